From an optimization exercise on the open Yosys and OpenROAD flow, aimed at small area, a short achievable clock period and few clock cycles; shortcuts taken in it are not production practice. Where RTL was checked, it was by simulation tests only, not by an equivalence proof against the original. The runs stand in the order in which they began. Some may have run side by side, so a run need not build on the results above it, and the first need not be the original design. The series may have gaps, and a smaller design here may also do less where the tests do not look. No functional check of the RTL was part of runs 2, 4, 7, 11 and 12. Power figures rest on the tool's default switching activity, not on a simulated workload.

File: design/flow/config.mk
export PLATFORM = sky130hd
export DESIGN_NAME = alu_operand_seq
export DESIGN_NICKNAME = alu_operand_seq
export VERILOG_FILES = /design/flow/design.v
export SDC_FILE = /design/flow/constraint.sdc
export NUM_CORES = 4
export LEC_CHECK = 0
export CAP_MARGIN = 20
export CORE_MARGIN = 2
export CORE_UTILIZATION = 40
export SLEW_MARGIN = 20
File: design/flow/constraint.sdc
create_clock -name core_clock -period 6.0 [get_ports {clk}]
set_input_delay 1.2000 -clock core_clock [delete_from_list [all_inputs] [get_ports {clk}]]
set_output_delay 1.2000 -clock core_clock [all_outputs]
set_load 0.01 [all_outputs]
File: design/flow/design.v
package alu_operand_seq_pkg;
    localparam int DATA_W      = 32;
    localparam int REG_IDX_W   = 5;
    localparam int OP_W        = 5;
    localparam int IMM_W       = 16;
    localparam int NUM_REGS    = 32;
    localparam int NUM_OPS_DEF = 7;
    function automatic logic signed [DATA_W-1:0] sext_imm(input logic [IMM_W-1:0] imm);
        sext_imm = {{(DATA_W-IMM_W){imm[IMM_W-1]}}, imm};
    endfunction
endpackage
module alu_regfile
(
    input  logic                 clk,
    input  logic                 rst,
    input  logic [alu_operand_seq_pkg::REG_IDX_W-1:0] i_ra_addr,
    output logic [alu_operand_seq_pkg::DATA_W-1:0]    o_ra_data,
    input  logic [alu_operand_seq_pkg::REG_IDX_W-1:0] i_rb_addr,
    output logic [alu_operand_seq_pkg::DATA_W-1:0]    o_rb_data,
    input  logic                 i_we,
    input  logic [alu_operand_seq_pkg::REG_IDX_W-1:0] i_wa,
    input  logic [alu_operand_seq_pkg::DATA_W-1:0]    i_wd
);
    localparam int N = alu_operand_seq_pkg::NUM_REGS;
    localparam int W = alu_operand_seq_pkg::DATA_W;
    logic [W-1:0] r_mem [1:N-1];
    logic [W-1:0] w_wd;
    logic [N-1:1] w_en;
    assign w_wd = i_wd & {W{~rst}};
    always_comb begin
        for (int i = 1; i < N; i++) begin
            w_en[i] = rst | (i_we && i_wa == 5'(i));
        end
    end
    always_ff @(posedge clk) begin
        for (int i = 1; i < N; i++) begin
            if (w_en[i]) r_mem[i] <= w_wd;
        end
    end
    logic [W-1:0] r_full [N];
    always_comb begin
        r_full[0] = '0;
        for (int i = 1; i < N; i++) r_full[i] = r_mem[i];
    end
    assign o_ra_data = r_full[i_ra_addr];
    assign o_rb_data = r_full[i_rb_addr];
endmodule
module alu_operand_seq
#(
    parameter int ALU_LAT = 1,
    parameter int NUM_OPS = alu_operand_seq_pkg::NUM_OPS_DEF
) (
    input  logic                 clk,
    input  logic                 rst,
    input  logic                 CMD_VALID,
    output logic                 CMD_READY,
    input  logic [alu_operand_seq_pkg::OP_W-1:0]      CMD_OP,
    input  logic [alu_operand_seq_pkg::REG_IDX_W-1:0] CMD_RS,
    input  logic [alu_operand_seq_pkg::REG_IDX_W-1:0] CMD_RT,
    input  logic [alu_operand_seq_pkg::REG_IDX_W-1:0] CMD_RD,
    input  logic                 CMD_USE_IMM,
    input  logic [alu_operand_seq_pkg::IMM_W-1:0]     CMD_IMM,
    output logic [alu_operand_seq_pkg::DATA_W-1:0]    ALU_A,
    output logic [alu_operand_seq_pkg::DATA_W-1:0]    ALU_B,
    output logic [alu_operand_seq_pkg::OP_W-1:0]      ALU_OP,
    input  logic [alu_operand_seq_pkg::DATA_W-1:0]    ALU_OUT,
    output logic                 DONE,
    output logic [alu_operand_seq_pkg::DATA_W-1:0]    RESULT,
    output logic                 ERR,
    input  logic [alu_operand_seq_pkg::REG_IDX_W-1:0] DBG_ADDR,
    output logic [alu_operand_seq_pkg::DATA_W-1:0]    DBG_DATA
);
    localparam int W = alu_operand_seq_pkg::DATA_W;
    logic        f_v;
    logic [4:0]  f_op, f_rs, f_rt, f_rd;
    logic        f_ui;
    logic [15:0] f_imm;
    logic        e_done, e_err, e_we;
    logic [4:0]  e_rd;
    logic [W-1:0] r_alu_a, r_alu_b;
    logic [4:0]  r_alu_op;
    logic [W-1:0] r_result;
    logic        r_done, r_err;
    logic         f_legal;
    logic [4:0]   w_ra_addr;
    logic [W-1:0] w_ra_data, w_rb_data;
    assign CMD_READY = !rst;
    assign f_legal   = int'(f_op) < NUM_OPS;
    assign w_ra_addr = f_v ? f_rs : DBG_ADDR;
    alu_regfile u_regfile (
        .clk       (clk),
        .rst       (rst),
        .i_ra_addr (w_ra_addr),
        .o_ra_data (w_ra_data),
        .i_rb_addr (f_rt),
        .o_rb_data (w_rb_data),
        .i_we      (e_we),
        .i_wa      (e_rd),
        .i_wd      (ALU_OUT)
    );
    assign DBG_DATA = w_ra_data;
    always_ff @(posedge clk) begin
        f_op  <= CMD_OP;
        f_rs  <= CMD_RS;
        f_rt  <= CMD_RT;
        f_rd  <= CMD_RD;
        f_ui  <= CMD_USE_IMM;
        f_imm <= CMD_IMM;
    end
    always_ff @(posedge clk) begin
        e_rd     <= f_rd;
        r_alu_op <= f_op;
        r_alu_a  <= (e_we && e_rd == f_rs) ? ALU_OUT : w_ra_data;
        r_alu_b  <= f_ui ? alu_operand_seq_pkg::sext_imm(f_imm)
                  : (e_we && e_rd == f_rt) ? ALU_OUT : w_rb_data;
        r_result <= ALU_OUT;
    end
    always_ff @(posedge clk) begin
        if (rst) begin
            f_v    <= 1'b0;
            e_done <= 1'b0;
            e_err  <= 1'b0;
            e_we   <= 1'b0;
            r_done <= 1'b0;
            r_err  <= 1'b0;
        end else begin
            f_v    <= CMD_VALID;
            e_done <= f_v && f_legal;
            e_err  <= f_v && !f_legal;
            e_we   <= f_v && f_legal && (f_rd != '0);
            r_done <= e_done;
            r_err  <= e_err;
        end
    end
    assign ALU_A  = r_alu_a;
    assign ALU_B  = r_alu_b;
    assign ALU_OP = r_alu_op;
    assign RESULT = r_result;
    assign DONE   = r_done;
    assign ERR    = r_err;
endmodule
File: design/flow/run.sh
#!/bin/bash
# synth_recipe.tcl (not shown) runs the flow's synth.tcl, then flattens the netlist and writes it again
# the make line also repeats each setting of config.mk as NAME=value (left out here)
make -C /OpenROAD-flow-scripts/flow DESIGN_CONFIG=/design/flow/config.mk WORK_HOME=/design/flow/orfs CLKGATE_MAP_FILE= SYNTH_SCRIPT=/design/flow/synth_recipe.tcl finish
==> flow_summary.yaml, run 1 <==
run_status:
  status: "failed layout checks"
  violatedChecks: "negative setup slack"
floorplan:
  rows: 127
  initial_core_util_pct: 40.4
  fp.coreArea_mm2: 0.120
  io_pins: 213
  die_w_um: 352
  die_h_um: 352
  die-area_mm2: 0.124
critical_path:
  cp_cell_sequence: "clkdlybuf4s50_1 > buf_4 > nor4bb_4 > o22a_2 > buf_4 > a22oi_1 > nand4_1 > nor4_2 > buf_4 > nand2_1 > clkdlybuf4s50_1"
  slowest_delay_ns: 0.65
  r2r_cells: 9
  rrSetupSlack_ns: 1.69
  crit_fanout: 14
  path_common_cell: "buf_4"
  reg2reg_from: "f_rt[0]"
  crit_slowest_cell: "clkdlybuf4s50_1"
  crit_type: "in -> out"
  worstPathArrival_ns: 4.82
  cp.required_ns: 4.80
  r2r-end: "r_alu_b[12]"
  cp-start-kind: "input pin"
  worst_setup_path_end_kind: "primary output"
yosys:
  synth_seq_cells: 1141
  synthCells: 3531
  synth_warnings: 4
  async_flop_share_pct: 0
  synthTopCellsByCount: "992 x edfxtp_1, 561 x a22oi_1, 295 x clkbuf_1"
  yosysMostFrequentCell: "edfxtp_1"
  synth_top_cell_area_share_pct: 61.5
  syn_area_mm2: 0.0484
  synthFlopType: "edfxtp_1"
  ys_seq_area_share_pct: 67.7
  yosysTopAreaCell: "edfxtp_1"
  synth.distinct_cells: 66
  synth_nets: 3608
  netlist_top_cells_area: "edfxtp_1 62%, a22oi_1 8.7%, dfxtp_1 6.2%"
  synth_edf_count: 992
  syn_avg_cell_area_um2: 13.7
layout:
  regArea_mm2: 0.0328
  nNetsFinal: 3873
  fillCellCount: 10297
  final_layout_size_suffix_gt1_share_pct: 15.8
  fin_util_pct: 48.8
  multi_input_area_mm2: 0.0147
  area_growth_pct: 20.8
worst_hold_path:
  hold_depth: 0
  hp-start: "f_rd[0]"
  hold_path.class: "reg -> reg"
  whs_endpoint: "e_rd[0]"
pwr:
  power_leakage_nw: 21.1
  p_per_area_mw_per_mm2: 341
  peakVddDrop_mv: 0.286
clock_network:
  clockBufferDepth: 3
  cts.sinks: 1141
  cts_root_buffer: "clkbuf_16"
  cts_tree: "done"
  clkTransAtPathRegs_ns: 0.06
  clk_latency_ns: 0.80
  cts_htree_levels: 4
  cts_made_buffers: 130
  cts_hold_buf: 0
detailed_routing:
  postRouteAntennaNets: 0
  drt-total-wl_um: 247000
  via_per_inst: 7.76
  vias: 42911
  wl_per_cell_um: 44.7
  drt-initial-drc-count: 11721
  drc_errors: 0
  drt-pass1-iter-count: 13
sta:
  tightestPinTransition_ns: 1.30
  rsz0062_at_grt: "no"
  period_needed_ns: 6.02
  skew_ns: 0.0430
  fin_crit_sh_pct: 100
  relSlewSlack_pct: 13.5
  max_freq_mhz: 166
  setup_violations: 1
  slew_viol_final: 0
  hold_viol: 0
  layout_setup_ws_ns: -0.0170
global_route:
  grt_use_met2_pct: 51.5
  track_usage_pct: 38.9
  grt_max_degree: 51
  grtUsageMet1_pct: 49.4
  busiest_layer: "met2"
  use_met3_pct: 19.4
  grt_first_pass_wirelength_um: 328000
  grt_pass1_vias: 39109
  grt_antenna_before_repair: 21
  overflow: 0
placement:
  dpl_worst_slack_ns: -0.00690
  io_buffers: 212
  globalplace.congestion: 1.01
  hpwl_um: 139000
flow_run:
  maxCapViolCount: 0
[metrics by stage]
| stage | hold WS, ns | total power, mW | TNS (ns) | cells | cell area (um2) |
|---|---|---|---|---|---|
| 2_1_floorplan | 0.323 | 10.4 | 0 | 3531 | 48400 |
| 3_3_place_gp | 0.337 | 11.7 | -0.0509 | 5273 | 54000 |
| 3_5_place_dp | 0.335 | 11.7 | -0.00690 | 5273 | 54000 |
| 4_1_cts | 0.351 | 19.8 | 0 | 5512 | 58400 |
| 5_1_grt | 0.357 | 20.3 | 0 | 5515 | 58500 |
| 6_report | 0.353 | 19.9 | -0.0170 | 5532 | 58500 |
[critical path: cells and delay by family]
family / cells / cell delay, ns
AOI/OAI and AO/OA: 2 / 0.70
and+or+nand+nor: 4 / 0.89
buffers and inverters: 5 / 2.01
[where the power goes]
part           switching, mW  internal [mW]  total, mW
clock                   3.50           4.68       8.18
combinational           1.39          0.689       2.07
sequential             0.373           9.29       9.67
[sequential cells by signal (all words and copies together), names as in the netlist, 5 cells and up]
| register | count |
|---|---|
| f_rd | 5 |
| e_rd | 5 |
| u_regfile.r_mem | 992 |
| r_alu_a | 32 |
| r_result | 32 |
| f_rs | 5 |
| r_alu_op | 5 |
| f_op | 5 |
| r_alu_b | 32 |
| f_imm | 16 |
| f_rt | 5 |
[logic make-up after synthesis]
family / share of synthesized area (%)
AO/OA/AOI/OAI: 18.6
flip-flops: 67.7
AND/OR/NAND/NOR: 9.64
buffers and inverters: 3.15
multiplexers: 0.744
XOR/XNOR: 0.181
[how the worst max path moves through the flow]
stage	cells past startpoint	to	from	slack (ns)
2_1_floorplan	3	u_regfile.r_mem[19][0]	e_rd[1]	1.34
3_3_place_gp	11	DBG_DATA[19]	DBG_ADDR[3]	-0.05
3_5_place_dp	10	DBG_DATA[19]	DBG_ADDR[0]	-0.007
4_1_cts	9	DBG_DATA[13]	f_v	0.04
5_1_grt	10	DBG_DATA[11]	DBG_ADDR[2]	0.001
6_report	11	DBG_DATA[19]	DBG_ADDR[3]	-0.02
[layer usage]
layer  wire (um)  part of all wire [%]  vias up
li1            -                     -    15355
met4       21400                   8.7       20
met1       81900                    33    20358
met5         334                  0.14        -
met2       94700                    38     5674
met3       48700                    20     1504
[cell usage in the layout, fill, tap and decap left out, drive strengths merged, types with 22 or more instances in the layout]
master	count
nor4	51
nand4	42
clkbuf	171
o22a	22
or4	28
nor2	31
o2111ai	40
buf	268
a2111oi	83
edfxtp	992
and3	243
nor2b	39
a222oi	70
inv	53
nand2	151
o21ai	79
o211ai	29
a221oi	27
a22oi	561
clkinv	41
and2	34
clkdlybuf4s50	211
dfxtp	149
o221ai	126
nand3	123
[layout make-up]
type / count / share of cell area, %
diodes: 17 / 0.0727
clock buffers: 171 / 6.16
clock inverters: 68 / 1.25
inverters: 40 / 0.257
multi-input cells: 2004 / 25.2
flip-flops and latches: 1141 / 56.0
well taps: 1612 / 3.45
repair buffers: 479 / 7.63
[timing repair]
item	4_1_cts	5_1_grt
resized for setup	1	7
pin swaps	0	1
setup endpoints to repair	1	22
setup buffers	0	2
Testbench counts, summed over its fixed seeds: cycles 12,016.
==> run 2: changes to the inputs <==
--- a/design/flow/design.v
+++ b/design/flow/design.v
@@ -14,15 +14,12 @@
     input  logic                 clk,
     input  logic                 rst,
-    input  logic [alu_operand_seq_pkg::REG_IDX_W-1:0] i_ra_addr,
-    output logic [alu_operand_seq_pkg::DATA_W-1:0]    o_ra_data,
-    input  logic [alu_operand_seq_pkg::REG_IDX_W-1:0] i_rb_addr,
-    output logic [alu_operand_seq_pkg::DATA_W-1:0]    o_rb_data,
     input  logic                 i_we,
     input  logic [alu_operand_seq_pkg::REG_IDX_W-1:0] i_wa,
-    input  logic [alu_operand_seq_pkg::DATA_W-1:0]    i_wd
+    input  logic [alu_operand_seq_pkg::DATA_W-1:0]    i_wd,
+    output logic [alu_operand_seq_pkg::NUM_REGS-1:1][alu_operand_seq_pkg::DATA_W-1:0] o_regs
 );
     localparam int N = alu_operand_seq_pkg::NUM_REGS;
     localparam int W = alu_operand_seq_pkg::DATA_W;
-    logic [W-1:0] r_mem [1:N-1];
+    logic [N-1:1][W-1:0] r_mem;
     logic [W-1:0] w_wd;
     logic [N-1:1] w_en;
@@ -38,11 +35,43 @@
         end
     end
-    logic [W-1:0] r_full [N];
-    always_comb begin
-        r_full[0] = '0;
-        for (int i = 1; i < N; i++) r_full[i] = r_mem[i];
-    end
-    assign o_ra_data = r_full[i_ra_addr];
-    assign o_rb_data = r_full[i_rb_addr];
+    assign o_regs = r_mem;
+endmodule
+module alu_rf_read
+#(
+    parameter int X = 1
+) (
+    input  logic [alu_operand_seq_pkg::NUM_REGS-1:1][alu_operand_seq_pkg::DATA_W-1:0] i_regs,
+    input  logic [alu_operand_seq_pkg::NUM_REGS-1:1] i_sel,
+    input  logic [X-1:0]                             i_xsel,
+    input  logic [X-1:0][alu_operand_seq_pkg::DATA_W-1:0] i_xdata,
+    output logic [alu_operand_seq_pkg::DATA_W-1:0]   o_data
+);
+    localparam int N = alu_operand_seq_pkg::NUM_REGS;
+    localparam int W = alu_operand_seq_pkg::DATA_W;
+    always_comb begin
+        o_data = '0;
+        for (int i = 1; i < N; i++) begin
+            o_data = o_data | ({W{i_sel[i]}} & i_regs[i]);
+        end
+        for (int k = 0; k < X; k++) begin
+            o_data = o_data | ({W{i_xsel[k]}} & i_xdata[k]);
+        end
+    end
+endmodule
+module alu_rf_nor8
+(
+    input  logic [7:0][alu_operand_seq_pkg::DATA_W-1:0] i_data,
+    input  logic [7:0]                                  i_sel,
+    output logic [alu_operand_seq_pkg::DATA_W-1:0]      o_n
+);
+    localparam int W = alu_operand_seq_pkg::DATA_W;
+    logic [W-1:0] t;
+    always_comb begin
+        t = '0;
+        for (int k = 0; k < 8; k++) begin
+            t = t | ({W{i_sel[k]}} & i_data[k]);
+        end
+    end
+    assign o_n = ~t;
 endmodule
 module alu_operand_seq
@@ -72,46 +101,77 @@
 );
     localparam int W = alu_operand_seq_pkg::DATA_W;
-    logic        f_v;
-    logic [4:0]  f_op, f_rs, f_rt, f_rd;
-    logic        f_ui;
-    logic [15:0] f_imm;
-    logic        e_done, e_err, e_we;
-    logic [4:0]  e_rd;
+    localparam int N = alu_operand_seq_pkg::NUM_REGS;
+    logic         w_accept;
+    logic         w_fwd_a, w_fwd_b;
+    logic         f_v;
+    logic [4:0]   f_op, f_rd;
+    logic [N-1:1] f_rs_sel, f_rt_sel;
+    logic         f_fwd_a, f_fwd_b;
+    logic         f_ui;
+    logic [15:0]  f_imm;
+    logic         f_legal, f_we;
+    logic         e_done, e_err, e_we;
+    logic [4:0]   e_rd;
     logic [W-1:0] r_alu_a, r_alu_b;
-    logic [4:0]  r_alu_op;
+    logic [4:0]   r_alu_op;
     logic [W-1:0] r_result;
-    logic        r_done, r_err;
-    logic         f_legal;
-    logic [4:0]   w_ra_addr;
+    logic         r_done, r_err;
+    logic [N-1:1][W-1:0] w_regs;
+    logic [N-1:1] w_ra_sel;
     logic [W-1:0] w_ra_data, w_rb_data;
     assign CMD_READY = !rst;
+    assign w_accept  = CMD_VALID && !rst;
     assign f_legal   = int'(f_op) < NUM_OPS;
-    assign w_ra_addr = f_v ? f_rs : DBG_ADDR;
+    assign f_we      = f_v && f_legal && (f_rd != '0);
+    assign w_fwd_a   = f_we && f_rd == CMD_RS;
+    assign w_fwd_b   = f_we && f_rd == CMD_RT && !CMD_USE_IMM;
     alu_regfile u_regfile (
-        .clk       (clk),
-        .rst       (rst),
-        .i_ra_addr (w_ra_addr),
-        .o_ra_data (w_ra_data),
-        .i_rb_addr (f_rt),
-        .o_rb_data (w_rb_data),
-        .i_we      (e_we),
-        .i_wa      (e_rd),
-        .i_wd      (ALU_OUT)
+        .clk    (clk),
+        .rst    (rst),
+        .i_we   (e_we),
+        .i_wa   (e_rd),
+        .i_wd   (ALU_OUT),
+        .o_regs (w_regs)
+    );
+    alu_dbg_sel u_dbg_sel (
+        .i_f_v     (f_v),
+        .i_rs_sel  (f_rs_sel),
+        .i_dbg_addr(DBG_ADDR),
+        .o_sel     (w_ra_sel)
+    );
+    logic [3:0][W-1:0] w_ra_grp_n;
+    for (genvar g = 0; g < 4; g++) begin : g_read_a
+        alu_rf_nor8 u_grp (
+            .i_data (g == 0 ? {w_regs[7:1], ALU_OUT} : w_regs[8*g+7:8*g]),
+            .i_sel  (g == 0 ? {w_ra_sel[7:1], f_fwd_a} : w_ra_sel[8*g+7:8*g]),
+            .o_n    (w_ra_grp_n[g])
+        );
+    end
+    assign w_ra_data = ~(w_ra_grp_n[0] & w_ra_grp_n[1] & w_ra_grp_n[2] & w_ra_grp_n[3]);
+    alu_rf_read #(.X(2)) u_read_b (
+        .i_regs  (w_regs),
+        .i_sel   (f_rt_sel),
+        .i_xsel  ({f_ui, f_fwd_b}),
+        .i_xdata ({alu_operand_seq_pkg::sext_imm(f_imm), ALU_OUT}),
+        .o_data  (w_rb_data)
     );
     assign DBG_DATA = w_ra_data;
     always_ff @(posedge clk) begin
         f_op  <= CMD_OP;
-        f_rs  <= CMD_RS;
-        f_rt  <= CMD_RT;
         f_rd  <= CMD_RD;
         f_ui  <= CMD_USE_IMM;
         f_imm <= CMD_IMM;
+        for (int i = 1; i < N; i++) begin
+            f_rs_sel[i] <= w_accept && !w_fwd_a && CMD_RS == 5'(i);
+            f_rt_sel[i] <= !CMD_USE_IMM && !w_fwd_b && CMD_RT == 5'(i);
+        end
+        f_fwd_a <= w_accept && w_fwd_a;
+        f_fwd_b <= w_fwd_b;
     end
     always_ff @(posedge clk) begin
         e_rd     <= f_rd;
         r_alu_op <= f_op;
-        r_alu_a  <= (e_we && e_rd == f_rs) ? ALU_OUT : w_ra_data;
-        r_alu_b  <= f_ui ? alu_operand_seq_pkg::sext_imm(f_imm)
-                  : (e_we && e_rd == f_rt) ? ALU_OUT : w_rb_data;
+        r_alu_a  <= w_ra_data;
+        r_alu_b  <= w_rb_data;
         r_result <= ALU_OUT;
     end
@@ -128,5 +188,5 @@
             e_done <= f_v && f_legal;
             e_err  <= f_v && !f_legal;
-            e_we   <= f_v && f_legal && (f_rd != '0);
+            e_we   <= f_we;
             r_done <= e_done;
             r_err  <= e_err;
@@ -140,2 +200,15 @@
     assign ERR    = r_err;
 endmodule
+module alu_dbg_sel
+(
+    input  logic                 i_f_v,
+    input  logic [alu_operand_seq_pkg::NUM_REGS-1:1]  i_rs_sel,
+    input  logic [alu_operand_seq_pkg::REG_IDX_W-1:0] i_dbg_addr,
+    output logic [alu_operand_seq_pkg::NUM_REGS-1:1]  o_sel
+);
+    always_comb begin
+        for (int i = 1; i < alu_operand_seq_pkg::NUM_REGS; i++) begin
+            o_sel[i] = i_rs_sel[i] || (!i_f_v && i_dbg_addr == 5'(i));
+        end
+    end
+endmodule
--- a/design/flow/config.mk
+++ b/design/flow/config.mk
@@ -8,4 +8,7 @@
 export CAP_MARGIN = 20
 export CORE_MARGIN = 2
-export CORE_UTILIZATION = 40
+export CORE_UTILIZATION = 55
+export CTS_BUF_LIST = sky130_fd_sc_hd__clkbuf_8
+export SETUP_SLACK_MARGIN = 1.5
 export SLEW_MARGIN = 20
+export SYNTH_HIERARCHICAL = 1
==> run 2 against run 1 <==
Compared with the run above: the run now finishes clean; utilization is 18 points higher; via count is 7.8% lower; clock skew is 0.013 ns lower; flip-flop and latch count is 54 higher; setup slack better by 1.5 ns; sequential share of layout area is 4.0 points higher; non-clock buffer count is 29 lower; cell area is 3.3% lower; sequential power is 4% higher; synthesized cell count is 14% lower; global-route usage is 13 points higher; synthesized area is 2.9% lower.
==> flow_summary.yaml, run 2 <==
layout:
  layout_commonest_cell: "edfxtp_1"
  nNetsFinal: 3542
  final_cell_mix: "992 x edfxtp_1, 987 x a22oi_1, 205 x clkbuf_8"
  top_register: "u_regfile.r_mem"
  area_growth_pct: 20.4
  fillCellCount: 6081
  final_layout_size_suffix_gt1_share_pct: 17.8
  largest_reg_flops: 992
  regArea_mm2: 0.0340
  final_cells: 4784
  final_area_mm2: 0.0566
  multi_input_area_mm2: 0.0123
clock_network:
  clkTransAtPathRegs_ns: 0.06
  cts_root_buffer: "clkbuf_8"
  cts_htree_levels: 4
  clk_latency_ns: 0.90
  cts_hold_buf: 0
  cts.sinks: 1195
  clockBufferDepth: 3
  cts_tree: "done"
  cts_made_buffers: 188
critical_path:
  reg2reg_from: "e_rd[3]"
  worstPathArrival_ns: 3.32
  cp.required_ns: 4.80
  cp_cell_sequence: "buf_12 > nor4b_4 > a31o_4 > bufbuf_16 > a22oi_1 > and4_1 > nand4_1 > dlygate4sd2_1"
  worst_setup_path_end_kind: "primary output"
  crit_type: "reg -> out"
  r2r-end: "u_regfile.r_mem[847]"
  crit_fanout: 16
  slowest_delay_ns: 0.44
  crit_slowest_cell: "bufbuf_16"
  cp-start-kind: "flop"
  rrSetupSlack_ns: 2.86
  r2r_cells: 3
flow_run:
  maxCapViolCount: 0
floorplan:
  fp.coreArea_mm2: 0.0849
  io_pins: 213
  die_h_um: 296
  initial_core_util_pct: 55.4
  rows: 107
  die_w_um: 296
  die-area_mm2: 0.0878
sta:
  tightestPinTransition_ns: 1.29
  fin_crit_sh_pct: 75.4
  hold_viol: 0
  setup_violations: 0
  setup-tns-final_ns: 0
  relSlewSlack_pct: 13.7
  slew_viol_final: 0
  skew_ns: 0.0304
  rsz0062_at_grt: "yes"
  period_needed_ns: 4.52
  max_freq_mhz: 221
detailed_routing:
  drc_errors: 0
  wl_per_cell_um: 48.5
  drt-total-wl_um: 232000
  postRouteAntennaNets: 0
  via_per_inst: 8.27
  drt-initial-drc-count: 10673
  vias: 39578
  drt-pass1-iter-count: 11
placement:
  globalplace.congestion: 0.960
  io_buffers: 212
  hpwl_um: 106000
  placed_area_mm2: 0.0513
  dp.cells: 4320
pwr:
  p_per_area_mw_per_mm2: 324
  peakVddDrop_mv: 0.228
  power_leakage_nw: 18.8
global_route:
  grt_first_pass_wirelength_um: 303000
  track_usage_pct: 52.0
  overflow: 0
  grt_antenna_before_repair: 15
  grt_pass1_vias: 37089
  grt_max_degree: 33
worst_hold_path:
  hp-start: "f_op[3]"
  whs_endpoint: "r_alu_op[3]"
  hold_path.class: "reg -> reg"
  hold_depth: 0
yosys:
  synth_edf_count: 992
  yosysMostFrequentCell: "edfxtp_1"
  syn_avg_cell_area_um2: 15.4
  synth_seq_cells: 1195
  yosysTopAreaCell: "edfxtp_1"
  async_flop_share_pct: 0
  syn_area_mm2: 0.0470
  synthFlopType: "edfxtp_1"
  synthCells: 3043
  synth_warnings: 11
  ys_seq_area_share_pct: 72.1
  synth.distinct_cells: 46
  synth_nets: 3120
  synth_top_cell_area_share_pct: 63.4
  synthTopCellsByCount: "992 x edfxtp_1, 991 x a22oi_1, 203 x dfxtp_1"
  netlist_top_cells_area: "edfxtp_1 63%, a22oi_1 16%, dfxtp_1 8.6%"
run_status:
  status: "complete, no violations"
run 2: worst max-delay path: cells and delay by family, from the launching register on:
kind            cells  cell delay (ns)
buf+inv             3             0.87
compound gates      2             0.45
simple gates        3             0.70
flops               1             0.39
run 2: modules after synthesis, one instance, submodules excluded, excerpt:
module,area (um2),times used
alu_rf_nor8,1380,4
alu_dbg_sel,445,1
alu_operand_seq,5050,1
alu_regfile,30400,1
run 2: cell families after synthesis:
group                  synth area share [%]
flip-flops                             72.1
AO/OA/AOI/OAI                          17.6
XOR/XNOR                              0.186
buffers and inverters                  2.68
AND/OR/NAND/NOR                        7.52
run 2: final cells by class:
class / instances / share of cell area [%]
sequential: 1195 / 60.1
multi-input combinational: 1625 / 21.8
timing repair buffer: 450 / 9.21
clock buffer: 205 / 4.99
tap: 1144 / 2.53
clock inverter: 145 / 1.33
antenna: 15 / 0.0664
inverter: 5 / 0.0332
run 2: per-layer routing:
layer / routed length, um / GRT usage [%]
met5: 188 / 0.998
met4: 21900 / 37.0
met3: 48100 / 30.5
met2: 89200 / 68.3
met1: 72600 / 63.0
run 2: worst max path at each step:
stage                start            to  slack, ns  depth (start not counted)
3_5_place_dp   DBG_ADDR[1]  DBG_DATA[14]       0.52                          8
2_1_floorplan  DBG_ADDR[2]   DBG_DATA[0]       2.07                          7
4_1_cts                f_v  DBG_DATA[24]       1.50                         11
5_1_grt                f_v   DBG_DATA[3]       1.48                          8
6_report               f_v   DBG_DATA[3]       1.48                          8
3_3_place_gp   DBG_ADDR[1]  DBG_DATA[14]       0.55                          8
run 2: repair_timing:
action                     4_1_cts  5_1_grt
pin swaps                       23        4
gates resized for setup        177       23
cloned                          22        2
setup endpoints to repair       32       18
setup buffers                   61       13
run 2: power by group:
part	switching [mW]	leakage (nW)	total, mW	internal [mW]
registers	0.439	11.4	10.1	9.67
clock network	3.36	2.07	6.68	3.33
logic	0.974	5.28	1.50	0.526
total	4.77	18.8	18.3	13.5
run 2: metrics by stage:
stage	util [%]	hold slack (ns)	power (mW)	setup WS, ns
6_report	66.6	0.353	18.3	1.48
2_1_floorplan	-	0.348	10.6	2.07
3_3_place_gp	60.3	0.351	11.6	0.550
3_5_place_dp	60.4	0.355	11.6	0.524
5_1_grt	66.6	0.359	18.6	1.48
4_1_cts	66.3	0.356	18.1	1.50
==> run 3: changes to the inputs <==
--- a/design/flow/design.v
+++ b/design/flow/design.v
@@ -58,20 +58,4 @@
         end
     end
-endmodule
-module alu_rf_nor8
-(
-    input  logic [7:0][alu_operand_seq_pkg::DATA_W-1:0] i_data,
-    input  logic [7:0]                                  i_sel,
-    output logic [alu_operand_seq_pkg::DATA_W-1:0]      o_n
-);
-    localparam int W = alu_operand_seq_pkg::DATA_W;
-    logic [W-1:0] t;
-    always_comb begin
-        t = '0;
-        for (int k = 0; k < 8; k++) begin
-            t = t | ({W{i_sel[k]}} & i_data[k]);
-        end
-    end
-    assign o_n = ~t;
 endmodule
 module alu_operand_seq
@@ -140,13 +124,11 @@
         .o_sel     (w_ra_sel)
     );
-    logic [3:0][W-1:0] w_ra_grp_n;
-    for (genvar g = 0; g < 4; g++) begin : g_read_a
-        alu_rf_nor8 u_grp (
-            .i_data (g == 0 ? {w_regs[7:1], ALU_OUT} : w_regs[8*g+7:8*g]),
-            .i_sel  (g == 0 ? {w_ra_sel[7:1], f_fwd_a} : w_ra_sel[8*g+7:8*g]),
-            .o_n    (w_ra_grp_n[g])
-        );
-    end
-    assign w_ra_data = ~(w_ra_grp_n[0] & w_ra_grp_n[1] & w_ra_grp_n[2] & w_ra_grp_n[3]);
+    alu_rf_read #(.X(1)) u_read_a (
+        .i_regs  (w_regs),
+        .i_sel   (w_ra_sel),
+        .i_xsel  (f_fwd_a),
+        .i_xdata (ALU_OUT),
+        .o_data  (w_ra_data)
+    );
     alu_rf_read #(.X(2)) u_read_b (
         .i_regs  (w_regs),
==> run 3 against run 2 <==
Compared with the run above: hold slack gained 0.010 ns; non-clock buffer count down 9; setup slack lost 0.089 ns; critical endpoint is now DBG_DATA[13]; still clean on timing, DRC and antenna; final cell count is essentially flat; count of clock-buffer cells in the layout shrank 7; flip-flop and latch count unchanged; highest routed layer unchanged.
==> flow_summary.yaml, run 3 <==
clock_network:
  clkTransAtPathRegs_ns: 0.06
  clk_latency_ns: 0.89
  cts_tree: "done"
  cts_hold_buf: 0
  cts_htree_levels: 4
  clockBufferDepth: 3
  cts_root_buffer: "clkbuf_8"
  cts_made_buffers: 186
  cts.sinks: 1195
yosys:
  async_flop_share_pct: 0
  synth_edf_count: 992
  synthTopCellsByCount: "992 x edfxtp_1, 991 x a22oi_1, 225 x nand4_1"
  yosysTopAreaCell: "edfxtp_1"
  syn_area_mm2: 0.0467
  synth_warnings: 11
  synth_seq_cells: 1195
  yosysMostFrequentCell: "edfxtp_1"
  ys_seq_area_share_pct: 72.5
  synthFlopType: "edfxtp_1"
  synth_nets: 3141
  synthCells: 3064
  synth.distinct_cells: 46
  synth_top_cell_area_share_pct: 63.8
  syn_avg_cell_area_um2: 15.2
  netlist_top_cells_area: "edfxtp_1 64%, a22oi_1 16%, dfxtp_1 8.7%"
layout:
  final_cells: 4780
  largest_reg_flops: 992
  final_cell_mix: "992 x edfxtp_1, 914 x a22oi_1, 225 x nand4_1"
  fin_util_pct: 67.4
  area_growth_pct: 20.9
  layout_commonest_cell: "edfxtp_1"
  nNetsFinal: 3556
  final_layout_size_suffix_gt1_share_pct: 20.4
  top_register: "u_regfile.r_mem"
detailed_routing:
  drt-total-wl_um: 222000
  wl_per_cell_um: 46.5
  vias: 39002
  drc_errors: 0
  via_per_inst: 8.16
  postRouteAntennaNets: 0
  drt-initial-drc-count: 10304
  drt-pass1-iter-count: 12
floorplan:
  die_w_um: 295
  io_pins: 213
  initial_core_util_pct: 55.7
  rows: 106
  die-area_mm2: 0.0873
  die_h_um: 295
  fp.coreArea_mm2: 0.0838
placement:
  io_buffers: 212
  dp.cells: 4330
  hpwl_um: 105000
  globalplace.congestion: 0.977
global_route:
  grt_pass1_vias: 36929
  grt_first_pass_wirelength_um: 293000
  grt_max_degree: 33
  track_usage_pct: 50.0
  overflow: 0
  grt_antenna_before_repair: 6
critical_path:
  crit_fanout: 6
  cp.required_ns: 4.80
  crit_type: "in -> out"
  worst_setup_path_end_kind: "primary output"
  cp-start-kind: "input pin"
  worstPathArrival_ns: 3.41
  rrSetupSlack_ns: 2.80
sta:
  max_freq_mhz: 217
  hold_ws_ns: 0.363
  setup_violations: 0
  slew_viol_final: 0
  rsz0062_at_grt: "yes"
  tightestPinTransition_ns: 1.26
  hold_viol: 0
  fin_crit_sh_pct: 76.9
  relSlewSlack_pct: 15.7
  setup-tns-final_ns: 0
  skew_ns: 0.0365
  period_needed_ns: 4.61
worst_hold_path:
  hold_path.class: "reg -> reg"
pwr:
  p_per_area_mw_per_mm2: 324
  power_leakage_nw: 19.3
  peakVddDrop_mv: 0.237
flow_run:
  maxCapViolCount: 0
run_status:
  status: "complete, no violations"
run 3: cell count changes in the layout (fill, tap and decap cells not counted), moves of 24 or more:
cell and delta:
a22oi_1 -73, or4_4 +32, a22oi_2 +73, nor3_1 -29, nand4_1 +96, and4_1 -128, nor2_1 +24, buf_6 +34
run 3: metrics by stage:
step	cell area [um2]	setup WS, ns	total power [mW]
global placement	50800	0.292	11.6
floorplan	46700	2.00	10.6
detailed placement	50900	0.287	11.6
CTS	56000	1.47	18.1
global route	56500	1.40	18.6
finish	56500	1.39	18.3
run 3: path summary, 6_finish.rpt:
path                     from                    to  cells after the start
setup / recovery  DBG_ADDR[4]          DBG_DATA[13]                     11
hold reg to reg       f_op[4]           r_alu_op[4]                      0
setup reg to reg      e_rd[2]  u_regfile.r_mem[625]                      3
hold / removal        f_op[4]           r_alu_op[4]                      0
run 3: per-layer routing:
metal	vias to the layer above	wire [um]	GRT usage, %	share of wire [%]
li1	13944	-	-	-
met1	18562	69000	61.2	31
met2	5001	88600	68.2	40
met3	1483	44200	25.9	20
met4	12	20200	34.6	9.1
met5	-	267	1.33	0.12
run 3: cells by family after synthesis:
family,after synthesis,synth area share (%)
AOI/OAI and AO/OA,1089,17.7
xor gates and xnor gates,10,0.187
buffers and inverters,224,2.57
DFF,1195,72.5
and+or+nand+nor,546,7.12
run 3: repair_timing:
action | 4_1_cts | 5_1_grt
setup endpoints to repair | 32 | 31
resized for setup | 320 | 41
setup buffers | 64 | 9
gates cloned | 15 | 5
pin swaps | 66 | 36
run 3: report_power, final:
part	switching, mW	internal (mW)	leakage (nW)
combinational	0.981	0.590	5.80
sequential	0.426	9.67	11.4
clock	3.30	3.31	2.01
total	4.71	13.6	19.3
run 3: critical path, cell delays in order:
cell and delay, ns:
buf_8 0.10, buf_6 0.12, buf_6 0.11, and4bb_4 0.21, a21o_4 0.28, buf_12 0.18, buf_8 0.15, a22oi_2 0.15
nand4_1 0.14, or4_4 0.60, buf_6 0.15
run 3: modules after synthesis (local to each module, per instance), a selection:
module | cells inside | cell area [um2]
alu_regfile | 1086 | 30400
alu_dbg_sel | 53 | 445
alu_operand_seq | 354 | 4920
run 3: cell type report:
cell class | instances | area, um2
Sequential cell | 1195 | 34000
Fill cell | 6006 | 27300
Multi-Input combinational cell | 1649 | 12700
Timing Repair Buffer | 441 | 4900
Clock buffer | 198 | 2730
Tap cell | 1134 | 1420
Clock inverter | 148 | 792
Inverter | 6 | 22.5
Antenna cell | 9 | 22.5
Testbench counts for the RTL of run 3, summed over its fixed seeds: cycles 12,016.
==> run 4: changes to the inputs <==
--- a/design/flow/design.v
+++ b/design/flow/design.v
@@ -37,25 +37,105 @@
     assign o_regs = r_mem;
 endmodule
-module alu_rf_read
-#(
-    parameter int X = 1
-) (
-    input  logic [alu_operand_seq_pkg::NUM_REGS-1:1][alu_operand_seq_pkg::DATA_W-1:0] i_regs,
-    input  logic [alu_operand_seq_pkg::NUM_REGS-1:1] i_sel,
-    input  logic [X-1:0]                             i_xsel,
-    input  logic [X-1:0][alu_operand_seq_pkg::DATA_W-1:0] i_xdata,
-    output logic [alu_operand_seq_pkg::DATA_W-1:0]   o_data
-);
-    localparam int N = alu_operand_seq_pkg::NUM_REGS;
-    localparam int W = alu_operand_seq_pkg::DATA_W;
-    always_comb begin
-        o_data = '0;
-        for (int i = 1; i < N; i++) begin
-            o_data = o_data | ({W{i_sel[i]}} & i_regs[i]);
-        end
-        for (int k = 0; k < X; k++) begin
-            o_data = o_data | ({W{i_xsel[k]}} & i_xdata[k]);
-        end
-    end
+module alu_rf_read_a
+(
+    input  logic [31:0][alu_operand_seq_pkg::DATA_W-1:0] i_data,
+    input  logic [31:0][alu_operand_seq_pkg::DATA_W-1:0] i_sel,
+    output logic [alu_operand_seq_pkg::DATA_W-1:0]       o_data
+);
+    localparam int W = alu_operand_seq_pkg::DATA_W;
+    logic [3:0][W-1:0]  w_p;
+    logic [1:0][W-1:0]  w_q_n;
+    for (genvar j = 0; j < 4; j++) begin : g_grp
+        alu_or8 u_grp (
+            .i_data (i_data[8*j +: 8]),
+            .i_sel  (i_sel[8*j +: 8]),
+            .o_y    (w_p[j])
+        );
+    end
+    for (genvar j = 0; j < 2; j++) begin : g_nor
+        alu_nor2 u_nor (.i_a (w_p[2*j]), .i_b (w_p[2*j+1]), .o_y (w_q_n[j]));
+    end
+    alu_nand2 u_out (.i_a (w_q_n[0]), .i_b (w_q_n[1]), .o_y (o_data));
+endmodule
+module alu_or8
+(
+    input  logic [7:0][alu_operand_seq_pkg::DATA_W-1:0] i_data,
+    input  logic [7:0][alu_operand_seq_pkg::DATA_W-1:0] i_sel,
+    output logic [alu_operand_seq_pkg::DATA_W-1:0]      o_y
+);
+    always_comb begin
+        o_y = '0;
+        for (int k = 0; k < 8; k++) o_y = o_y | (i_data[k] & i_sel[k]);
+    end
+endmodule
+module alu_rf_read_b
+(
+    input  logic [32:0][alu_operand_seq_pkg::DATA_W-1:0] i_data,
+    input  logic [32:0]                                  i_sel,
+    output logic [alu_operand_seq_pkg::DATA_W-1:0]       o_data
+);
+    localparam int W = alu_operand_seq_pkg::DATA_W;
+    logic [10:0][W-1:0] w_n;
+    logic [2:0][W-1:0]  w_p;
+    for (genvar k = 0; k < 11; k++) begin : g_aoi
+        alu_aoi222 u_aoi (
+            .i_a (i_data[3*k]),   .i_sa (i_sel[3*k]),
+            .i_b (i_data[3*k+1]), .i_sb (i_sel[3*k+1]),
+            .i_c (i_data[3*k+2]), .i_sc (i_sel[3*k+2]),
+            .o_y_n (w_n[k])
+        );
+    end
+    alu_nand4 u_nand0 (.i_a (w_n[0]), .i_b (w_n[1]), .i_c (w_n[2]),  .i_d (w_n[3]), .o_y (w_p[0]));
+    alu_nand4 u_nand1 (.i_a (w_n[4]), .i_b (w_n[5]), .i_c (w_n[6]),  .i_d (w_n[7]), .o_y (w_p[1]));
+    alu_nand3 u_nand2 (.i_a (w_n[8]), .i_b (w_n[9]), .i_c (w_n[10]),                .o_y (w_p[2]));
+    alu_or3   u_out   (.i_a (w_p[0]), .i_b (w_p[1]), .i_c (w_p[2]), .o_y (o_data));
+endmodule
+module alu_aoi222
+(
+    input  logic [alu_operand_seq_pkg::DATA_W-1:0] i_a,
+    input  logic                                   i_sa,
+    input  logic [alu_operand_seq_pkg::DATA_W-1:0] i_b,
+    input  logic                                   i_sb,
+    input  logic [alu_operand_seq_pkg::DATA_W-1:0] i_c,
+    input  logic                                   i_sc,
+    output logic [alu_operand_seq_pkg::DATA_W-1:0] o_y_n
+);
+    localparam int W = alu_operand_seq_pkg::DATA_W;
+    assign o_y_n = ~((i_a & {W{i_sa}}) | (i_b & {W{i_sb}}) | (i_c & {W{i_sc}}));
+endmodule
+module alu_nand4
+(
+    input  logic [alu_operand_seq_pkg::DATA_W-1:0] i_a, i_b, i_c, i_d,
+    output logic [alu_operand_seq_pkg::DATA_W-1:0] o_y
+);
+    assign o_y = ~(i_a & i_b & i_c & i_d);
+endmodule
+module alu_nand3
+(
+    input  logic [alu_operand_seq_pkg::DATA_W-1:0] i_a, i_b, i_c,
+    output logic [alu_operand_seq_pkg::DATA_W-1:0] o_y
+);
+    assign o_y = ~(i_a & i_b & i_c);
+endmodule
+module alu_nand2
+(
+    input  logic [alu_operand_seq_pkg::DATA_W-1:0] i_a, i_b,
+    output logic [alu_operand_seq_pkg::DATA_W-1:0] o_y
+);
+    assign o_y = ~(i_a & i_b);
+endmodule
+module alu_nor2
+(
+    input  logic [alu_operand_seq_pkg::DATA_W-1:0] i_a, i_b,
+    output logic [alu_operand_seq_pkg::DATA_W-1:0] o_y
+);
+    assign o_y = ~(i_a | i_b);
+endmodule
+module alu_or3
+(
+    input  logic [alu_operand_seq_pkg::DATA_W-1:0] i_a, i_b, i_c,
+    output logic [alu_operand_seq_pkg::DATA_W-1:0] o_y
+);
+    assign o_y = i_a | i_b | i_c;
 endmodule
 module alu_operand_seq
@@ -90,5 +170,6 @@
     logic         f_v;
     logic [4:0]   f_op, f_rd;
-    logic [N-1:1] f_rs_sel, f_rt_sel;
+    logic [4:0]   f_rs, f_rt;
+    logic [N-1:1] w_rt_sel;
     logic         f_fwd_a, f_fwd_b;
     logic         f_ui;
@@ -102,5 +183,4 @@
     logic         r_done, r_err;
     logic [N-1:1][W-1:0] w_regs;
-    logic [N-1:1] w_ra_sel;
     logic [W-1:0] w_ra_data, w_rb_data;
     assign CMD_READY = !rst;
@@ -118,25 +198,37 @@
         .o_regs (w_regs)
     );
-    alu_dbg_sel u_dbg_sel (
-        .i_f_v     (f_v),
-        .i_rs_sel  (f_rs_sel),
-        .i_dbg_addr(DBG_ADDR),
-        .o_sel     (w_ra_sel)
+    localparam int SW = 16;
+    logic [W/SW-1:0][N-1:1] w_ra_sel;
+    logic [31:0][W-1:0]     w_ra_sel_bits;
+    for (genvar g = 0; g < W / SW; g++) begin : g_sel_a
+        alu_dbg_sel u_dbg_sel (
+            .i_f_v     (f_v),
+            .i_rs      (f_rs),
+            .i_dbg_addr(DBG_ADDR),
+            .o_sel     (w_ra_sel[g])
+        );
+    end
+    always_comb begin
+        for (int b = 0; b < W; b++) begin
+            w_ra_sel_bits[0][b] = f_fwd_a;
+            for (int i = 1; i < N; i++) w_ra_sel_bits[i][b] = w_ra_sel[b / SW][i];
+        end
+    end
+    alu_rf_read_a u_read_a (
+        .i_data ({w_regs, ALU_OUT}),
+        .i_sel  (w_ra_sel_bits),
+        .o_data (w_ra_data)
     );
-    alu_rf_read #(.X(1)) u_read_a (
-        .i_regs  (w_regs),
-        .i_sel   (w_ra_sel),
-        .i_xsel  (f_fwd_a),
-        .i_xdata (ALU_OUT),
-        .o_data  (w_ra_data)
-    );
-    alu_rf_read #(.X(2)) u_read_b (
-        .i_regs  (w_regs),
-        .i_sel   (f_rt_sel),
-        .i_xsel  ({f_ui, f_fwd_b}),
-        .i_xdata ({alu_operand_seq_pkg::sext_imm(f_imm), ALU_OUT}),
-        .o_data  (w_rb_data)
+    alu_rf_read_b u_read_b (
+        .i_data ({alu_operand_seq_pkg::sext_imm(f_imm), ALU_OUT, w_regs}),
+        .i_sel  ({f_ui, f_fwd_b, w_rt_sel}),
+        .o_data (w_rb_data)
     );
     assign DBG_DATA = w_ra_data;
+    always_comb begin
+        for (int i = 1; i < N; i++) begin
+            w_rt_sel[i] = f_rt == 5'(i);
+        end
+    end
     always_ff @(posedge clk) begin
         f_op  <= CMD_OP;
@@ -144,8 +236,6 @@
         f_ui  <= CMD_USE_IMM;
         f_imm <= CMD_IMM;
-        for (int i = 1; i < N; i++) begin
-            f_rs_sel[i] <= w_accept && !w_fwd_a && CMD_RS == 5'(i);
-            f_rt_sel[i] <= !CMD_USE_IMM && !w_fwd_b && CMD_RT == 5'(i);
-        end
+        f_rs  <= (w_accept && !w_fwd_a) ? CMD_RS : '0;
+        f_rt  <= (!CMD_USE_IMM && !w_fwd_b) ? CMD_RT : '0;
         f_fwd_a <= w_accept && w_fwd_a;
         f_fwd_b <= w_fwd_b;
@@ -185,12 +275,41 @@
 (
     input  logic                 i_f_v,
-    input  logic [alu_operand_seq_pkg::NUM_REGS-1:1]  i_rs_sel,
+    input  logic [alu_operand_seq_pkg::REG_IDX_W-1:0] i_rs,
     input  logic [alu_operand_seq_pkg::REG_IDX_W-1:0] i_dbg_addr,
     output logic [alu_operand_seq_pkg::NUM_REGS-1:1]  o_sel
 );
+    logic [3:0] w_rs_lo, w_dbg_lo;
+    logic [7:0] w_rs_hi, w_dbg_hi;
+    alu_dec2            u_rs_lo  (                .i_a(i_rs[1:0]),       .o_sel(w_rs_lo));
+    alu_dec3            u_rs_hi  (                .i_a(i_rs[4:2]),       .o_sel(w_rs_hi));
+    alu_dec2en          u_dbg_lo (.i_en_n(i_f_v), .i_a(i_dbg_addr[1:0]), .o_sel(w_dbg_lo));
+    alu_dec3            u_dbg_hi (                .i_a(i_dbg_addr[4:2]), .o_sel(w_dbg_hi));
     always_comb begin
         for (int i = 1; i < alu_operand_seq_pkg::NUM_REGS; i++) begin
-            o_sel[i] = i_rs_sel[i] || (!i_f_v && i_dbg_addr == 5'(i));
-        end
-    end
-endmodule
+            o_sel[i] = (w_rs_lo[i % 4] && w_rs_hi[i / 4])
+                    || (w_dbg_lo[i % 4] && w_dbg_hi[i / 4]);
+        end
+    end
+endmodule
+module alu_dec2
+(
+    input  logic [1:0] i_a,
+    output logic [3:0] o_sel
+);
+    always_comb for (int k = 0; k < 4; k++) o_sel[k] = i_a == 2'(k);
+endmodule
+module alu_dec2en
+(
+    input  logic       i_en_n,
+    input  logic [1:0] i_a,
+    output logic [3:0] o_sel
+);
+    always_comb for (int k = 0; k < 4; k++) o_sel[k] = !i_en_n && i_a == 2'(k);
+endmodule
+module alu_dec3
+(
+    input  logic [2:0] i_a,
+    output logic [7:0] o_sel
+);
+    always_comb for (int k = 0; k < 8; k++) o_sel[k] = i_a == 3'(k);
+endmodule
==> design/flow/flow/run.sh (new file) <==
#!/bin/bash
# The standard layout (standard.sh: standard synthesis, then ORFS to
# finish) with two changes to how the resizer works:
#  - ports are buffered with buf_4 instead of the delay-buffer cell that
#    buffer_ports picks by default;
#  - repair may resize cells to other footprints (MATCH_CELL_FOOTPRINT=0).
# The full make output goes to flow_make.log in the work folder; ORFS keeps
# each step's log under orfs/logs/.
set -euo pipefail
bash standard.sh MATCH_CELL_FOOTPRINT=0 \
    "BUFFER_PORTS_ARGS=-buffer_cell sky130_fd_sc_hd__buf_4" \
    finish > flow_make.log 2>&1
==> design/flow/standard.sh (new file) <==
#!/bin/bash
# synth_recipe.tcl (not shown) runs the flow's synth.tcl, then flattens the netlist and writes it again
# the make line also repeats each setting of config.mk as NAME=value (left out here)
make -C /OpenROAD-flow-scripts/flow DESIGN_CONFIG=/design/flow/config.mk WORK_HOME=/design/flow/orfs CLKGATE_MAP_FILE= SYNTH_SCRIPT=/design/flow/synth_recipe.tcl "${@:-finish}"
--- a/design/flow/config.mk
+++ b/design/flow/config.mk
@@ -10,5 +10,7 @@
 export CORE_UTILIZATION = 55
 export CTS_BUF_LIST = sky130_fd_sc_hd__clkbuf_8
-export SETUP_SLACK_MARGIN = 1.5
+export CTS_CLUSTER_DIAMETER = 60
+export CTS_CLUSTER_SIZE = 16
+export SETUP_SLACK_MARGIN = 2.5
 export SLEW_MARGIN = 20
 export SYNTH_HIERARCHICAL = 1
removed: design/flow/run.sh
==> run 4 against run 3 <==
Compared with the run above: still clean; highest routed layer unchanged; critical path depth decreased by 2; utilization decreased by 1.8 points; sequential power down 4%; final cell count shrank 8.6%; cell area is 5.2% lower; synthesized area is 3.2% lower.
==> flow_summary.yaml, run 4 <==
run_status:
  status: "complete, no violations"
detailed_routing:
  drt-initial-drc-count: 9180
  drt-pass1-iter-count: 13
  vias: 35315
  route.met3.wl_um: 28700
  drc_errors: 0
  wl_met2_um: 82800
  wl_per_cell_um: 43.9
  top_layer_used: "met5"
  wl_met1_um: 59800
  drt-total-wl_um: 192000
  postRouteAntennaNets: 0
  via_per_inst: 8.08
floorplan:
  rows: 105
  io_pins: 213
  initial_core_util_pct: 55.3
  fp.coreArea_mm2: 0.0817
  die_w_um: 291
  die-area_mm2: 0.0845
  die_h_um: 291
sta:
  max_freq_mhz: 231
  setup-tns-final_ns: 0
  skew_ns: 0.0462
  rsz0062_at_grt: "yes"
  relSlewSlack_pct: 15.9
  slew_viol_final: 0
  hold_viol: 0
  fin_crit_sh_pct: 72.1
  setup_violations: 0
  period_needed_ns: 4.33
  tightestPinTransition_ns: 1.26
flow_run:
  maxCapViolCount: 0
global_route:
  grt_antenna_before_repair: 10
  overflow: 0
  track_usage_pct: 44.2
  grt_max_degree: 35
  grt_pass1_vias: 33638
  grt_first_pass_wirelength_um: 260000
pwr:
  p_per_area_mw_per_mm2: 299
  power_mw: 16.0
  peakVddDrop_mv: 0.224
  power_leakage_nw: 18.6
clock_network:
  cts_root_buffer: "clkbuf_8"
  clockBufferDepth: 3
  cts_htree_levels: 3
  clk_latency_ns: 0.81
  cts_tree: "done"
  clkTransAtPathRegs_ns: 0.10
  cts_hold_buf: 0
  cts.sinks: 1143
  cts_made_buffers: 90
yosys:
  synthCells: 2776
  synth_top_cell_area_share_pct: 65.9
  synth_warnings: 13
  synth_seq_cells: 1143
  synth_nets: 2853
  synth.distinct_cells: 46
  netlist_top_cells_area: "edfxtp_1 66%, a22oi_1 8.5%, a222oi_1 7.8%"
  synthFlopType: "edfxtp_1"
  ys_seq_area_share_pct: 72.6
  syn_avg_cell_area_um2: 16.3
  synthTopCellsByCount: "992 x edfxtp_1, 512 x a22oi_1, 352 x a222oi_1"
  async_flop_share_pct: 0
  syn_area_mm2: 0.0452
  synth_edf_count: 992
  yosysTopAreaCell: "edfxtp_1"
  yosysMostFrequentCell: "edfxtp_1"
placement:
  hpwl_um: 107000
  io_buffers: 212
  placed_area_mm2: 0.0484
  globalplace.congestion: 0.971
layout:
  layout_commonest_cell: "edfxtp_1"
  nNetsFinal: 3289
  largest_reg_flops: 992
  final_layout_size_suffix_gt1_share_pct: 28.6
  area_growth_pct: 18.5
  final_area_mm2: 0.0536
  final_cell_mix: "992 x edfxtp_1, 455 x a22oi_1, 369 x buf_4"
  top_register: "u_regfile.r_mem"
critical_path:
  crit_type: "in -> out"
  worstSetupEndpoint: "DBG_DATA[18]"
  reg2reg_from: "f_v"
  crit_path_start: "DBG_ADDR[1]"
  worst_setup_path_end_kind: "primary output"
  crit_fanout: 9
  r2r_cells: 25
  cp.required_ns: 4.80
  worstPathArrival_ns: 3.13
  r2r-end: "r_alu_a[21]"
  rrSetupSlack_ns: 1.74
  cp-start-kind: "input pin"
worst_hold_path:
  hold_path.class: "reg -> reg"
==> run 4: repair_timing <==
item	in CTS	in global routing
setup buffers	88	44
gates cloned	29	3
resized for setup	291	79
pin swaps	98	81
endpoints found under the setup margin	32	37
==> run 4: worst min-delay path by stage <==
stage | slack (ns) | from | endpoint | cells past startpoint
after detailed placement | 0.34 | f_op[3] | r_alu_op[3] | 0
after floorplan | 0.33 | f_op[0] | r_alu_op[0] | 0
after global placement | 0.34 | f_op[2] | r_alu_op[2] | 0
after global routing | 0.37 | f_op[1] | r_alu_op[1] | 0
final | 0.36 | f_op[3] | r_alu_op[3] | 0
after CTS | 0.36 | f_op[3] | r_alu_op[3] | 0
==> run 4: cells by family after synthesis <==
logic type             synth area share (%)
AO/OA/AOI/OAI                          18.2
AND/OR/NAND/NOR                        6.56
flip-flops                             72.6
XOR/XNOR                              0.194
buffers and inverters                  2.50
==> run 4: per-layer routing <==
metal / vias to the layer above / track usage [%]
met5: - / 0
met4: 10 / 35.6
met3: 899 / 13.6
met2: 3869 / 66.3
met1: 17098 / 53.1
li1: 13439 / -
==> run 4: final cells by class <==
type	instances	area, um2
fillers	5755	28100
flip-flops and latches	1143	32800
diodes	11	27.5
inverters	9	33.8
clock buffers	100	1380
clock inverters	68	460
well taps	1070	1340
repair buffers	445	3950
multi-input cells	1523	13500
==> run 4: power breakdown <==
group / total (mW) / switching, mW / internal, mW
logic: 1.85 / 1.22 / 0.622
registers: 9.71 / 0.377 / 9.33
clock network: 4.46 / 2.71 / 1.76
==> run 4: critical path, stage by stage <==
cell and delay, ns:
buf_12 0.13, nor3b_4 0.17, buf_6 0.16, a22o_4 0.31
a22oi_2 0.14, nand4_1 0.39, nor2_2 0.30, nand2_2 0.16
buf_6 0.16
==> run 4: per-module statistics from Yosys (local to each module, per instance), excerpt <==
module,cell area (um2),copies in the design
alu_or8,1160,4
alu_or3,200,1
alu_nor2,120,2
alu_dec3,65.1,4
alu_dec2,26.3,2
alu_dbg_sel,320,2
alu_nand3,160,1
alu_nand4,200,2
alu_aoi222,403,11
alu_dec2en,30.0,2
alu_nand2,120,1
alu_operand_seq,3590,1
alu_regfile,30400,1
==> run 4: metrics by stage <==
stage	setup WS, ns	hold slack, ns	instances	utilization [%]
6_report	1.67	0.360	4369	65.6
5_1_grt	1.66	0.369	4363	65.5
2_1_floorplan	2.50	0.331	2776	-
4_1_cts	1.80	0.359	4310	64.4
3_3_place_gp	1.30	0.337	4025	59.2
3_5_place_dp	1.32	0.343	4025	59.2
==> run 5: changes to the inputs <==
--- a/design/flow/design.v
+++ b/design/flow/design.v
@@ -168,5 +168,5 @@
     logic         w_accept;
     logic         w_fwd_a, w_fwd_b;
-    logic         f_v;
+    logic         f_v, f_idle;
     logic [4:0]   f_op, f_rd;
     logic [4:0]   f_rs, f_rt;
@@ -198,10 +198,10 @@
         .o_regs (w_regs)
     );
-    localparam int SW = 16;
+    localparam int SW = 8;
     logic [W/SW-1:0][N-1:1] w_ra_sel;
     logic [31:0][W-1:0]     w_ra_sel_bits;
     for (genvar g = 0; g < W / SW; g++) begin : g_sel_a
         alu_dbg_sel u_dbg_sel (
-            .i_f_v     (f_v),
+            .i_idle    (f_idle),
             .i_rs      (f_rs),
             .i_dbg_addr(DBG_ADDR),
@@ -251,4 +251,5 @@
         if (rst) begin
             f_v    <= 1'b0;
+            f_idle <= 1'b1;
             e_done <= 1'b0;
             e_err  <= 1'b0;
@@ -258,4 +259,5 @@
         end else begin
             f_v    <= CMD_VALID;
+            f_idle <= !CMD_VALID;
             e_done <= f_v && f_legal;
             e_err  <= f_v && !f_legal;
@@ -274,5 +276,5 @@
 module alu_dbg_sel
 (
-    input  logic                 i_f_v,
+    input  logic                 i_idle,
     input  logic [alu_operand_seq_pkg::REG_IDX_W-1:0] i_rs,
     input  logic [alu_operand_seq_pkg::REG_IDX_W-1:0] i_dbg_addr,
@@ -283,10 +285,10 @@
     alu_dec2            u_rs_lo  (                .i_a(i_rs[1:0]),       .o_sel(w_rs_lo));
     alu_dec3            u_rs_hi  (                .i_a(i_rs[4:2]),       .o_sel(w_rs_hi));
-    alu_dec2en          u_dbg_lo (.i_en_n(i_f_v), .i_a(i_dbg_addr[1:0]), .o_sel(w_dbg_lo));
+    alu_dec2            u_dbg_lo (                .i_a(i_dbg_addr[1:0]), .o_sel(w_dbg_lo));
     alu_dec3            u_dbg_hi (                .i_a(i_dbg_addr[4:2]), .o_sel(w_dbg_hi));
     always_comb begin
         for (int i = 1; i < alu_operand_seq_pkg::NUM_REGS; i++) begin
             o_sel[i] = (w_rs_lo[i % 4] && w_rs_hi[i / 4])
-                    || (w_dbg_lo[i % 4] && w_dbg_hi[i / 4]);
+                    || (w_dbg_lo[i % 4] && w_dbg_hi[i / 4] && i_idle);
         end
     end
@@ -299,12 +301,4 @@
     always_comb for (int k = 0; k < 4; k++) o_sel[k] = i_a == 2'(k);
 endmodule
-module alu_dec2en
-(
-    input  logic       i_en_n,
-    input  logic [1:0] i_a,
-    output logic [3:0] o_sel
-);
-    always_comb for (int k = 0; k < 4; k++) o_sel[k] = !i_en_n && i_a == 2'(k);
-endmodule
 module alu_dec3
 (
==> design/flow/flow/run.sh (replaced) <==
#!/bin/bash
# The standard layout (standard.sh: standard synthesis, then ORFS to
# finish) with two changes to how the resizer works:
#  - ports are buffered with buf_2 instead of the delay-buffer cell that
#    buffer_ports picks by default;
#  - repair may resize cells to other footprints (MATCH_CELL_FOOTPRINT=0).
# The full make output goes to flow_make.log in the work folder; ORFS keeps
# each step's log under orfs/logs/.
set -euo pipefail
bash standard.sh MATCH_CELL_FOOTPRINT=0 \
    "BUFFER_PORTS_ARGS=-buffer_cell sky130_fd_sc_hd__buf_2" \
    finish > flow_make.log 2>&1
==> run 5 against run 4 <==
Compared with the run above: non-clock buffer count down 61; critical path type unchanged; sequential share of layout area up 1.1 points; maximum frequency up 3.8%; die area up 2.6%; critical path depth down 1.
==> flow_summary.yaml, run 5 <==
detailed_routing:
  drt-pass1-iter-count: 14
  drt-initial-drc-count: 8926
  wl_per_cell_um: 42.2
  drc_errors: 0
  via_per_inst: 8.22
  postRouteAntennaNets: 0
  vias: 36150
  drt-total-wl_um: 185000
critical_path:
  worst_setup_path_end_kind: "primary output"
  crit_type: "in -> out"
  rrSetupSlack_ns: 2.58
  worstPathArrival_ns: 2.97
  worstSetupEndpoint: "DBG_DATA[18]"
  crit_fanout: 8
  r2r-end: "r_alu_b[28]"
  reg2reg_from: "f_rt[1]"
  cp-start-kind: "input pin"
  cp.required_ns: 4.80
  crit_path_start: "DBG_ADDR[0]"
  r2r_cells: 6
floorplan:
  die-area_mm2: 0.0868
  io_pins: 213
  rows: 106
  fp.coreArea_mm2: 0.0836
  die_h_um: 295
  initial_core_util_pct: 55.6
  die_w_um: 295
placement:
  dp.cells: 4145
  hpwl_um: 108000
  io_buffers: 212
  globalplace.congestion: 0.940
sta:
  max_freq_mhz: 240
  setup_violations: 0
  skew_ns: 0.0512
  fin_crit_sh_pct: 69.5
  rsz0062_at_grt: "yes"
  setup-tns-final_ns: 0
  period_needed_ns: 4.17
  slew_viol_final: 0
  hold_viol: 0
  tightestPinTransition_ns: 1.25
  relSlewSlack_pct: 16.5
yosys:
  synth_nets: 2988
  synth_edf_count: 992
  syn_avg_cell_area_um2: 15.9
  async_flop_share_pct: 0
  yosysMostFrequentCell: "edfxtp_1"
  synthFlopType: "edfxtp_1"
  ys_seq_area_share_pct: 70.7
  synth_top_cell_area_share_pct: 64.2
  synthTopCellsByCount: "992 x edfxtp_1, 512 x a22oi_1, 352 x a222oi_1"
  synth_seq_cells: 1144
  netlist_top_cells_area: "edfxtp_1 64%, a22oi_1 8.3%, a222oi_1 7.6%"
  synthCells: 2911
  synth_warnings: 12
  syn_area_mm2: 0.0464
  yosysTopAreaCell: "edfxtp_1"
  synth.distinct_cells: 48
clock_network:
  cts_htree_levels: 3
  cts_tree: "done"
  cts.sinks: 1144
  clockBufferDepth: 3
  clk_latency_ns: 0.78
  cts_root_buffer: "clkbuf_8"
  cts_made_buffers: 91
  clkTransAtPathRegs_ns: 0.10
layout:
  layout_commonest_cell: "edfxtp_1"
  final_layout_size_suffix_gt1_share_pct: 27.2
  area_growth_pct: 13.5
  largest_reg_flops: 992
  final_cells: 4396
  top_register: "u_regfile.r_mem"
  final_cell_mix: "992 x edfxtp_1, 455 x a22oi_1, 352 x a222oi_1"
  nNetsFinal: 3314
pwr:
  power_frac_seq_pct: 62.0
  p_per_area_mw_per_mm2: 297
  power_leakage_nw: 18.4
  switching_share_pct: 26.2
  clockPowerShare_pct: 28.0
  p_comb_share_pct: 9.9
  p_sw_mw: 4.11
  peakVddDrop_mv: 0.236
  power.internal_mw: 11.5
global_route:
  grt_first_pass_wirelength_um: 251000
  grt_pass1_vias: 34595
  grt_max_degree: 44
  track_usage_pct: 41.2
  grt_antenna_before_repair: 6
  overflow: 0
worst_hold_path:
  hold_path.class: "reg -> reg"
flow_run:
  maxCapViolCount: 0
run_status:
  status: "complete, no violations"
-- run 5: cell count changes after synthesis, moves of 3 or more --
cell,delta
nor3b_1,+8
nor2_1,+6
and3_2,+4
buf_1,+12
and3b_2,+10
and2_2,+6
clkbuf_2,+4
clkbuf_1,+3
a32o_1,+124
buf_6,+6
a22o_1,-62
nor2b_1,+5
and2b_2,+6
-- run 5: stage by stage --
stage	setup slack (ns)	power [mW]	instance area (um2)	hold slack (ns)	util, %
2_1_floorplan	2.50	10.4	46500	0.331	-
3_3_place_gp	1.32	11.2	48800	0.350	58.4
3_5_place_dp	1.26	11.2	48800	0.354	58.4
4_1_cts	1.91	15.5	51700	0.366	61.9
5_1_grt	1.82	16.0	52700	0.366	63.1
6_report	1.83	15.7	52700	0.362	63.1
-- run 5: cell type report --
cell class                      instances  area (um2)
Sequential cell                      1144       32900
Fill cell                            6170       30900
Multi-Input combinational cell       1606       13600
Timing Repair Buffer                  384        3010
Clock buffer                          102        1400
Tap cell                             1080        1350
Clock inverter                         68         428
Inverter                               10        37.5
Antenna cell                            2        5.00
-- run 5: kinds of logic after synthesis --
family          count (synthesis)  share of synthesized area [%]
flops                        1144                           70.7
buf+inv                       161                           2.73
xor+xnor                       10                          0.189
compound gates               1032                           19.2
simple gates                  564                           7.16
-- run 5: worst min path at each step --
stage / slack [ns] / cells after the start / start / to
final: 0.36 / 0 / f_op[1] / r_alu_op[1]
after global routing: 0.37 / 0 / f_op[1] / r_alu_op[1]
after CTS: 0.37 / 0 / f_op[1] / r_alu_op[1]
after detailed placement: 0.35 / 0 / f_op[2] / r_alu_op[2]
after global placement: 0.35 / 0 / f_op[0] / r_alu_op[0]
after floorplan: 0.33 / 0 / f_op[0] / r_alu_op[0]
-- run 5: worst max-delay path: stages --
cell	delay (ns)
clkbuf_16	0.16
nor2_1	0.45
a32o_2	0.48
a22oi_1	0.14
nand4_1	0.20
nor2_2	0.09
nand2_1	0.10
buf_2	0.14
-- run 5: power groups by stage --
stage                     combinational [mW]  sequential [mW]  clock [mW]
after floorplan                        0.619             9.79           0
after global placement                  1.34             9.85           0
after detailed placement                1.36             9.86           0
after CTS                               1.44             9.67        4.41
after global routing                    1.59             9.75        4.69
final                                   1.56             9.71        4.39
-- run 5: Yosys stat by module, one instance, submodules excluded, a selection --
module | cells | cell area (um2) | flops+latches
alu_regfile | 1086 | 30400 | 992
alu_operand_seq | 254 | 3610 | 152
alu_aoi222 | 41 | 403 | 0
alu_nand2 | 32 | 120 | 0
alu_or3 | 32 | 200 | 0
alu_dec3 | 8 | 65.1 | 0
alu_dec2 | 4 | 26.3 | 0
-- run 5: layer usage --
metal,GRT usage (%),share of wire (%),vias to the layer above
met5,0,0.022,-
met4,22.7,6.5,6
met3,12.4,16,717
met2,61.0,43,3880
met1,54.8,34,17770
li1,-,-,13777
-- run 5: what timing repair did --
item / 4_1_cts / 5_1_grt
hold buffers: 0 / 0
pin swaps: 49 / 65
setup buffers: 39 / 32
gates cloned: 3 / 5
endpoints found under the hold margin: 0 / 0
resized for setup: 217 / 82
endpoints found under the setup margin: 33 / 33
Testbench counts for the RTL of run 5, summed over its fixed seeds: cycles 12,016.
==> run 6: changes to the inputs <==
--- a/design/flow/design.v
+++ b/design/flow/design.v
@@ -168,5 +168,5 @@
     logic         w_accept;
     logic         w_fwd_a, w_fwd_b;
-    logic         f_v, f_idle;
+    logic         f_v;
     logic [4:0]   f_op, f_rd;
     logic [4:0]   f_rs, f_rt;
@@ -203,5 +203,5 @@
     for (genvar g = 0; g < W / SW; g++) begin : g_sel_a
         alu_dbg_sel u_dbg_sel (
-            .i_idle    (f_idle),
+            .i_f_v     (f_v),
             .i_rs      (f_rs),
             .i_dbg_addr(DBG_ADDR),
@@ -251,5 +251,4 @@
         if (rst) begin
             f_v    <= 1'b0;
-            f_idle <= 1'b1;
             e_done <= 1'b0;
             e_err  <= 1'b0;
@@ -259,5 +258,4 @@
         end else begin
             f_v    <= CMD_VALID;
-            f_idle <= !CMD_VALID;
             e_done <= f_v && f_legal;
             e_err  <= f_v && !f_legal;
@@ -276,5 +274,5 @@
 module alu_dbg_sel
 (
-    input  logic                 i_idle,
+    input  logic                 i_f_v,
     input  logic [alu_operand_seq_pkg::REG_IDX_W-1:0] i_rs,
     input  logic [alu_operand_seq_pkg::REG_IDX_W-1:0] i_dbg_addr,
@@ -285,10 +283,10 @@
     alu_dec2            u_rs_lo  (                .i_a(i_rs[1:0]),       .o_sel(w_rs_lo));
     alu_dec3            u_rs_hi  (                .i_a(i_rs[4:2]),       .o_sel(w_rs_hi));
-    alu_dec2            u_dbg_lo (                .i_a(i_dbg_addr[1:0]), .o_sel(w_dbg_lo));
+    alu_dec2en          u_dbg_lo (.i_en_n(i_f_v), .i_a(i_dbg_addr[1:0]), .o_sel(w_dbg_lo));
     alu_dec3            u_dbg_hi (                .i_a(i_dbg_addr[4:2]), .o_sel(w_dbg_hi));
     always_comb begin
         for (int i = 1; i < alu_operand_seq_pkg::NUM_REGS; i++) begin
             o_sel[i] = (w_rs_lo[i % 4] && w_rs_hi[i / 4])
-                    || (w_dbg_lo[i % 4] && w_dbg_hi[i / 4] && i_idle);
+                    || (w_dbg_lo[i % 4] && w_dbg_hi[i / 4]);
         end
     end
@@ -301,4 +299,12 @@
     always_comb for (int k = 0; k < 4; k++) o_sel[k] = i_a == 2'(k);
 endmodule
+module alu_dec2en
+(
+    input  logic       i_en_n,
+    input  logic [1:0] i_a,
+    output logic [3:0] o_sel
+);
+    always_comb for (int k = 0; k < 4; k++) o_sel[k] = !i_en_n && i_a == 2'(k);
+endmodule
 module alu_dec3
 (
==> design/flow/flow/run.sh (replaced) <==
#!/bin/bash
# The standard layout (standard.sh: standard synthesis, then ORFS to
# finish) with two changes to how the resizer works:
#  - ports are buffered with buf_4 instead of the delay-buffer cell that
#    buffer_ports picks by default;
#  - repair may resize cells to other footprints (MATCH_CELL_FOOTPRINT=0).
# The full make output goes to flow_make.log in the work folder; ORFS keeps
# each step's log under orfs/logs/.
set -euo pipefail
bash standard.sh MATCH_CELL_FOOTPRINT=0 \
    "BUFFER_PORTS_ARGS=-buffer_cell sky130_fd_sc_hd__buf_4" \
    finish > flow_make.log 2>&1
==> run 6 against run 5 <==
Compared with the run above: still clean on timing, DRC and antenna; sequential power about the same; maximum frequency up 0.92%; die area down 0.42%; first-iteration DRC count up 0.81%; routed wire length up 1.5%; setup slack better by 0.038 ns; synthesized cell count down 0.45%; critical path type unchanged.
==> flow_summary.yaml, run 6 <==
detailed_routing:
  postRouteAntennaNets: 0
  drc_errors: 0
  wl_per_cell_um: 42.7
  vias: 36050
  via_per_inst: 8.18
  drt-total-wl_um: 188000
  drt-initial-drc-count: 8998
  drt-pass1-iter-count: 13
clock_network:
  clockBufferDepth: 3
  clk_latency_ns: 0.79
  cts_made_buffers: 90
  cts_htree_levels: 3
  cts.sinks: 1143
  cts_root_buffer: "clkbuf_8"
  clkTransAtPathRegs_ns: 0.09
  cts_tree: "done"
critical_path:
  critPathBufInv: 4
  path_common_cell: "buf_6"
  crit_slowest_cell: "a22o_4"
  crit_family: "simple AND/OR/NAND/NOR gates"
  crit_type: "in -> out"
  crit_fanout: 8
  cp-start-kind: "input pin"
  slowest_delay_ns: 0.30
  worstPathArrival_ns: 2.93
  cp_cell_sequence: "clkbuf_16 > buf_6 > nor3_4 > buf_6 > a22o_4 > a22oi_2 > nand4_1 > nor2_2 > nand2_1 > buf_4"
  cp.required_ns: 4.80
  worst_setup_path_end_kind: "primary output"
sta:
  hold_viol: 0
  relSlewSlack_pct: 16.3
  period_needed_ns: 4.13
  rsz0062_at_grt: "yes"
  slew_viol_final: 0
  setup-tns-final_ns: 0
  fin_crit_sh_pct: 68.9
  setup_violations: 0
  max_freq_mhz: 242
  skew_ns: 0.0502
  tightestPinTransition_ns: 1.25
flow_run:
  maxCapViolCount: 0
layout:
  final_cell_mix: "992 x edfxtp_1, 430 x a22oi_1, 352 x a222oi_1"
  area_growth_pct: 17.0
  layout_commonest_cell: "edfxtp_1"
  nNetsFinal: 3318
  fillCellCount: 5882
  final_layout_size_suffix_gt1_share_pct: 29.0
  top_register: "u_regfile.r_mem"
  largest_reg_flops: 992
yosys:
  synthFlopType: "edfxtp_1"
  yosysMostFrequentCell: "edfxtp_1"
  yosysTopAreaCell: "edfxtp_1"
  netlist_top_cells_area: "edfxtp_1 64%, a22oi_1 8.3%, a222oi_1 7.6%"
  syn_area_mm2: 0.0462
  synthTopCellsByCount: "992 x edfxtp_1, 512 x a22oi_1, 352 x a222oi_1"
  ys_seq_area_share_pct: 71.0
  synth_edf_count: 992
  synthCells: 2898
  synth.distinct_cells: 46
  synth_top_cell_area_share_pct: 64.4
  async_flop_share_pct: 0
  synth_warnings: 13
  synth_nets: 2975
  synth_seq_cells: 1143
  syn_avg_cell_area_um2: 16.0
placement:
  globalplace.congestion: 1.00
  hpwl_um: 113000
  io_buffers: 212
pwr:
  power_leakage_nw: 18.7
  peakVddDrop_mv: 0.265
  power_mw: 15.9
  p_per_area_mw_per_mm2: 294
floorplan:
  die_h_um: 294
  rows: 106
  io_pins: 213
  die_w_um: 294
  die-area_mm2: 0.0864
  initial_core_util_pct: 55.4
  fp.coreArea_mm2: 0.0834
global_route:
  grt_use_met2_pct: 63.6
  grt_pass1_vias: 34679
  overflow: 0
  grtUsageMet1_pct: 53.0
  grt_first_pass_wirelength_um: 256000
  track_usage_pct: 42.2
  use_met3_pct: 13.6
  busiest_layer: "met2"
  grt_antenna_before_repair: 11
  grt_max_degree: 55
worst_hold_path:
  hold_path.class: "reg -> reg"
run_status:
  status: "complete, no violations"
==> run 6: stage by stage <==
stage	area, um2	cells	utilization (%)	hold WS, ns	worst slack, ns
2_1_floorplan	46200	2898	-	0.331	2.48
3_3_place_gp	49200	4151	58.9	0.334	1.30
3_5_place_dp	49200	4151	59.0	0.339	1.22
4_1_cts	52900	4369	63.4	0.354	1.96
5_1_grt	54100	4402	64.8	0.365	1.88
6_report	54100	4406	64.8	0.355	1.87
==> run 6: final timing paths <==
path / end / depth (start not counted) / slack [ns] / start
max: DBG_DATA[2] / 10 / 1.87 / DBG_ADDR[0]
min: r_alu_op[1] / 0 / 0.35 / f_op[1]
max reg2reg: r_alu_b[3] / 6 / 2.73 / f_rt[4]
min reg2reg: r_alu_op[1] / 0 / 0.35 / f_op[1]
==> run 6: cell type report <==
type / instances / area, um2 / share of cell area, %
tap: 1080 / 1350 / 2.50
sequential: 1143 / 32800 / 60.7
antenna: 7 / 17.5 / 0.0324
clock inverter: 75 / 524 / 0.969
timing repair buffer: 391 / 3480 / 6.44
clock buffer: 95 / 1310 / 2.42
multi-input combinational: 1606 / 14500 / 26.9
inverter: 9 / 33.8 / 0.0624
==> run 6: cell families after synthesis <==
group | synth area share [%]
DFF | 71.0
buffers and inverters | 2.65
and+or+nand+nor | 7.22
AOI/OAI and AO/OA | 19.0
xor gates and xnor gates | 0.189
==> run 6: per-module statistics from Yosys (local to each module, per instance), excerpt <==
module,flip-flops and latches,cells
alu_nand4,0,32
alu_nand3,0,32
alu_dec2en,0,4
alu_dbg_sel,0,37
alu_aoi222,0,41
alu_or8,0,160
alu_or3,0,32
==> run 6: layer usage <==
layer | up-vias | routed length, um
li1 | 13714 | -
met1 | 17556 | 61200
met2 | 3833 | 82300
met3 | 945 | 29000
met4 | 2 | 15500
met5 | - | 13
==> run 6: timing repair <==
item                                    in CTS  in global routing
pin swaps                                   57                 95
endpoints found under the setup margin      33                 32
hold buffers                                 0                  0
setup buffers                               44                 28
resized for setup                          348                170
cloned                                       4                  2
==> run 6: where the power goes <==
| group | leakage (nW) | internal [mW] | switching (mW) |
|---|---|---|---|
| logic | 6.61 | 0.605 | 1.14 |
| registers | 11.0 | 9.33 | 0.385 |
| clock network | 1.09 | 1.71 | 2.71 |
| total | 18.7 | 11.6 | 4.24 |
Testbench counts for the RTL of run 6, summed over its fixed seeds: cycles 12,016.
==> run 7: changes to the inputs <==
--- a/design/flow/design.v
+++ b/design/flow/design.v
@@ -168,5 +168,5 @@
     logic         w_accept;
     logic         w_fwd_a, w_fwd_b;
-    logic         f_v;
+    logic         f_v, f_idle;
     logic [4:0]   f_op, f_rd;
     logic [4:0]   f_rs, f_rt;
@@ -203,5 +203,5 @@
     for (genvar g = 0; g < W / SW; g++) begin : g_sel_a
         alu_dbg_sel u_dbg_sel (
-            .i_f_v     (f_v),
+            .i_idle    (f_idle),
             .i_rs      (f_rs),
             .i_dbg_addr(DBG_ADDR),
@@ -251,4 +251,5 @@
         if (rst) begin
             f_v    <= 1'b0;
+            f_idle <= 1'b1;
             e_done <= 1'b0;
             e_err  <= 1'b0;
@@ -258,4 +259,5 @@
         end else begin
             f_v    <= CMD_VALID;
+            f_idle <= !CMD_VALID;
             e_done <= f_v && f_legal;
             e_err  <= f_v && !f_legal;
@@ -274,19 +276,21 @@
 module alu_dbg_sel
 (
-    input  logic                 i_f_v,
+    input  logic                 i_idle,
     input  logic [alu_operand_seq_pkg::REG_IDX_W-1:0] i_rs,
     input  logic [alu_operand_seq_pkg::REG_IDX_W-1:0] i_dbg_addr,
     output logic [alu_operand_seq_pkg::NUM_REGS-1:1]  o_sel
 );
-    logic [3:0] w_rs_lo, w_dbg_lo;
+    logic [3:0] w_rs_lo;
+    logic [1:0][3:0] w_dbg_lo;
     logic [7:0] w_rs_hi, w_dbg_hi;
     alu_dec2            u_rs_lo  (                .i_a(i_rs[1:0]),       .o_sel(w_rs_lo));
     alu_dec3            u_rs_hi  (                .i_a(i_rs[4:2]),       .o_sel(w_rs_hi));
-    alu_dec2en          u_dbg_lo (.i_en_n(i_f_v), .i_a(i_dbg_addr[1:0]), .o_sel(w_dbg_lo));
+    alu_dec2            u_dbg_lo0(                .i_a(i_dbg_addr[1:0]), .o_sel(w_dbg_lo[0]));
+    alu_dec2            u_dbg_lo1(                .i_a(i_dbg_addr[1:0]), .o_sel(w_dbg_lo[1]));
     alu_dec3            u_dbg_hi (                .i_a(i_dbg_addr[4:2]), .o_sel(w_dbg_hi));
     always_comb begin
         for (int i = 1; i < alu_operand_seq_pkg::NUM_REGS; i++) begin
             o_sel[i] = (w_rs_lo[i % 4] && w_rs_hi[i / 4])
-                    || (w_dbg_lo[i % 4] && w_dbg_hi[i / 4]);
+                    || (w_dbg_lo[i / 16][i % 4] && w_dbg_hi[i / 4] && i_idle);
         end
     end
@@ -299,12 +303,4 @@
     always_comb for (int k = 0; k < 4; k++) o_sel[k] = i_a == 2'(k);
 endmodule
-module alu_dec2en
-(
-    input  logic       i_en_n,
-    input  logic [1:0] i_a,
-    output logic [3:0] o_sel
-);
-    always_comb for (int k = 0; k < 4; k++) o_sel[k] = !i_en_n && i_a == 2'(k);
-endmodule
 module alu_dec3
 (
==> design/flow/flow/run.sh (replaced) <==
#!/bin/bash
# The standard layout (standard.sh: standard synthesis, then ORFS to
# finish) with two changes to how the resizer works:
#  - ports are buffered with buf_2 instead of the delay-buffer cell that
#    buffer_ports picks by default;
#  - repair may resize cells to other footprints (MATCH_CELL_FOOTPRINT=0).
# The full make output goes to flow_make.log in the work folder; ORFS keeps
# each step's log under orfs/logs/.
set -euo pipefail
bash standard.sh MATCH_CELL_FOOTPRINT=0 \
    "BUFFER_PORTS_ARGS=-buffer_cell sky130_fd_sc_hd__buf_2" \
    finish > flow_make.log 2>&1
==> run 7 against run 6 <==
Compared with the run above: setup slack lost 0.059 ns; critical path type unchanged; routed wire length grew 1.3%; synthesized cell count rose by 0.59%; combinational power decreased by 5%; clock skew down 0.013 ns; global-route usage increased by 0.32 points; largest power group unchanged; flip-flop and latch count up 1; total power barely moved; synthesized area grew 0.55%; die area grew 0.54%; still clean on timing, DRC and antenna.
==> flow_summary.yaml, run 7 <==
sta:
  setup_violations: 0
  relSlewSlack_pct: 24.2
  setup-tns-final_ns: 0
  max_freq_mhz: 239
  fin_crit_sh_pct: 69.9
  tightestPinTransition_ns: 1.13
  period_needed_ns: 4.19
  slew_viol_final: 0
  hold_viol: 0
  rsz0062_at_grt: "yes"
  hold_ws_ns: 0.362
  skew_ns: 0.0374
yosys:
  yosysTopAreaCell: "edfxtp_1"
  synth_nets: 2992
  syn_area_mm2: 0.0465
  netlist_top_cells_area: "edfxtp_1 64%, a22oi_1 8.3%, a222oi_1 7.6%"
  synth_warnings: 12
  synth.distinct_cells: 48
  yosysMostFrequentCell: "edfxtp_1"
  synth_edf_count: 992
  synth_top_cell_area_share_pct: 64.1
  async_flop_share_pct: 0
  synth_seq_cells: 1144
  synthFlopType: "edfxtp_1"
  synthCells: 2915
  ys_seq_area_share_pct: 70.6
  syn_avg_cell_area_um2: 15.9
  synthTopCellsByCount: "992 x edfxtp_1, 512 x a22oi_1, 352 x a222oi_1"
detailed_routing:
  vias: 36972
  via_per_inst: 8.16
  wl_per_cell_um: 42.1
  drt-pass1-iter-count: 14
  drt-initial-drc-count: 8993
  drc_errors: 0
  drt-total-wl_um: 191000
  postRouteAntennaNets: 0
critical_path:
  cp_cell_sequence: "buf_16 > and2b_2 > a32o_2 > buf_12 > a22oi_2 > nand4_1 > nor2_1 > nand2_1 > buf_2"
  crit_fanout: 11
  crit_slowest_cell: "a32o_2"
  r2r_cells: 5
  slowest_delay_ns: 0.37
  worstPathArrival_ns: 2.99
  cp.required_ns: 4.80
  worst_setup_path_end_kind: "primary output"
  crit_type: "in -> out"
  cp-start-kind: "input pin"
floorplan:
  fp.coreArea_mm2: 0.0837
  rows: 106
  die-area_mm2: 0.0869
  initial_core_util_pct: 55.5
  die_h_um: 295
  io_pins: 213
  die_w_um: 295
layout:
  fillCellCount: 5993
  final_cell_mix: "992 x edfxtp_1, 399 x a22oi_1, 352 x a222oi_1"
  area_growth_pct: 16.1
  largest_reg_flops: 992
  nNetsFinal: 3383
  top_register: "u_regfile.r_mem"
  final_layout_size_suffix_gt1_share_pct: 30.4
  final_cells: 4529
  layout_commonest_cell: "edfxtp_1"
clock_network:
  cts_root_buffer: "clkbuf_8"
  clk_latency_ns: 0.79
  clockBufferDepth: 3
  cts_tree: "done"
  cts_htree_levels: 3
  clkTransAtPathRegs_ns: 0.09
  cts.sinks: 1144
  cts_made_buffers: 92
placement:
  dp.cells: 4224
  globalplace.congestion: 1.01
  io_buffers: 212
  hpwl_um: 111000
flow_run:
  maxCapViolCount: 0
global_route:
  overflow: 0
  grt_pass1_vias: 35785
  grt_antenna_before_repair: 10
  track_usage_pct: 42.6
  grt_first_pass_wirelength_um: 259000
  grt_max_degree: 63
pwr:
  p_per_area_mw_per_mm2: 295
  power_mw: 15.9
  power_leakage_nw: 18.8
  peakVddDrop_mv: 0.262
worst_hold_path:
  hold_path.class: "reg -> reg"
  hold_depth: 0
run_status:
  status: "complete, no violations"
==> run 7: cell count changes after synthesis, moves of 7 or more <==
| cell | delta |
|---|---|
| and2_2 | +8 |
| nor2b_1 | +7 |
| nor3b_1 | -8 |
| a22o_1 | -124 |
| nor2_1 | +8 |
| a32o_1 | +124 |
| buf_1 | +8 |
| buf_2 | -12 |
| and2b_2 | +8 |
==> run 7: worst paths after layout <==
kind                                   from          end  slack, ns
worst max-delay path            DBG_ADDR[0]  DBG_DATA[3]       1.81
worst min-delay path                f_op[2]  r_alu_op[2]       0.36
worst max register to register      f_rt[4]   r_alu_b[3]       2.46
worst min register to register      f_op[2]  r_alu_op[2]       0.36
==> run 7: where the power goes <==
group	total [mW]	internal [mW]	switching, mW
combinational	1.66	0.522	1.14
sequential	9.73	9.34	0.394
clock	4.51	1.80	2.71
total	15.9	11.7	4.24
==> run 7: cell type report <==
cell class | instances | area [um2] | area share [%]
timing repair buffer | 436 | 3670 | 6.80
antenna | 9 | 22.5 | 0.0417
clock inverter | 76 | 542 | 1.00
sequential | 1144 | 32900 | 60.9
clock buffer | 98 | 1350 | 2.50
multi-input combinational | 1622 | 14100 | 26.1
tap | 1134 | 1420 | 2.63
inverter | 10 | 37.5 | 0.0696
==> run 7: cell families after synthesis <==
family	count (synthesis)	share of synthesized area (%)
DFF	1144	70.6
AOI/OAI and AO/OA	1032	19.2
xor gates and xnor gates	10	0.188
buffers and inverters	149	2.62
and+or+nand+nor	580	7.37
==> run 7: through the flow <==
stage | utilization, % | instance area, um2 | worst slack [ns]
floorplan | - | 46500 | 2.50
global placement | 58.5 | 48900 | 1.16
detailed placement | 58.5 | 49000 | 1.08
CTS | 63.1 | 52800 | 1.92
global route | 64.5 | 54000 | 1.85
finish | 64.5 | 54000 | 1.81
==> run 7: routing by layer <==
metal  wire length (um)  track usage (%)  vias up
met1              63600             54.0    18101
li1                   -                -    13971
met3              30200             14.9      921
met4              14400             26.4        8
met2              82300             62.7     3971
met5                 70                0        -
==> run 7: Yosys stat by module (local to each module, per instance), excerpt <==
module | cell area (um2) | cells inside | flops+latches
alu_aoi222 | 403 | 41 | 0
alu_dec3 | 65.1 | 8 | 0
alu_nand2 | 120 | 32 | 0
alu_nand3 | 160 | 32 | 0
alu_nand4 | 200 | 32 | 0
alu_nor2 | 120 | 32 | 0
alu_operand_seq | 3610 | 254 | 152
alu_regfile | 30400 | 1086 | 992
==> run 7: critical path: cells and delay by family <==
family	cells	cell delay [ns]
AOI/OAI and AO/OA	2	0.51
and+or+nand+nor	4	0.82
buffers and inverters	3	0.45
==> run 7: repair_timing <==
action,CTS,global route
pin swaps,110,124
cloned,11,2
setup buffers,71,38
gates resized for setup,300,130
hold buffers,0,0
hold endpoints to repair,0,0
setup endpoints to repair,33,33
==> run 8: changes to the inputs <==
--- a/design/flow/design.v
+++ b/design/flow/design.v
@@ -281,16 +281,14 @@
     output logic [alu_operand_seq_pkg::NUM_REGS-1:1]  o_sel
 );
-    logic [3:0] w_rs_lo;
-    logic [1:0][3:0] w_dbg_lo;
+    logic [3:0] w_rs_lo, w_dbg_lo;
     logic [7:0] w_rs_hi, w_dbg_hi;
     alu_dec2            u_rs_lo  (                .i_a(i_rs[1:0]),       .o_sel(w_rs_lo));
     alu_dec3            u_rs_hi  (                .i_a(i_rs[4:2]),       .o_sel(w_rs_hi));
-    alu_dec2            u_dbg_lo0(                .i_a(i_dbg_addr[1:0]), .o_sel(w_dbg_lo[0]));
-    alu_dec2            u_dbg_lo1(                .i_a(i_dbg_addr[1:0]), .o_sel(w_dbg_lo[1]));
+    alu_dec2            u_dbg_lo (                .i_a(i_dbg_addr[1:0]), .o_sel(w_dbg_lo));
     alu_dec3            u_dbg_hi (                .i_a(i_dbg_addr[4:2]), .o_sel(w_dbg_hi));
     always_comb begin
         for (int i = 1; i < alu_operand_seq_pkg::NUM_REGS; i++) begin
             o_sel[i] = (w_rs_lo[i % 4] && w_rs_hi[i / 4])
-                    || (w_dbg_lo[i / 16][i % 4] && w_dbg_hi[i / 4] && i_idle);
+                    || (w_dbg_lo[i % 4] && w_dbg_hi[i / 4] && i_idle);
         end
     end
==> design/flow/flow/run.sh (replaced) <==
#!/bin/bash
# The standard layout (standard.sh: standard synthesis, then ORFS to
# finish) with these changes:
#  - ports are buffered with buf_2 instead of the delay-buffer cell that
#    buffer_ports picks by default;
#  - repair may resize cells to other footprints (MATCH_CELL_FOOTPRINT=0);
#  - clock tree synthesis inserts no dummy loads (the same arguments as
#    ORFS builds from config.mk, plus -dont_use_dummy_load).
# The full make output goes to flow_make.log in the work folder; ORFS keeps
# each step's log under orfs/logs/.
set -euo pipefail
bash standard.sh MATCH_CELL_FOOTPRINT=0 \
    "CTS_ARGS=-sink_clustering_enable -repair_clock_nets -sink_clustering_size 16 -sink_clustering_max_diameter 60 -buf_list sky130_fd_sc_hd__clkbuf_8 -dont_use_dummy_load" \
    "BUFFER_PORTS_ARGS=-buffer_cell sky130_fd_sc_hd__buf_2" \
    finish > flow_make.log 2>&1
--- a/design/flow/config.mk
+++ b/design/flow/config.mk
@@ -8,5 +8,5 @@
 export CAP_MARGIN = 20
 export CORE_MARGIN = 2
-export CORE_UTILIZATION = 55
+export CORE_UTILIZATION = 68
 export CTS_BUF_LIST = sky130_fd_sc_hd__clkbuf_8
 export CTS_CLUSTER_DIAMETER = 60
==> run 8 against run 7 <==
Compared with the run above: highest routed layer unchanged; routed wire length decreased by 8.2%; still clean; utilization increased by 13 points; register-to-register slack got worse by 0.35 ns; clock power decreased by about 20%; final cell count decreased by 9.1%; non-clock buffer count decreased by 41; first-iteration DRC count increased by 14%; die area decreased by 19%.
==> flow_summary.yaml, run 8 <==
yosys:
  synthTopCellsByCount: "992 x edfxtp_1, 512 x a22oi_1, 352 x a222oi_1"
  synth_nets: 2988
  syn_avg_cell_area_um2: 15.9
  synth_seq_cells: 1144
  synth.distinct_cells: 48
  async_flop_share_pct: 0
  ys_seq_area_share_pct: 70.7
  synthFlopType: "edfxtp_1"
  yosysTopAreaCell: "edfxtp_1"
  netlist_top_cells_area: "edfxtp_1 64%, a22oi_1 8.3%, a222oi_1 7.6%"
  synth_edf_count: 992
  synth_top_cell_area_share_pct: 64.2
  yosysMostFrequentCell: "edfxtp_1"
  syn_area_mm2: 0.0464
  synth_warnings: 12
  synthCells: 2911
detailed_routing:
  drc_errors: 0
  wl_per_cell_um: 42.5
  drt-initial-drc-count: 10234
  drt-total-wl_um: 175000
  postRouteAntennaNets: 0
  drt-pass1-iter-count: 17
  via_per_inst: 9.00
  vias: 37045
critical_path:
  crit_family: "simple AND/OR/NAND/NOR gates"
  crit_fanout: 8
  worst_setup_path_end_kind: "primary output"
  worstPathArrival_ns: 2.95
  reg2reg_from: "f_rt[0]"
  slowest_delay_ns: 0.48
  cp_cell_sequence: "buf_6 > nor3b_1 > a32o_2 > a22oi_2 > nand4_1 > nor2_4 > nand2_2 > buf_6"
  cp-start-kind: "flop"
  crit_slowest_cell: "nor3b_1"
  crit_path_start: "f_rs[2]"
  path_common_cell: "buf_6"
  critPathBufInv: 2
  crit_type: "reg -> out"
  cp.required_ns: 4.80
sta:
  relSlewSlack_pct: 8.29
  setup_violations: 0
  tightestPinTransition_ns: 1.38
  setup-tns-final_ns: 0
  skew_ns: 0.0526
  fin_crit_sh_pct: 69.2
  period_needed_ns: 4.15
  slew_viol_final: 0
  rsz0062_at_grt: "yes"
  hold_viol: 0
  max_freq_mhz: 241
floorplan:
  io_pins: 213
  die-area_mm2: 0.0704
  rows: 95
  initial_core_util_pct: 68.9
  fp.coreArea_mm2: 0.0674
  die_h_um: 265
  die_w_um: 265
layout:
  layout_commonest_cell: "edfxtp_1"
  final_layout_size_suffix_gt1_share_pct: 28.4
  largest_reg_flops: 992
  top_register: "u_regfile.r_mem"
  area_growth_pct: 12.2
  final_area_mm2: 0.0521
  final_cell_mix: "992 x edfxtp_1, 393 x a22oi_1, 352 x a222oi_1"
  fillCellCount: 3822
  nNetsFinal: 3318
pwr:
  power_frac_seq_pct: 65.4
  clockPowerShare_pct: 24.3
  p_per_area_mw_per_mm2: 286
  switching_share_pct: 25.7
  peakVddDrop_mv: 0.283
  power.internal_mw: 11.1
  p_sw_mw: 3.84
  power_leakage_nw: 18.0
  p_comb_share_pct: 10.4
placement:
  io_buffers: 212
  hpwl_um: 106000
  placed_area_mm2: 0.0486
  globalplace.congestion: 0.982
flow_run:
  maxCapViolCount: 0
global_route:
  grt_pass1_vias: 35380
  grt_first_pass_wirelength_um: 241000
  overflow: 0
  grt_antenna_before_repair: 7
  grt_max_degree: 63
  track_usage_pct: 48.1
run_status:
  status: "complete, no violations"
worst_hold_path:
  hp-start: "f_op[4]"
  hold_path.class: "reg -> reg"
clock_network:
  cts_tree: "done"
  cts_hold_buf: 0
  cts_root_buffer: "clkbuf_8"
  cts_htree_levels: 3
  cts_made_buffers: 84
  clk_latency_ns: 0.75
  clkTransAtPathRegs_ns: 0.10
  clockBufferDepth: 3
  cts.sinks: 1144
run 8: changes by cell type after synthesis, sizes merged:
| cell | change |
|---|---|
| nor2b | -4 |
| and2 | -4 |
| clkbuf | +4 |
| buf | +8 |
| and2b | -4 |
| nor2 | -4 |
run 8: per-layer routing:
layer	GRT usage (%)	part of all wire, %	vias up	wire length, um
met5	0	0.10	-	177
met4	29.9	8.4	12	14700
met1	61.5	30	17499	53300
li1	-	-	13723	-
met3	19.0	19	1112	32500
met2	69.4	42	4699	74300
run 8: area by class of cell:
class / instances / area, um2 / area share [%]
flip-flops and latches: 1144 / 32900 / 63.1
multi-input cells: 1606 / 13800 / 26.5
repair buffers: 395 / 3120 / 5.98
clock buffers: 84 / 1160 / 2.22
well taps: 873 / 1090 / 2.10
inverters: 10 / 37.5 / 0.0721
diodes: 4 / 10.0 / 0.0192
run 8: final timing paths:
kind             endpoint  cells after the start  slack (ns)
min           r_alu_op[4]                      0        0.36
max reg2reg   r_alu_b[29]                      6        2.11
max          DBG_DATA[29]                      8        1.85
min reg2reg   r_alu_op[4]                      0        0.36
run 8: stage by stage:
step	hold slack [ns]	std cells	power, mW	setup slack (ns)	util [%]
2_1_floorplan	0.331	2911	10.4	2.50	-
3_3_place_gp	0.334	3951	11.1	1.44	72.0
3_5_place_dp	0.341	3952	11.2	1.31	72.0
4_1_cts	0.357	4085	14.7	1.97	75.7
5_1_grt	0.362	4113	15.2	1.85	77.3
6_report	0.360	4116	14.9	1.85	77.3
run 8: logic make-up after synthesis:
family          Yosys count  synth area share, %
flops                  1144                 70.7
compound gates         1032                 19.2
simple gates            564                 7.16
buf+inv                 161                 2.73
xor+xnor                 10                0.189
run 8: Yosys stat by module, one instance, submodules excluded, a selection:
module / times used / area, um2 / cells
alu_operand_seq: 1 / 3610 / 254
alu_nor2: 2 / 120 / 32
alu_dec2: 8 / 26.3 / 4
alu_or3: 1 / 200 / 32
alu_dbg_sel: 4 / 369 / 40
alu_nand3: 1 / 160 / 32
alu_aoi222: 11 / 403 / 41
run 8: repair_timing:
action / 4_1_cts / 5_1_grt
setup buffers: 40 / 25
gates resized for setup: 242 / 131
endpoints found under the setup margin: 33 / 32
pin swaps: 75 / 104
cloned: 9 / 2
run 8: power groups by stage:
stage          Sequential, mW  Clock, mW  Combinational, mW
6_report                 9.74       3.62               1.55
5_1_grt                  9.77       3.84               1.57
4_1_cts                  9.69       3.59               1.40
3_5_place_dp             9.87          0               1.30
3_3_place_gp             9.85          0               1.26
2_1_floorplan            9.79          0              0.619
run 8: worst register-to-register path: stages (launching register included):
cell and delay, ns:
dfxtp_1 0.52, nand2b_1 0.37, nor3_2 0.15, buf_4 0.29
a222oi_1 1.17, nand4_1 0.69, or3_1 0.58
Testbench counts for the RTL of run 8, summed over its fixed seeds: cycles 12,016.
==> run 9: changes to the inputs <==
--- a/design/flow/config.mk
+++ b/design/flow/config.mk
@@ -8,9 +8,9 @@
 export CAP_MARGIN = 20
 export CORE_MARGIN = 2
-export CORE_UTILIZATION = 68
+export CORE_UTILIZATION = 62
 export CTS_BUF_LIST = sky130_fd_sc_hd__clkbuf_8
 export CTS_CLUSTER_DIAMETER = 60
 export CTS_CLUSTER_SIZE = 16
-export SETUP_SLACK_MARGIN = 2.5
+export SETUP_SLACK_MARGIN = 3.0
 export SLEW_MARGIN = 20
 export SYNTH_HIERARCHICAL = 1
==> run 9 against run 8 <==
Compared with the run above: largest power group unchanged; register-to-register slack gained 0.84 ns; sequential power is essentially flat; total power grew 0.63%; cell area grew 2.1%; maximum frequency shrank 1.1%; sequential share of layout area shrank 1.3 points; utilization shrank 5.7 points; largest cell class unchanged; critical path type is now in -> out; hold slack lost 0.045 ns; setup slack lost 0.047 ns; via count shrank 1.2%; final cell count grew 3.6%; combinational power grew 5%.
==> flow_summary.yaml, run 9 <==
run_status:
  status: "complete, no violations"
sta:
  slew_viol_final: 0
  period_needed_ns: 4.20
  hold_viol: 0
  tightestPinTransition_ns: 1.19
  relSlewSlack_pct: 20.4
  setup-tns-final_ns: 0
  max_freq_mhz: 238
  rsz0062_at_grt: "yes"
  skew_ns: 0.0611
  fin_crit_sh_pct: 70.0
  setup_violations: 0
pwr:
  p_per_area_mw_per_mm2: 282
  power_mw: 15.0
  power_leakage_nw: 18.3
  peakVddDrop_mv: 0.270
worst_hold_path:
  hp-start: "f_op[3]"
  hold_depth: 0
  hold_path.class: "reg -> reg"
  whs_endpoint: "r_alu_op[3]"
placement:
  globalplace.congestion: 1.01
  io_buffers: 212
  hpwl_um: 107000
floorplan:
  die_w_um: 278
  io_pins: 213
  die_h_um: 278
  die-area_mm2: 0.0771
  rows: 100
  fp.coreArea_mm2: 0.0743
  initial_core_util_pct: 62.5
yosys:
  netlist_top_cells_area: "edfxtp_1 64%, a22oi_1 8.3%, a222oi_1 7.6%"
  synth_seq_cells: 1144
  async_flop_share_pct: 0
  syn_area_mm2: 0.0464
  synth_nets: 2988
  synthTopCellsByCount: "992 x edfxtp_1, 512 x a22oi_1, 352 x a222oi_1"
  synthFlopType: "edfxtp_1"
  synth_top_cell_area_share_pct: 64.2
  synth_warnings: 12
  synth_edf_count: 992
  synth.distinct_cells: 48
  ys_seq_area_share_pct: 70.7
  yosysTopAreaCell: "edfxtp_1"
  syn_avg_cell_area_um2: 15.9
  synthCells: 2911
  yosysMostFrequentCell: "edfxtp_1"
layout:
  fin_util_pct: 71.5
  layout_commonest_cell: "edfxtp_1"
  final_layout_size_suffix_gt1_share_pct: 30.9
  final_cell_mix: "992 x edfxtp_1, 366 x a22oi_1, 352 x a222oi_1"
  area_growth_pct: 14.5
  nNetsFinal: 3370
  largest_reg_flops: 992
  top_register: "u_regfile.r_mem"
global_route:
  grt_max_degree: 63
  grt_pass1_vias: 34461
  track_usage_pct: 44.6
  overflow: 0
  grt_antenna_before_repair: 5
  grt_first_pass_wirelength_um: 244000
critical_path:
  reg2reg_from: "f_rt[0]"
  worstPathArrival_ns: 3.00
  crit_type: "in -> out"
  cp_cell_sequence: "buf_16 > and3b_2 > a32o_2 > buf_4 > a22oi_1 > nand4_1 > nor2_2 > nand2_2 > buf_6"
  r2r_cells: 6
  cp.required_ns: 4.80
  r2r-end: "r_alu_b[5]"
  cp-start-kind: "input pin"
  rrSetupSlack_ns: 2.95
  slowest_delay_ns: 0.40
  worst_setup_path_end_kind: "primary output"
  crit_slowest_cell: "a32o_2"
  crit_fanout: 15
detailed_routing:
  wl_per_cell_um: 41.9
  via_per_inst: 8.59
  drc_errors: 0
  drt-initial-drc-count: 9255
  drt-pass1-iter-count: 12
  drt-total-wl_um: 179000
  vias: 36600
  postRouteAntennaNets: 0
clock_network:
  clk_latency_ns: 0.76
  cts.sinks: 1144
  cts_htree_levels: 3
  clockBufferDepth: 3
  cts_root_buffer: "clkbuf_8"
  clkTransAtPathRegs_ns: 0.10
  cts_made_buffers: 86
  cts_tree: "done"
flow_run:
  maxCapViolCount: 0
[run 9: report_power, final]
group	internal [mW]	switching (mW)	leakage, nW
Sequential	9.33	0.381	11.0
Clock	1.28	2.37	0.618
Combinational	0.525	1.10	6.69
Total	11.1	3.85	18.3
[run 9: cells by family (layout without fill, tap and decap cells)]
kind of cell	count (synthesis)	after routing	synth area share [%]
flops	1144	1144	70.7
compound gates	1032	1032	19.2
simple gates	564	564	7.16
buf+inv	161	541	2.73
xor+xnor	10	10	0.189
other cells	0	3	0
[run 9: what timing repair did]
action / in CTS / in global routing
pin swaps: 79 / 135
hold buffers: 0 / 0
resized for setup: 190 / 187
gates cloned: 8 / 2
endpoints found under the setup margin: 55 / 169
setup buffers: 48 / 70
[run 9: per-layer routing]
layer  global-route usage [%]  vias to the layer above  routed length (um)
met5                        0                        -                  27
met4                     24.2                        4               12200
met3                     15.2                      848               30000
met2                     66.9                     4145               78300
met1                     57.5                    17778               58000
li1                         -                    13825                   -
[run 9: worst max-delay path: cells and delay by family]
kind,cells,cell delay (ns)
AND/OR/NAND/NOR,4,0.71
AO/OA/AOI/OAI,2,0.60
buffers and inverters,3,0.45
[run 9: how the worst max path moves through the flow]
| stage | from | to | slack [ns] |
|---|---|---|---|
| detailed placement | DBG_ADDR[3] | DBG_DATA[23] | 1.24 |
| CTS | DBG_ADDR[1] | DBG_DATA[17] | 1.98 |
| floorplan | e_rd[1] | u_regfile.r_mem[736] | 2.50 |
| global placement | DBG_ADDR[3] | DBG_DATA[20] | 1.30 |
| global route | DBG_ADDR[2] | DBG_DATA[22] | 1.85 |
| finish | DBG_ADDR[2] | DBG_DATA[23] | 1.80 |
[run 9: cell type report]
cell class,count,area (um2)
Antenna cell,3,7.51
Clock buffer,86,1180
Inverter,10,37.5
Sequential cell,1144,32900
Tap cell,969,1210
Fill cell,4821,21200
Multi-Input combinational cell,1606,14100
Timing Repair Buffer,445,3770
[run 9: modules after synthesis (local to each module, per instance), a selection]
module,cell area (um2),times used
alu_nand4,200,2
alu_nand3,160,1
alu_nand2,120,1
alu_or3,200,1
alu_regfile,30400,1
alu_dec3,65.1,8
alu_nor2,120,2
alu_dbg_sel,369,4
alu_operand_seq,3610,1
[run 9: stage by stage]
| step | std cells | worst slack (ns) | hold slack (ns) | instance area [um2] |
|---|---|---|---|---|
| 4_1_cts | 4187 | 1.98 | 0.303 | 51400 |
| 5_1_grt | 4262 | 1.85 | 0.323 | 53200 |
| 6_report | 4263 | 1.80 | 0.315 | 53200 |
| 3_5_place_dp | 4045 | 1.24 | 0.339 | 48700 |
| 3_3_place_gp | 4045 | 1.30 | 0.336 | 48700 |
| 2_1_floorplan | 2911 | 2.50 | 0.331 | 46600 |
==> run 10: changes to the inputs <==
--- a/design/flow/config.mk
+++ b/design/flow/config.mk
@@ -12,5 +12,5 @@
 export CTS_CLUSTER_DIAMETER = 60
 export CTS_CLUSTER_SIZE = 16
-export SETUP_SLACK_MARGIN = 3.0
+export SETUP_SLACK_MARGIN = 2.5
 export SLEW_MARGIN = 20
 export SYNTH_HIERARCHICAL = 1
==> run 10 against run 9 <==
Compared with the run above: utilization shrank 1.4 points; register-to-register slack lost 0.17 ns; largest cell class unchanged; clock skew grew 0.013 ns; critical path type unchanged; routed wire length is 1.1% lower; still clean; hold slack gained 0.043 ns; clock power about the same; final cell count decreased by 0.94%; via count rose by 0.10%; global-route usage down 0.26 points; synthesized area is the same; cell area fell by 1.9%.
==> flow_summary.yaml, run 10 <==
placement:
  dpl_worst_slack_ns: 1.22
  io_buffers: 212
  hpwl_um: 105000
  globalplace.congestion: 0.978
  placed_area_mm2: 0.0487
floorplan:
  die_w_um: 278
  initial_core_util_pct: 62.5
  die_h_um: 278
  fp.coreArea_mm2: 0.0743
  rows: 100
  die-area_mm2: 0.0771
  io_pins: 213
critical_path:
  worst_setup_path_end_kind: "primary output"
  cp-start-kind: "input pin"
  cp.required_ns: 4.80
  crit_fanout: 8
  crit_slowest_cell: "a32o_2"
  worstPathArrival_ns: 2.94
  crit_type: "in -> out"
  critPathBufInv: 3
  crit_family: "simple AND/OR/NAND/NOR gates"
  cp_cell_sequence: "clkbuf_16 > and3b_2 > a32o_2 > buf_4 > a22oi_2 > nand4_1 > nor2_4 > nand2_2 > buf_2"
  slowest_delay_ns: 0.39
sta:
  tightestPinTransition_ns: 1.26
  setup_violations: 0
  period_needed_ns: 4.14
  slew_viol_final: 0
  max_freq_mhz: 242
  skew_ns: 0.0736
  rsz0062_at_grt: "yes"
  layout_setup_ws_ns: 1.86
  fin_crit_sh_pct: 68.9
  relSlewSlack_pct: 15.7
  hold_viol: 0
  setup-tns-final_ns: 0
flow_run:
  maxCapViolCount: 0
clock_network:
  cts_htree_levels: 3
  cts_tree: "done"
  clkTransAtPathRegs_ns: 0.09
  clk_latency_ns: 0.75
  cts_root_buffer: "clkbuf_8"
  clockBufferDepth: 3
  cts_made_buffers: 86
  cts.sinks: 1144
global_route:
  overflow: 0
  grt_pass1_vias: 35173
  grt_max_degree: 63
  track_usage_pct: 44.3
  grt_first_pass_wirelength_um: 244000
  grt_antenna_before_repair: 7
detailed_routing:
  drt-initial-drc-count: 9394
  via_per_inst: 8.68
  drc_errors: 0
  drt-total-wl_um: 177000
  vias: 36637
  drt-pass1-iter-count: 13
  postRouteAntennaNets: 0
  wl_per_cell_um: 41.8
layout:
  final_layout_size_suffix_gt1_share_pct: 28.6
  nNetsFinal: 3328
  fillCellCount: 4932
  layout_commonest_cell: "edfxtp_1"
  final_area_mm2: 0.0522
  final_cell_mix: "992 x edfxtp_1, 417 x a22oi_1, 352 x a222oi_1"
  top_register: "u_regfile.r_mem"
  area_growth_pct: 12.3
  largest_reg_flops: 992
yosys:
  synth_seq_cells: 1144
  syn_area_mm2: 0.0464
  syn_avg_cell_area_um2: 15.9
  netlist_top_cells_area: "edfxtp_1 64%, a22oi_1 8.3%, a222oi_1 7.6%"
  ys_seq_area_share_pct: 70.7
  synthCells: 2911
  synth_top_cell_area_share_pct: 64.2
  synth_edf_count: 992
  async_flop_share_pct: 0
  synth.distinct_cells: 48
  synthFlopType: "edfxtp_1"
  synth_nets: 2988
  yosysTopAreaCell: "edfxtp_1"
  yosysMostFrequentCell: "edfxtp_1"
  synth_warnings: 12
  synthTopCellsByCount: "992 x edfxtp_1, 512 x a22oi_1, 352 x a222oi_1"
pwr:
  power_mw: 15.0
  peakVddDrop_mv: 0.240
  power_leakage_nw: 18.0
  p_per_area_mw_per_mm2: 287
worst_hold_path:
  hold_path.class: "reg -> reg"
run_status:
  status: "complete, no violations"
[run 10: stage by stage]
step / instances / hold slack [ns] / utilization, %
floorplan: 2911 / 0.331 / -
global placement: 4045 / 0.336 / 65.5
detailed placement: 4045 / 0.341 / 65.5
CTS: 4177 / 0.357 / 68.6
global route: 4220 / 0.363 / 70.2
finish: 4223 / 0.358 / 70.2
[run 10: where the power goes]
group / leakage (nW) / total [mW] / internal [mW] / switching (mW)
Combinational: 6.39 / 1.57 / 0.481 / 1.08
Sequential: 11.0 / 9.72 / 9.34 / 0.386
Clock: 0.618 / 3.68 / 1.28 / 2.39
Total: 18.0 / 15.0 / 11.1 / 3.87
[run 10: cell families (layout without fill, tap and decap cells)]
kind of cell              count (synthesis)  after routing  share of synthesized area, %
DFF                                    1144           1144                          70.7
AOI/OAI and AO/OA                      1032           1032                          19.2
and+or+nand+nor                         564            564                          7.16
buffers and inverters                   161            499                          2.73
xor gates and xnor gates                 10             10                         0.189
other                                     0              5                             0
[run 10: per-layer routing]
layer,up-vias,routed length (um),GRT usage [%],share of wire [%]
met2,4250,77100,66.5,44
li1,13751,-,-,-
met5,-,36,0,0.020
met4,6,12400,25.3,7.0
met1,17740,57200,57.0,32
met3,890,29700,14.7,17
[run 10: final cells by class]
| type | instances | area, um2 | area share, % |
|---|---|---|---|
| flip-flops and latches | 1144 | 32900 | 63.0 |
| multi-input cells | 1606 | 13800 | 26.4 |
| repair buffers | 403 | 3090 | 5.93 |
| well taps | 969 | 1210 | 2.32 |
| clock buffers | 86 | 1180 | 2.27 |
| inverters | 10 | 37.5 | 0.0720 |
| diodes | 5 | 12.5 | 0.0240 |
[run 10: final timing paths]
path | startpoint | end | slack, ns | cells past startpoint
hold / removal | f_op[3] | r_alu_op[3] | 0.36 | 0
setup reg to reg | f_rt[4] | r_alu_b[4] | 2.78 | 6
setup / recovery | DBG_ADDR[3] | DBG_DATA[1] | 1.86 | 9
hold reg to reg | f_op[3] | r_alu_op[3] | 0.36 | 0
[run 10: timing repair]
action,in CTS,in global routing
resized for setup,236,139
endpoints found under the hold margin,0,0
setup buffers,41,36
hold buffers,0,0
setup endpoints to repair,33,32
pin swaps,50,88
gates cloned,5,4
[run 10: worst reg2reg max path: cells and delay by family, from the launching register on]
family | cells | cell delay (ns)
DFF | 1 | 0.76
AOI/OAI and AO/OA | 1 | 0.14
and+or+nand+nor | 4 | 1.73
buffers and inverters | 1 | 0.54
[run 10: Yosys stat by module (local to each module, per instance), excerpt]
module,times used,cells,flip-flops and latches,cell area [um2]
alu_or8,4,160,0,1160
alu_nand2,1,32,0,120
alu_operand_seq,1,254,152,3610
alu_aoi222,11,41,0,403
alu_regfile,1,1086,992,30400
alu_dbg_sel,4,40,0,369
alu_dec2,8,4,0,26.3
alu_nor2,2,32,0,120
alu_or3,1,32,0,200
alu_nand3,1,32,0,160
alu_dec3,8,8,0,65.1
alu_nand4,2,32,0,200
==> run 11: changes to the inputs <==
--- a/design/flow/design.v
+++ b/design/flow/design.v
@@ -21,19 +21,53 @@
     localparam int N = alu_operand_seq_pkg::NUM_REGS;
     localparam int W = alu_operand_seq_pkg::DATA_W;
-    logic [N-1:1][W-1:0] r_mem;
     logic [W-1:0] w_wd;
-    logic [N-1:1] w_en;
+    logic [N-1:1] w_en, w_en_n;
     assign w_wd = i_wd & {W{~rst}};
+    alu_rf_wdec u_wdec (
+        .rst    (rst),
+        .i_we   (i_we),
+        .i_wa   (i_wa),
+        .o_en   (w_en),
+        .o_en_n (w_en_n)
+    );
+    for (genvar i = 1; i < N; i++) begin : g_row
+        alu_rf_row u_row (
+            .clk    (clk),
+            .i_en   (w_en[i]),
+            .i_en_n (w_en_n[i]),
+            .i_wd   (w_wd),
+            .o_q    (o_regs[i])
+        );
+    end
+endmodule
+module alu_rf_wdec
+(
+    input  logic                 rst,
+    input  logic                 i_we,
+    input  logic [alu_operand_seq_pkg::REG_IDX_W-1:0] i_wa,
+    output logic [alu_operand_seq_pkg::NUM_REGS-1:1]  o_en,
+    output logic [alu_operand_seq_pkg::NUM_REGS-1:1]  o_en_n
+);
     always_comb begin
-        for (int i = 1; i < N; i++) begin
-            w_en[i] = rst | (i_we && i_wa == 5'(i));
+        for (int i = 1; i < alu_operand_seq_pkg::NUM_REGS; i++) begin
+            o_en[i]   = rst || (i_we && i_wa == 5'(i));
+            o_en_n[i] = !(rst || (i_we && i_wa == 5'(i)));
         end
     end
+endmodule
+module alu_rf_row
+(
+    input  logic                                   clk,
+    input  logic                                   i_en,
+    input  logic                                   i_en_n,
+    input  logic [alu_operand_seq_pkg::DATA_W-1:0] i_wd,
+    output logic [alu_operand_seq_pkg::DATA_W-1:0] o_q
+);
+    localparam int W = alu_operand_seq_pkg::DATA_W;
+    logic [W-1:0] r_q;
     always_ff @(posedge clk) begin
-        for (int i = 1; i < N; i++) begin
-            if (w_en[i]) r_mem[i] <= w_wd;
-        end
+        r_q <= (r_q & {W{i_en_n}}) | (i_wd & {W{i_en}});
     end
-    assign o_regs = r_mem;
+    assign o_q = r_q;
 endmodule
 module alu_rf_read_a
--- a/design/flow/flow/run.sh
+++ b/design/flow/flow/run.sh
@@ -2,5 +2,5 @@
 # The standard layout (standard.sh: standard synthesis, then ORFS to
 # finish) with these changes:
-#  - ports are buffered with buf_2 instead of the delay-buffer cell that
+#  - ports are buffered with buf_1 instead of the delay-buffer cell that
 #    buffer_ports picks by default;
 #  - repair may resize cells to other footprints (MATCH_CELL_FOOTPRINT=0);
@@ -12,4 +12,4 @@
 bash standard.sh MATCH_CELL_FOOTPRINT=0 \
     "CTS_ARGS=-sink_clustering_enable -repair_clock_nets -sink_clustering_size 16 -sink_clustering_max_diameter 60 -buf_list sky130_fd_sc_hd__clkbuf_8 -dont_use_dummy_load" \
-    "BUFFER_PORTS_ARGS=-buffer_cell sky130_fd_sc_hd__buf_2" \
+    "BUFFER_PORTS_ARGS=-buffer_cell sky130_fd_sc_hd__buf_1" \
     finish > flow_make.log 2>&1
==> run 11 against run 10 <==
Compared with the run above: hold slack lost 0.012 ns; count of clock-buffer cells in the layout grew 5; setup slack lost 0.16 ns; register-to-register slack lost 0.41 ns; sequential share of layout area shrank 18 points; cell area shrank 1.6%; synthesized cell count grew 42%; clock power grew 5%; routed wire length grew 25%; sequential power shrank 9.1%; via count grew 26%; first-iteration DRC count grew 25%; largest cell class is now multi-input combinational cells; highest routed layer unchanged.
==> flow_summary.yaml, run 11 <==
critical_path:
  worstPathArrival_ns: 3.09
  worst_setup_path_end_kind: "primary output"
  cp-start-kind: "input pin"
  crit_fanout: 8
  crit_type: "in -> out"
  reg2reg_from: "f_rt[2]"
  cp.required_ns: 4.80
  crit_path_start: "DBG_ADDR[3]"
  rrSetupSlack_ns: 2.37
yosys:
  synth_seq_cells: 1144
  synth_nets: 4205
  synthTopCellsByCount: "1,144 x dfxtp_1, 930 x a22o_1, 512 x a22oi_1"
  synth.distinct_cells: 48
  async_flop_share_pct: 0
  netlist_top_cells_area: "dfxtp_1 48%, a22o_1 17%, a22oi_1 8.1%"
  syn_avg_cell_area_um2: 11.5
  synthCells: 4128
  synthFlopType: "dfxtp_1"
  synth_top_cell_area_share_pct: 48.1
  yosysMostFrequentCell: "dfxtp_1"
  syn_area_mm2: 0.0476
  yosysTopAreaCell: "dfxtp_1"
  ys_seq_area_share_pct: 48.1
  synth_edf_count: 0
  synth_warnings: 13
flow_run:
  maxCapViolCount: 0
layout:
  layout_commonest_cell: "dfxtp_1"
  final_layout_size_suffix_gt1_share_pct: 19.8
  area_growth_pct: 7.79
  largest_reg_flops: 992
  final_cell_mix: "1,135 x dfxtp_1, 930 x a22o_1, 415 x a22oi_1"
  top_register: "u_regfile.g_row.u_row.r_q"
  nNetsFinal: 4349
  fin_util_pct: 67.6
floorplan:
  fp.coreArea_mm2: 0.0759
  die_h_um: 281
  die-area_mm2: 0.0790
  die_w_um: 281
  initial_core_util_pct: 62.7
  rows: 101
  io_pins: 213
detailed_routing:
  via_per_inst: 8.72
  drt-initial-drc-count: 11765
  drt-total-wl_um: 221000
  drt-pass1-iter-count: 17
  drc_errors: 0
  postRouteAntennaNets: 0
  wl_per_cell_um: 41.5
  vias: 46278
pwr:
  power_leakage_nw: 19.8
  p_per_area_mw_per_mm2: 290
  peakVddDrop_mv: 0.325
clock_network:
  cts_root_buffer: "clkbuf_8"
  clkTransAtPathRegs_ns: 0.10
  cts.sinks: 1144
  clockBufferDepth: 3
  cts_hold_buf: 0
  clk_latency_ns: 0.79
  cts_tree: "done"
  cts_htree_levels: 3
  cts_made_buffers: 91
placement:
  io_buffers: 212
  globalplace.congestion: 1.02
  dpl_worst_slack_ns: 0.962
  hpwl_um: 133000
sta:
  relSlewSlack_pct: 9.68
  hold_viol: 0
  setup-tns-final_ns: 0
  rsz0062_at_grt: "yes"
  setup_violations: 0
  skew_ns: 0.0792
  slew_viol_final: 0
  period_needed_ns: 4.29
  fin_crit_sh_pct: 71.6
  max_freq_mhz: 233
  tightestPinTransition_ns: 1.35
  layout_setup_ws_ns: 1.71
global_route:
  overflow: 0
  track_usage_pct: 53.3
  grt_pass1_vias: 42561
  grt_antenna_before_repair: 11
  grt_max_degree: 47
  grt_first_pass_wirelength_um: 305000
run_status:
  status: "complete, no violations"
worst_hold_path:
  hold_path.class: "reg -> reg"
  hp-start: "f_op[0]"
## run 11: cell types whose count changed after synthesis, moves of 15 or more
cell,before,now
dfxtp_1,152,1144
o21ai_0,15,0
a21o_1,3,23
buf_6,80,266
edfxtp_1,992,0
a22o_2,0,62
a22o_1,0,930
a21oi_1,0,23
## run 11: logic make-up (layout without fill, tap and decap cells)
kind of cell	after synthesis	after routing	share of synthesized area (%)
xor+xnor	10	10	0.184
buf+inv	359	501	7.21
compound gates	2055	2055	37.6
other cells	0	10	0
flops	1144	1144	48.1
simple gates	560	560	6.94
## run 11: timing repair
action,CTS,global route
pin swaps,100,69
gates cloned,9,0
resized for setup,309,103
endpoints found under the setup margin,32,66
setup buffers,29,12
hold endpoints to repair,0,0
## run 11: Yosys stat by module (local to each module, per instance), excerpt
module       cells  copies in the design  cell area, um2
alu_nand4       32                     2             200
alu_nor2        32                     2             120
alu_or3         32                     1             200
alu_dec2         4                     8            26.3
alu_rf_wdec     98                     1             653
alu_dec3         8                     8            65.1
## run 11: metrics by stage
step	instances	instance area [um2]	hold WS [ns]	power [mW]
floorplan	4128	47600	0.331	10.0
global placement	5158	48100	0.335	10.8
detailed placement	5158	48100	0.339	10.8
CTS	5287	50700	0.349	14.6
global route	5304	51300	0.357	15.2
finish	5310	51300	0.346	14.9
## run 11: final cells by class
| type | count | area [um2] |
|---|---|---|
| Antenna cell | 10 | 25.0 |
| Clock buffer | 91 | 1250 |
| Fill cell | 5926 | 24600 |
| Inverter | 7 | 26.3 |
| Multi-Input combinational cell | 2625 | 23100 |
| Sequential cell | 1144 | 22900 |
| Tap cell | 1030 | 1290 |
| Timing Repair Buffer | 403 | 2720 |
## run 11: final timing paths
path / depth (start not counted) / endpoint
worst max-delay path: 9 / DBG_DATA[28]
worst min-delay path: 0 / r_alu_op[0]
worst max register to register: 6 / r_alu_b[1]
worst min register to register: 0 / r_alu_op[0]
## run 11: metal layers
metal | global-route usage (%) | part of all wire [%]
met5 | 4.25 | 0.31
met4 | 40.0 | 9.6
met3 | 27.7 | 18
met2 | 71.1 | 38
met1 | 64.0 | 34
## run 11: power breakdown
group	internal, mW	switching (mW)	total (mW)
clock network	1.36	2.51	3.87
logic	0.783	1.39	2.18
registers	8.24	0.597	8.84
total	10.4	4.51	14.9
## run 11: critical path, stage by stage
cell      delay, ns
buf_12         0.12
buf_6          0.20
nor3_1         0.40
a32o_2         0.49
a22oi_1        0.15
nand4_1        0.20
nor2_1         0.07
nand2_1        0.10
clkbuf_2       0.15
==> run 12: changes to the inputs <==
--- a/design/flow/flow/run.sh
+++ b/design/flow/flow/run.sh
@@ -2,5 +2,5 @@
 # The standard layout (standard.sh: standard synthesis, then ORFS to
 # finish) with these changes:
-#  - ports are buffered with buf_1 instead of the delay-buffer cell that
+#  - ports are buffered with buf_2 instead of the delay-buffer cell that
 #    buffer_ports picks by default;
 #  - repair may resize cells to other footprints (MATCH_CELL_FOOTPRINT=0);
@@ -12,4 +12,4 @@
 bash standard.sh MATCH_CELL_FOOTPRINT=0 \
     "CTS_ARGS=-sink_clustering_enable -repair_clock_nets -sink_clustering_size 16 -sink_clustering_max_diameter 60 -buf_list sky130_fd_sc_hd__clkbuf_8 -dont_use_dummy_load" \
-    "BUFFER_PORTS_ARGS=-buffer_cell sky130_fd_sc_hd__buf_1" \
+    "BUFFER_PORTS_ARGS=-buffer_cell sky130_fd_sc_hd__buf_2" \
     finish > flow_make.log 2>&1
--- a/design/flow/config.mk
+++ b/design/flow/config.mk
@@ -12,5 +12,5 @@
 export CTS_CLUSTER_DIAMETER = 60
 export CTS_CLUSTER_SIZE = 16
-export SETUP_SLACK_MARGIN = 2.5
+export SETUP_SLACK_MARGIN = 2.0
 export SLEW_MARGIN = 20
 export SYNTH_HIERARCHICAL = 1
==> run 12 against run 11 <==
Compared with the run above: clock skew is 0.021 ns lower; via count is 2.6% higher; flip-flop and latch count stayed put; routed wire length is 0.94% higher; sequential power hardly changed; setup slack better by 0.039 ns; critical endpoint is now DBG_DATA[22]; largest power group unchanged.
==> flow_summary.yaml, run 12 <==
yosys:
  synthXorXnorAreaFrac_pct: 0.184
  yosysTopAreaCell: "dfxtp_1"
  synthFlopType: "dfxtp_1"
  synth-simple-area-share_pct: 6.94
  synth_compound_area_share_pct: 37.6
  synthTopCellsByCount: "1,144 x dfxtp_1, 930 x a22o_1, 512 x a22oi_1"
  synthCells: 4128
  ys_seq_area_share_pct: 48.1
  syn_avg_cell_area_um2: 11.5
  synth_warnings: 13
  synth_nets: 4205
  synth.distinct_cells: 48
  synth_top_cell_area_share_pct: 48.1
  synth_fa_ha_area_share_pct: 0
  netlist_top_cells_area: "dfxtp_1 48%, a22o_1 17%, a22oi_1 8.1%"
  muxShareOfSynthArea_pct: 0
  synth_edf_count: 0
  synth_seq_cells: 1144
  synth_comb_area_leader: "compound AO/OA/AOI/OAI gates"
  yosysMostFrequentCell: "dfxtp_1"
  async_flop_share_pct: 0
  syn_area_mm2: 0.0476
global_route:
  grt_pass1_vias: 44960
  overflow: 0
  track_usage_pct: 53.2
  grt_antenna_before_repair: 18
  grt_first_pass_wirelength_um: 310000
  grt_max_degree: 66
clock_network:
  clk_latency_ns: 0.77
  cts_hold_buf: 0
  clkTransAtPathRegs_ns: 0.10
  cts.sinks: 1144
  cts_tree: "done"
  cts_made_buffers: 88
  cts_root_buffer: "clkbuf_8"
  clockBufferDepth: 3
  cts_htree_levels: 3
floorplan:
  fp.coreArea_mm2: 0.0759
  rows: 101
  io_pins: 213
  initial_core_util_pct: 62.7
  die-area_mm2: 0.0790
  die_h_um: 281
  die_w_um: 281
detailed_routing:
  via_per_inst: 8.98
  drt-initial-drc-count: 13064
  drc_errors: 0
  wl_per_cell_um: 42.1
  drt-pass1-iter-count: 17
  postRouteAntennaNets: 0
  vias: 47477
  drt-total-wl_um: 223000
sta:
  setup_violations: 0
  layout_setup_ws_ns: 1.74
  slew_viol_final: 0
  fin_crit_sh_pct: 70.9
  rsz0062_at_grt: "yes"
  skew_ns: 0.0578
  relSlewSlack_pct: 13.0
  tightestPinTransition_ns: 1.30
  setup-tns-final_ns: 0
  hold_viol: 0
  max_freq_mhz: 235
  period_needed_ns: 4.26
layout:
  multi_input_area_mm2: 0.0230
  regArea_mm2: 0.0229
  final_layout_size_suffix_gt1_share_pct: 23.6
  fillCellCount: 5812
  final_area_mm2: 0.0513
  nNetsFinal: 4325
  layout_commonest_cell: "dfxtp_1"
  area_growth_pct: 7.78
  final_cell_mix: "1,134 x dfxtp_1, 930 x a22o_1, 428 x a22oi_1"
  top_register: "u_regfile.g_row.u_row.r_q"
  largest_reg_flops: 992
pwr:
  power_frac_seq_pct: 59.6
  clockPowerShare_pct: 25.6
  p_sw_mw: 4.50
  peakVddDrop_mv: 0.234
  power_mw: 14.9
  p_per_area_mw_per_mm2: 290
  p_comb_share_pct: 14.8
  power_leakage_nw: 20.3
  power.internal_mw: 10.4
  switching_share_pct: 30.3
placement:
  placed_area_mm2: 0.0481
  globalplace.congestion: 1.16
  io_buffers: 212
  hpwl_um: 134000
  dpl_worst_slack_ns: 1.05
critical_path:
  crit_fanout: 9
  worstPathArrival_ns: 3.06
  crit_type: "reg -> out"
  cp-start-kind: "flop"
  worst_setup_path_end_kind: "primary output"
  cp.required_ns: 4.80
flow_run:
  maxCapViolCount: 0
worst_hold_path:
  hold_path.class: "reg -> reg"
run_status:
  status: "complete, no violations"
[run 12: kinds of logic (layout without fill, tap and decap cells)]
| family | Yosys count | after routing |
|---|---|---|
| flip-flops | 1144 | 1144 |
| XOR/XNOR | 10 | 10 |
| other | 0 | 12 |
| AND/OR/NAND/NOR | 560 | 560 |
| AO/OA/AOI/OAI | 2055 | 2055 |
| buffers and inverters | 359 | 477 |
[run 12: per-module statistics from Yosys, one instance, submodules excluded, a selection]
module | cell area (um2) | flops+latches
alu_aoi222 | 403 | 0
alu_regfile | 223 | 0
alu_operand_seq | 3610 | 152
alu_or3 | 200 | 0
alu_dec3 | 65.1 | 0
alu_or8 | 1160 | 0
alu_nor2 | 120 | 0
alu_rf_row | 991 | 32
[run 12: final timing paths]
| check | from | cells after the start | end | slack [ns] |
|---|---|---|---|---|
| hold reg to reg | f_op[4] | 0 | r_alu_op[4] | 0.36 |
| hold / removal | f_op[4] | 0 | r_alu_op[4] | 0.36 |
| setup / recovery | f_rs[2] | 8 | DBG_DATA[22] | 1.74 |
| setup reg to reg | e_rd[2] | 4 | u_regfile.g_row[5].u_row.r_q[29] | 2.40 |
[run 12: critical path, stage by stage (launching register included)]
cell and delay [ns]:
dfxtp_4 0.47, buf_12 0.22, and3b_2 0.25, a32o_2 0.33, a22oi_1 0.24, nand4_1 0.20
nor2_4 0.25, nand2_1 0.15, buf_2 0.17
[run 12: metrics by stage]
| stage | util (%) | hold slack [ns] | std cells |
|---|---|---|---|
| 3_3_place_gp | 63.4 | 0.335 | 5137 |
| 5_1_grt | 67.5 | 0.368 | 5282 |
| 2_1_floorplan | - | 0.331 | 4128 |
| 3_5_place_dp | 63.4 | 0.346 | 5137 |
| 6_report | 67.6 | 0.361 | 5288 |
| 4_1_cts | 66.4 | 0.356 | 5254 |
[run 12: repair_timing]
action | in CTS | in global routing
setup buffers | 26 | 16
gates cloned | 3 | 6
pin swaps | 52 | 76
resized for setup | 260 | 131
setup endpoints to repair | 32 | 32
hold endpoints to repair | 0 | 0
[run 12: power by group through the flow]
stage	clock network, mW	registers [mW]	logic [mW]
floorplan	0	8.80	1.21
global placement	0	8.94	1.85
detailed placement	0	8.96	1.90
CTS	3.74	8.78	2.00
global route	4.02	8.89	2.21
finish	3.80	8.86	2.20
[run 12: routing by layer]
metal / vias up / GRT usage, % / wire length [um]
li1: 17855 / - / -
met1: 22536 / 63.1 / 73900
met2: 5477 / 71.8 / 85500
met3: 1595 / 29.9 / 42200
met4: 14 / 36.2 / 20500
met5: - / 4.25 / 510
[run 12: cell type report]
class                           instances  area share [%]
Tap cell                             1030            2.51
Antenna cell                           12          0.0585
Multi-Input combinational cell       2625            44.8
Inverter                                7          0.0512
Clock buffer                           88            2.36
Timing Repair Buffer                  382            5.50
Sequential cell                      1144            44.7
==> run 13: changes to the inputs <==
--- a/design/flow/design.v
+++ b/design/flow/design.v
@@ -21,53 +21,19 @@
     localparam int N = alu_operand_seq_pkg::NUM_REGS;
     localparam int W = alu_operand_seq_pkg::DATA_W;
+    logic [N-1:1][W-1:0] r_mem;
     logic [W-1:0] w_wd;
-    logic [N-1:1] w_en, w_en_n;
+    logic [N-1:1] w_en;
     assign w_wd = i_wd & {W{~rst}};
-    alu_rf_wdec u_wdec (
-        .rst    (rst),
-        .i_we   (i_we),
-        .i_wa   (i_wa),
-        .o_en   (w_en),
-        .o_en_n (w_en_n)
-    );
-    for (genvar i = 1; i < N; i++) begin : g_row
-        alu_rf_row u_row (
-            .clk    (clk),
-            .i_en   (w_en[i]),
-            .i_en_n (w_en_n[i]),
-            .i_wd   (w_wd),
-            .o_q    (o_regs[i])
-        );
-    end
-endmodule
-module alu_rf_wdec
-(
-    input  logic                 rst,
-    input  logic                 i_we,
-    input  logic [alu_operand_seq_pkg::REG_IDX_W-1:0] i_wa,
-    output logic [alu_operand_seq_pkg::NUM_REGS-1:1]  o_en,
-    output logic [alu_operand_seq_pkg::NUM_REGS-1:1]  o_en_n
-);
     always_comb begin
-        for (int i = 1; i < alu_operand_seq_pkg::NUM_REGS; i++) begin
-            o_en[i]   = rst || (i_we && i_wa == 5'(i));
-            o_en_n[i] = !(rst || (i_we && i_wa == 5'(i)));
+        for (int i = 1; i < N; i++) begin
+            w_en[i] = rst | (i_we && i_wa == 5'(i));
         end
     end
-endmodule
-module alu_rf_row
-(
-    input  logic                                   clk,
-    input  logic                                   i_en,
-    input  logic                                   i_en_n,
-    input  logic [alu_operand_seq_pkg::DATA_W-1:0] i_wd,
-    output logic [alu_operand_seq_pkg::DATA_W-1:0] o_q
-);
-    localparam int W = alu_operand_seq_pkg::DATA_W;
-    logic [W-1:0] r_q;
     always_ff @(posedge clk) begin
-        r_q <= (r_q & {W{i_en_n}}) | (i_wd & {W{i_en}});
+        for (int i = 1; i < N; i++) begin
+            if (w_en[i]) r_mem[i] <= w_wd;
+        end
     end
-    assign o_q = r_q;
+    assign o_regs = r_mem;
 endmodule
 module alu_rf_read_a
==> run 13 against run 12 <==
Compared with the run above: largest power group unchanged; utilization grew 2.3 points; critical path type is now in -> out; still clean; final cell count shrank 21%; routed wire length shrank 19%; via count shrank 23%; cell area grew 1.2%; maximum frequency grew 3.2%.
==> flow_summary.yaml, run 13 <==
layout:
  largest_reg_flops: 992
  fillCellCount: 4923
  final_cells: 4192
  final_cell_mix: "992 x edfxtp_1, 428 x a22oi_1, 352 x a222oi_1"
  final_layout_size_suffix_gt1_share_pct: 27.0
  top_register: "u_regfile.r_mem"
  fin_util_pct: 69.9
  layout_commonest_cell: "edfxtp_1"
  nNetsFinal: 3296
  area_growth_pct: 11.9
yosys:
  syn_area_mm2: 0.0464
  yosysTopAreaCell: "edfxtp_1"
  synth_top_cell_area_share_pct: 64.2
  yosysMostFrequentCell: "edfxtp_1"
  synth_warnings: 12
  synth_seq_cells: 1144
  synthCells: 2911
  synth_edf_count: 992
  synth_nets: 2988
  ys_seq_area_share_pct: 70.7
  synth.distinct_cells: 48
  async_flop_share_pct: 0
  syn_avg_cell_area_um2: 15.9
  netlist_top_cells_area: "edfxtp_1 64%, a22oi_1 8.3%, a222oi_1 7.6%"
  synthTopCellsByCount: "992 x edfxtp_1, 512 x a22oi_1, 352 x a222oi_1"
  synthFlopType: "edfxtp_1"
pwr:
  clockPowerShare_pct: 24.6
  p_sw_mw: 3.84
  power_mw: 15.0
  p_per_area_mw_per_mm2: 288
  power_leakage_nw: 17.8
  power_frac_seq_pct: 65.1
  power.internal_mw: 11.1
  p_comb_share_pct: 10.3
  switching_share_pct: 25.7
  peakVddDrop_mv: 0.245
detailed_routing:
  wl_per_cell_um: 43.1
  postRouteAntennaNets: 0
  via_per_inst: 8.73
  drt-total-wl_um: 181000
  drt-initial-drc-count: 9406
  vias: 36590
  drt-pass1-iter-count: 15
  drc_errors: 0
global_route:
  track_usage_pct: 45.3
  grt_max_degree: 44
  grt_pass1_vias: 35057
  grt_first_pass_wirelength_um: 248000
  grt_antenna_before_repair: 6
  overflow: 0
floorplan:
  io_pins: 213
  die-area_mm2: 0.0771
  rows: 100
  die_h_um: 278
  fp.coreArea_mm2: 0.0743
  initial_core_util_pct: 62.5
  die_w_um: 278
critical_path:
  cp-start-kind: "input pin"
  crit_type: "in -> out"
  crit_cells: 8
  crit_slowest_cell: "a32o_2"
  r2r_cells: 6
  crit_path_start: "DBG_ADDR[3]"
  crit_fanout: 8
  cp.required_ns: 4.80
  worstPathArrival_ns: 2.92
  worstSetupEndpoint: "DBG_DATA[29]"
  r2r-end: "r_alu_b[1]"
  crit_family: "simple AND/OR/NAND/NOR gates"
  reg2reg_from: "f_rt[0]"
  worst_setup_path_end_kind: "primary output"
  critPathBufInv: 2
  slowest_delay_ns: 0.36
  cp_cell_sequence: "clkbuf_16 > and3b_2 > a32o_2 > a22oi_2 > nand4_1 > nor2_2 > nand2_1 > buf_2"
  rrSetupSlack_ns: 2.57
sta:
  setup-tns-final_ns: 0
  fin_crit_sh_pct: 68.7
  setup_violations: 0
  relSlewSlack_pct: 12.7
  max_freq_mhz: 243
  layout_setup_ws_ns: 1.88
  slew_viol_final: 0
  tightestPinTransition_ns: 1.31
  rsz0062_at_grt: "yes"
  hold_viol: 0
  period_needed_ns: 4.12
  skew_ns: 0.0737
placement:
  hpwl_um: 107000
  dp.cells: 4042
  dpl_worst_slack_ns: 1.19
  io_buffers: 212
  globalplace.congestion: 1.01
clock_network:
  cts_hold_buf: 0
  clockBufferDepth: 3
  cts_made_buffers: 88
  cts.sinks: 1144
  clkTransAtPathRegs_ns: 0.09
  cts_root_buffer: "clkbuf_8"
  cts_htree_levels: 3
  cts_tree: "done"
  clk_latency_ns: 0.76
worst_hold_path:
  hold_path.class: "reg -> reg"
flow_run:
  maxCapViolCount: 0
run_status:
  status: "complete, no violations"
## run 13: modules after synthesis (local to each module, per instance), a selection
module       flops+latches  area (um2)  copies in the design  cells
alu_aoi222               0         403                    11     41
alu_or3                  0         200                     1     32
alu_regfile            992       30400                     1   1086
alu_dec2                 0        26.3                     8      4
alu_nand4                0         200                     2     32
alu_nand2                0         120                     1     32
alu_dec3                 0        65.1                     8      8
alu_nand3                0         160                     1     32
## run 13: per-layer routing
layer  part of all wire, %  global-route usage [%]  vias up
met3                    17                    15.1      973
met2                    43                    66.7     4397
li1                      -                       -    13686
met4                   7.8                    26.7        2
met5                0.0072                       0        -
met1                    32                    58.9    17532
## run 13: kinds of logic (layout without fill, tap and decap cells)
family | Yosys count | after routing | synth area share (%)
compound gates | 1032 | 1032 | 19.2
xor+xnor | 10 | 10 | 0.189
buf+inv | 161 | 467 | 2.73
flops | 1144 | 1144 | 70.7
other cells | 0 | 6 | 0
simple gates | 564 | 564 | 7.16
## run 13: timing repair
item                       4_1_cts  5_1_grt
setup endpoints to repair       32       32
gates resized for setup        237      124
setup buffers                   28       16
gates cloned                    10        1
pin swaps                       60       87
## run 13: power by group through the flow
stage	Sequential (mW)	Clock (mW)	Combinational, mW
final	9.73	3.68	1.54
after global routing	9.77	3.94	1.56
after CTS	9.69	3.67	1.43
after detailed placement	9.87	0	1.34
after global placement	9.86	0	1.32
after floorplan	9.79	0	0.618
## run 13: stage by stage
stage / hold slack (ns) / instance area (um2)
final: 0.355 / 51900
after global routing: 0.368 / 51900
after CTS: 0.355 / 51000
after detailed placement: 0.339 / 48700
after global placement: 0.334 / 48600
after floorplan: 0.331 / 46400
## run 13: cell type report
class | count | area, um2 | share of cell area, %
sequential | 1144 | 32900 | 63.3
clock buffer | 88 | 1210 | 2.33
tap | 969 | 1210 | 2.33
multi-input combinational | 1606 | 13700 | 26.5
antenna | 6 | 15.0 | 0.0289
timing repair buffer | 369 | 2850 | 5.49
inverter | 10 | 37.5 | 0.0723
## run 13: worst reg2reg max path, delay by kind of cell, from the launching register on
family,cells,cell delay [ns]
and+or+nand+nor,4,1.63
DFF,1,0.50
AOI/OAI and AO/OA,1,0.95
buffers and inverters,1,0.29
## run 13: how the worst min path moves through the flow
stage,slack [ns],end,cells after the start,startpoint
floorplan,0.33,r_alu_op[0],0,f_op[0]
global placement,0.33,r_alu_op[1],0,f_op[1]
detailed placement,0.34,r_alu_op[3],0,f_op[3]
CTS,0.36,r_alu_op[3],0,f_op[3]
global route,0.37,r_alu_op[4],0,f_op[4]
finish,0.35,r_alu_op[3],0,f_op[3]
Testbench counts for the RTL of run 13, summed over its fixed seeds: cycles 12,016.

==> what the ideal ports hide <==
How much do the figures lean on ideal ports? The routed layouts below were timed once more, with nothing changed but the port constraints.
Step 1 sets driving cells, clkbuf_16 on the clock port and buf_2 on the other inputs (assumed; they add their load-dependent delay and slew).
Step 2 adds t to the input delays and takes it off the output delays; t is the mean of the earliest and latest rising clock arrival at the registers after step 1. Input paths then give back, and output paths get back, about the clock's delay inside the block.
a / b / c = ideal / step 1 / step 2; a / b = the first two.
run	t, ns	slack for setup (ns)	worst data-port slew with drivers (ns)	cell pins on the clock port's net
run 1	0.867	-0.017 / -0.097 / -0.097	0.14	1
run 2	0.958	1.477 / 1.404 / 1.460	0.09	1
run 3	0.948	1.388 / 1.343 / 1.343	0.34	1
run 4	0.849	1.672 / 1.434 / 0.726	0.25	1
run 5	0.820	1.829 / 1.571 / 1.571	0.35	1
run 6	0.831	1.867 / 1.594 / 1.594	0.28	1
run 7	0.837	1.808 / 1.496 / 1.496	0.34	1
run 8	0.799	1.848 / 1.534 / 1.534	0.40	1
run 9	0.789	1.801 / 1.495 / 1.495	0.36	1
run 10	0.788	1.864 / 1.580 / 1.580	0.39	1
run 11	0.820	1.706 / 1.649 / 1.649	0.14	1
run 12	0.807	1.744 / 1.505 / 1.505	0.32	1
run 13	0.799	1.877 / 1.535 / 1.535	0.37	1
The setup slack of run 4, which loses most, moves by -0.238 ns with the drivers and by -0.946 ns with both steps.
